This is an optimization exercise on Yosys and OpenROAD, whose aim is small area, not a production implementation. Only simulation tests tie the RTL to the original design; equivalence was not proved. The runs stand in the order in which they began. Some may have run side by side, so a run need not build on the results above it, and the first need not be the original design. The series may have gaps, and a smaller design here may also do less where the tests do not look. Power is estimated from default activity; no workload was simulated.

===== flow/config.mk =====
export PLATFORM = sky130hd
export DESIGN_NAME = sigmoid_sweep_harness
export DESIGN_NICKNAME = sigmoid_sweep_harness
export VERILOG_FILES = /design/flow/design.v
export SDC_FILE = /design/flow/constraint.sdc
export NUM_CORES = 4
export LEC_CHECK = 0
export CAP_MARGIN = 20
export CORE_MARGIN = 2
export CORE_UTILIZATION = 40
export SLEW_MARGIN = 20

===== flow/constraint.sdc =====
create_clock -name core_clock -period 6.0 [get_ports {clk}]
set_input_delay 1.2000 -clock core_clock [delete_from_list [all_inputs] [get_ports {clk}]]
set_output_delay 1.2000 -clock core_clock [all_outputs]
set_load 0.01 [all_outputs]

===== flow/design.v =====
`default_nettype none
module sigmoid_sweep_harness #(
  parameter int DEPTH   = 256,
  parameter int ADDR_W  = 8,
  parameter int TIMEOUT = 64
) (
  input  wire               clk,
  input  wire               rst,
  input  wire               start,
  input  wire [15:0]        base,
  input  wire [15:0]        step,
  input  wire [ADDR_W:0]    count,
  output logic              dut_valid_in,
  output logic [15:0]       dut_data_in,
  input  wire               dut_valid_out,
  input  wire [15:0]        dut_data_out,
  input  wire [ADDR_W-1:0]  rd_addr,
  output logic [15:0]       rd_data,
  output logic              busy,
  output logic              done,
  output logic              timeout_err,
  output logic [ADDR_W:0]   n_captured
);
  localparam int              TW        = $clog2(TIMEOUT + 1);
  localparam logic [TW-1:0]   c_tmax    = TW'(TIMEOUT - 1);
  localparam logic [TW-1:0]   c_t_one   = TW'(1);
  localparam logic [ADDR_W:0] c_depth   = (ADDR_W + 1)'(DEPTH);
  localparam logic [ADDR_W:0] c_idx_one = (ADDR_W + 1)'(1);
  typedef enum logic [1:0] {
    IDLE    = 2'd0,
    WAIT_HI = 2'd1,
    WAIT_LO = 2'd2
  } state_t;
  state_t          r_state;
  logic [15:0]     r_step;
  logic [ADDR_W:0] r_len;
  logic [ADDR_W:0] r_idx;
  logic [TW-1:0]   r_timer;
  logic [15:0]     r_mem [DEPTH];
  logic            w_wr;
  logic [ADDR_W:0] w_idx_nxt;
  assign w_wr      = (r_state == WAIT_HI) && dut_valid_out;
  assign w_idx_nxt = r_idx + c_idx_one;
  always_ff @(posedge clk or posedge rst) begin
    if (rst) begin
      r_state      <= IDLE;
      r_step       <= '0;
      r_len        <= '0;
      r_idx        <= '0;
      r_timer      <= '0;
      dut_valid_in <= 1'b0;
      dut_data_in  <= '0;
      busy         <= 1'b0;
      done         <= 1'b0;
      timeout_err  <= 1'b0;
      n_captured   <= '0;
    end else begin
      case (r_state)
        IDLE: begin
          if (start) begin
            done        <= (count == '0);
            timeout_err <= 1'b0;
            n_captured  <= '0;
            if (count != '0) begin
              r_step       <= step;
              r_len        <= (count > c_depth) ? c_depth : count;
              r_idx        <= '0;
              r_timer      <= '0;
              dut_data_in  <= base;
              dut_valid_in <= 1'b1;
              busy         <= 1'b1;
              r_state      <= WAIT_HI;
            end
          end
        end
        WAIT_HI: begin
          if (dut_valid_out) begin
            n_captured   <= n_captured + c_idx_one;
            dut_valid_in <= 1'b0;
            r_timer      <= '0;
            r_state      <= WAIT_LO;
          end else if (r_timer == c_tmax) begin
            timeout_err  <= 1'b1;
            done         <= 1'b1;
            busy         <= 1'b0;
            dut_valid_in <= 1'b0;
            r_state      <= IDLE;
          end else begin
            r_timer <= r_timer + c_t_one;
          end
        end
        WAIT_LO: begin
          if (!dut_valid_out) begin
            r_idx   <= w_idx_nxt;
            r_timer <= '0;
            if (w_idx_nxt == r_len) begin
              busy    <= 1'b0;
              done    <= 1'b1;
              r_state <= IDLE;
            end else begin
              dut_data_in  <= dut_data_in + r_step;
              dut_valid_in <= 1'b1;
              r_state      <= WAIT_HI;
            end
          end else if (r_timer == c_tmax) begin
            timeout_err  <= 1'b1;
            done         <= 1'b1;
            busy         <= 1'b0;
            dut_valid_in <= 1'b0;
            r_state      <= IDLE;
          end else begin
            r_timer <= r_timer + c_t_one;
          end
        end
        default: r_state <= IDLE;
      endcase
    end
  end
  always_ff @(posedge clk) begin
    if (w_wr) begin
      r_mem[r_idx[ADDR_W-1:0]] <= dut_data_out;
    end
  end
  always_ff @(posedge clk or posedge rst) begin
    if (rst) begin
      rd_data <= '0;
    end else begin
      rd_data <= r_mem[rd_addr];
    end
  end
endmodule
`default_nettype wire

===== flow/run.sh =====
#!/bin/bash
# synth_recipe.tcl (not shown) runs the flow's synth.tcl, then flattens the netlist and writes it again
# the make line also repeats each setting of config.mk as NAME=value (left out here)
make -C /OpenROAD-flow-scripts/flow DESIGN_CONFIG=/design/flow/config.mk WORK_HOME=/design/flow/orfs CLKGATE_MAP_FILE= SYNTH_SCRIPT=/design/flow/synth_recipe.tcl finish

==> flow_summary.ini, run 1 <==
[yosys]
async_flop_share_pct = 2.10
syn_area_mm2 = 0.162
syn_nets = 7095
synth-seq-area-share_pct = 77.5
yosysUniqueCellTypes = 64
synthesis.instances = 7000
synth_area_leaders = edfxtp_1 76%, mux4_2 16%, mux2i_1 1.8%
synthFlopType = edfxtp_1
yosysTopAreaCell = edfxtp_1
synth_warnings = 1
netlist.area_leader.share_pct = 76.1
synth_seq_cells = 4184
synth_edf_count = 4096
syn_area_per_cell_um2 = 23.1

[clock_tree]
postCtsHoldBufs = 0
cts_buffers = 418
cts_root_buf = clkbuf_16
cts.path.max_buffers = 4
clk_pin_slew_worst_paths_ns = 0.06
cts_tree = done
htree_levels = 5
postCtsSetupBuffers = 0
clock-sinks = 4184
cts_resized = 0
clk_latency_ns = 1.02

[floorplan]
dieArea_mm2 = 0.409
coreArea_mm2 = 0.403
num_rows = 233
die_h_um = 640
die_w_um = 640
pin_count = 114
initial_core_util_pct = 40.1

[route]
routedWlPerCell_um = 31.3
drt-total-wl_mm = 419
vias_per_cell = 5.74
drtIter0Drc = 9759
drc_errors = 0
antenna_left = 0
vias = 76900
first_pass_iters = 6

[setup_path]
critical_path.cell_chain = buf_16 -> buf_12 -> buf_12 -> buf_4 -> mux4_2 -> mux4_2 -> a22oi_1 -> a31oi_1
r2r_cells = 6
critPathCaptureType = flop
slowest_delay_ns = 0.98
reg2reg_from = r_state[1]
crit_type = primary input to flop
critPathSlowestCell = a22oi_1
crit_fanout = 54
reg2reg_to = r_mem[223][14]
startpoint_type = primary input
reg2reg_slack_ns = 2.02
critPathArrivalTime_ns = 4.87
critical_path_required_ns = 6.82

[placement]
io_buffers = 113
dp_hpwl_mm = 257
placed_cells = 12600
gp_congestion = 0.869

[sta]
drv_slew = 0
fin_crit_sh_pct = 67.5
period_needed_ns = 4.05
max_freq_mhz = 247
finalSetupViolCount = 0
tightest_slew_ns = 1.24
max-slew-margin-rel_pct = 17.1
clock_skew_ns = 0.109
finalSetupTns_ns = 0
hold_viol = 0
rsz0062_at_grt = false

[grt]
grt_overflow_total = 0
grt_usage_pct = 20.2
grt_max_degree = 164
antenna_found_initial = 13
grt_pass1_wl_mm = 591
grt_pass1_vias = 77500

[min_path]
hp-start = r_step[5]
hp-class = flop to flop
whs_path_depth = 1
min_to = r_step[5]

[pwr]
p_leak_nw = 58.4
power.density_mw_per_mm2 = 338
finalPower_mw = 62.7
ir_worst_vdd_mv = 0.301

[layout]
area_growth_syn_to_layout_pct = 14.8
nets = 7736
finalNonFillerCells = 13400
drive_above_1_share_pct = 28.9
nFillCells = 33000

[flow_run]
cap_violations = 0

[status]
status = finished clean
## stage by stage
step / area, um^2 / worst slack (ns) / util [%] / hold slack (ns)
floorplan: 162000 / 2.52 / - / 0.469
CTS: 185000 / 2.06 / 46.1 / 0.516
detailed placement: 172000 / 1.06 / 42.8 / 0.503
global route: 186000 / 1.87 / 46.1 / 0.539
finish: 186000 / 1.95 / 46.1 / 0.512
global placement: 172000 / 0.996 / 42.8 / 0.498
## worst max path at each step
stage               slack (ns)              to     startpoint  depth (start not counted)
finish                    1.95     rd_data[13]     rd_addr[0]                          8
global route              1.87  r_mem[134][15]  dut_valid_out                          7
CTS                       2.06   r_mem[207][6]     r_state[1]                          6
detailed placement        1.06     rd_data[13]     rd_addr[0]                          8
global placement           1.0      rd_data[3]     rd_addr[0]                          6
floorplan                 2.52            busy            rst                          1
## worst max-delay path, delay by kind of cell
kind            cells  cell delay [ns]
buf+inv             4             1.30
mux                 2             1.00
compound gates      2             1.17
## power breakdown
group          internal (mW)  switching [mW]
clock network           14.3            11.1
logic                   1.91            2.80
registers               32.3           0.272
## metal layers
metal / wire, um / up-vias / track usage [%]
met1: 169000 / 41800 / 27.9
met4: 17200 / 8 / 7.33
met3: 34100 / 619 / 4.09
li1: - / 31100 / -
met5: 61 / - / 0
met2: 199000 / 3298 / 32.1
## sequential cells by signal, indices dropped and copies added (netlist names)
signal,cells
rd_data,16
dut_data_in,16
r_idx,9
done,1
r_mem,4096
r_state,2
timeout_err,1
dut_valid_in,1
r_step,16
busy,1
n_captured,9
r_timer,7
r_len,9
## cell families (layout without fill, tap and decap cells)
| logic type | after synthesis | count (layout) | share of synthesized area (%) |
|---|---|---|---|
| flops | 4184 | 4184 | 77.5 |
| mux | 1470 | 1470 | 18.0 |
| fa+ha+maj | 26 | 26 | 0.206 |
| simple gates | 524 | 524 | 1.43 |
| other cells | 0 | 6 | 0 |
| xor+xnor | 29 | 29 | 0.157 |
| buf+inv | 402 | 1391 | 1.20 |
| compound gates | 365 | 365 | 1.58 |
## cells in the mapped netlist (6+ instances only)
cell type / count
a211o_1: 16
a211oi_1: 18
a21o_1: 6
a21oi_1: 28
a22oi_1: 178
a31oi_1: 29
and3_1: 9
buf_1: 75
buf_2: 96
buf_4: 70
clkbuf_1: 133
dfrtp_1: 88
edfxtp_1: 4096
ha_1: 25
inv_1: 21
mux2_2: 35
mux2_4: 8
mux2i_1: 291
mux4_2: 1136
nand2_1: 74
nand2b_1: 14
nand3_1: 15
nand4_1: 36
nor2_1: 319
nor2b_1: 10
nor3_1: 18
o21ai_0: 43
o22ai_1: 14
xnor2_1: 15
xor2_1: 14
## final cells by class
| class | instances | area [um^2] | share of cell area, % |
|---|---|---|---|
| clock buffers | 522 | 11000 | 5.90 |
| multi-input cells | 2414 | 34600 | 18.7 |
| well taps | 5405 | 6760 | 3.64 |
| diodes | 6 | 15.0 | 0.00809 |
| flip-flops and latches | 4184 | 125000 | 67.5 |
| repair buffers | 601 | 5550 | 2.99 |
| inverters | 22 | 85.1 | 0.0459 |
| clock inverters | 246 | 2340 | 1.26 |
## placed cells by master, fill, tap and decap left out, types with 38 or more instances in the layout
cell type,count
a22oi_1,178
buf_12,49
buf_4,437
clkbuf_1,96
clkbuf_16,420
clkdlybuf4s50_1,92
clkinv_1,114
clkinv_2,57
dfrtp_1,88
edfxtp_1,4096
mux2i_1,291
mux4_2,1136
nand2_1,68
nor2_1,278
nor2_2,38
o21ai_0,42
==> inputs of run 2 (changes only) <==
==> flow/design.v (replaced) <==
`default_nettype none
module sigmoid_sweep_harness (
  input  wire         clk,
  input  wire         rst,
  input  wire         start,
  input  wire [15:0]  base,
  input  wire [15:0]  step,
  input  wire [8:0]   count,
  output logic        dut_valid_in,
  output logic [15:0] dut_data_in,
  input  wire         dut_valid_out,
  input  wire [15:0]  dut_data_out,
  input  wire [7:0]   rd_addr,
  output logic [15:0] rd_data,
  output logic        busy,
  output logic        done,
  output logic        timeout_err,
  output logic [8:0]  n_captured
);
  localparam int NR = 51;    
  localparam int S  = 5;     
  localparam int NSEL = (NR*S + 3) / 3;   
  function automatic logic [8:0] map5(input logic [7:0] e);
    integer i, qq, rr;
    map5 = {6'd63, 3'd4};
    for (i = 1; i < 256; i = i + 1) begin
      qq = (i - 1) / 5;
      rr = (i - 1) % 5;
      if (e == i[7:0]) map5 = {qq[5:0], rr[2:0]};
    end
  endfunction
  logic [1:0]  r_state;           
  logic [15:0] r_step;
  logic [7:0]  r_lenm1;           
  logic        r_last;            
  logic [5:0]  r_timer;
  logic [5:0]  r_wring;           
  logic [2:0]  r_wslot;
  localparam logic [1:0] IDLE = 2'd0, WAIT_HI = 2'd1, WAIT_LO = 2'd2;
  wire w_wr  = (r_state == WAIT_HI) && dut_valid_out;
  wire w_tmo = (r_timer == 6'd63);
  always_ff @(posedge clk or posedge rst) begin
    if (rst) begin
      r_state      <= IDLE;
      r_timer      <= '0;
      dut_valid_in <= 1'b0;
      dut_data_in  <= '0;
      busy         <= 1'b0;
      done         <= 1'b0;
      timeout_err  <= 1'b0;
      n_captured   <= '0;
    end else begin
      case (r_state)
        IDLE: begin
          if (start) begin
            done        <= (count == '0);
            timeout_err <= 1'b0;
            n_captured  <= '0;
            if (count != '0) begin
              r_timer      <= '0;
              dut_data_in  <= base;
              dut_valid_in <= 1'b1;
              busy         <= 1'b1;
              r_state      <= WAIT_HI;
            end
          end
        end
        WAIT_HI: begin
          if (dut_valid_out) begin
            n_captured   <= n_captured + 9'd1;
            dut_valid_in <= 1'b0;
            r_timer      <= '0;
            r_state      <= WAIT_LO;
          end else if (w_tmo) begin
            timeout_err  <= 1'b1;
            done         <= 1'b1;
            busy         <= 1'b0;
            dut_valid_in <= 1'b0;
            r_state      <= IDLE;
          end else begin
            r_timer <= r_timer + 6'd1;
          end
        end
        WAIT_LO: begin
          if (!dut_valid_out) begin
            r_timer <= '0;
            if (r_last) begin
              busy    <= 1'b0;
              done    <= 1'b1;
              r_state <= IDLE;
            end else begin
              dut_data_in  <= dut_data_in + r_step;
              dut_valid_in <= 1'b1;
              r_state      <= WAIT_HI;
            end
          end else if (w_tmo) begin
            timeout_err  <= 1'b1;
            done         <= 1'b1;
            busy         <= 1'b0;
            dut_valid_in <= 1'b0;
            r_state      <= IDLE;
          end else begin
            r_timer <= r_timer + 6'd1;
          end
        end
        default: r_state <= IDLE;
      endcase
    end
  end
  always_ff @(posedge clk) begin
    if (r_state == IDLE && start) begin
      r_step  <= step;
      r_lenm1 <= (count[8] || count == '0) ? 8'hff : 8'(count - 9'd1);
      r_wring <= 6'd63;
      r_wslot <= 3'd4;
    end else if (w_wr) begin
      r_last <= (n_captured[7:0] == r_lenm1);
      if (r_wslot == 3'd4) begin
        r_wslot <= 3'd0;
        r_wring <= r_wring + 6'd1;
      end else begin
        r_wslot <= r_wslot + 3'd1;
      end
    end
  end
  logic [2:0]  r_ph;                  
  logic [15:0] r_w0;                  
  logic [15:0] r_ring [NR*S];         
  always_ff @(posedge clk or posedge rst) begin
    if (rst) r_ph <= '0;
    else     r_ph <= (r_ph == 3'd4) ? 3'd0 : r_ph + 3'd1;
  end
  wire w_wr0 = w_wr && (r_wring == 6'd63);
  wire w_req = w_wr && (r_wring != 6'd63);
  always_ff @(posedge clk) begin
    if (w_wr0) r_w0 <= dut_data_out;
  end
  logic [1:0]  f_v;
  logic        f_wp, f_hp;
  logic [5:0]  f_ring [2];
  logic [2:0]  f_slot [2];
  logic [15:0] f_data [2];
  wire       w_hv    = f_v[f_hp];
  wire       w_land  = w_hv && (f_slot[f_hp] == r_ph);
  wire       w_dir   = w_req && !w_hv && (r_wslot == r_ph);
  wire       w_push  = w_req && !w_dir;
  wire       w_pv    = w_land || w_dir;
  wire [5:0] w_pring = w_land ? f_ring[f_hp] : r_wring;
  wire [15:0] w_bus  = w_land ? f_data[f_hp] : dut_data_out;
  always_ff @(posedge clk or posedge rst) begin
    if (rst) begin
      f_v  <= '0;
      f_wp <= 1'b0;
      f_hp <= 1'b0;
    end else begin
      if (w_land) begin
        f_v[f_hp] <= 1'b0;
        f_hp      <= !f_hp;
      end
      if (w_push) begin
        f_v[f_wp] <= 1'b1;
        f_wp      <= !f_wp;
      end
    end
  end
  always_ff @(posedge clk) begin
    if (w_push) begin
      f_ring[f_wp] <= r_wring;
      f_slot[f_wp] <= r_wslot;
      f_data[f_wp] <= dut_data_out;
    end
  end
  for (genvar r = 0; r < NR; r++) begin : g_ring
    wire w_pe = w_pv && (w_pring == 6'(r));
    for (genvar q = 0; q < S - 1; q++) begin : g_pos
      always_ff @(posedge clk) r_ring[r*S + q] <= r_ring[r*S + q + 1];
    end
    always_ff @(posedge clk) r_ring[r*S + S - 1] <= w_pe ? w_bus : r_ring[r*S];
  end
  wire [8:0] w_rmap  = map5(rd_addr);
  wire [5:0] w_rring = w_rmap[8:3];
  wire [2:0] w_rslot = w_rmap[2:0];
  wire       w_r0    = (rd_addr == 8'd0);
  logic [S-1:0] w_qhot;
  always_comb begin
    integer s, p;
    w_qhot = '0;
    for (s = 0; s < S; s = s + 1)
      for (p = 0; p < S; p = p + 1)
        if (w_rslot == s[2:0] && r_ph == p[2:0]) w_qhot[(s - p + S) % S] = 1'b1;
  end
  wire w_m0 = f_v[0] && f_ring[0] == w_rring && f_slot[0] == w_rslot;
  wire w_m1 = f_v[1] && f_ring[1] == w_rring && f_slot[1] == w_rslot;
  wire w_rr = !(w_m0 || w_m1);
  logic [3*NSEL-1:0]  w_sel;
  logic [16*3*NSEL-1:0] w_src;
  always_comb begin
    integer r, q;
    for (r = 0; r < NR; r = r + 1)
      for (q = 0; q < S; q = q + 1) begin
        w_sel[r*S + q] = (w_rring == r[5:0]) && w_qhot[q] && w_rr;
        w_src[16*(r*S + q) +: 16] = r_ring[r*S + q];
      end
    w_sel[NR*S]     = w_r0;
    w_sel[NR*S + 1] = w_m0;
    w_sel[NR*S + 2] = w_m1;
    w_src[16*(NR*S) +: 16]     = r_w0;
    w_src[16*(NR*S + 1) +: 16] = f_data[0];
    w_src[16*(NR*S + 2) +: 16] = f_data[1];
  end
  wire [16*NSEL-1:0] w_g;
  for (genvar k = 0; k < NSEL; k++) begin : g_l1
    for (genvar b = 0; b < 16; b++) begin : g_b
      ssh_aoi222 u_aoi (
        .a0(w_sel[3*k]),     .b0(w_src[16*(3*k) + b]),
        .a1(w_sel[3*k + 1]), .b1(w_src[16*(3*k + 1) + b]),
        .a2(w_sel[3*k + 2]), .b2(w_src[16*(3*k + 2) + b]),
        .y(w_g[16*k + b]));
    end
  end
  logic [15:0] w_rd;
  always_comb begin
    integer k;
    w_rd = '0;
    for (k = 0; k < NSEL; k = k + 1) w_rd = w_rd | ~w_g[16*k +: 16];
  end
  always_ff @(posedge clk or posedge rst) begin
    if (rst) rd_data <= '0;
    else     rd_data <= w_rd;
  end
endmodule
`default_nettype wire
module ssh_aoi222 (
  input  wire a0, b0, a1, b1, a2, b2,
  output wire y
);
  assign y = ~((a0 & b0) | (a1 & b1) | (a2 & b2));
endmodule
--- a/flow/config.mk
+++ b/flow/config.mk
@@ -11 +11,3 @@
 export SLEW_MARGIN = 20
+export SYNTH_HIERARCHICAL = 1
+export SYNTH_MINIMUM_KEEP_SIZE = 0
==> flow_summary.ini, run 2 <==
[grt]
grt_pass1_vias = 90500
grt_usage_pct = 29.0
grt_pass1_wl_mm = 657
grt_overflow_total = 0
grt_max_degree = 52
antenna_found_initial = 48

[setup_path]
crit_fanout = 13
critPathCaptureType = flop
crit_type = primary input to flop
critPathArrivalTime_ns = 7.26
critical_path_required_ns = 6.76
startpoint_type = primary input

[route]
drt-total-wl_mm = 466
first_pass_iters = 11
vias_per_cell = 6.11
vias = 91600
routedWlPerCell_um = 31.1
drc_errors = 0
drtIter0Drc = 15400
antenna_left = 0

[floorplan]
coreArea_mm2 = 0.303
pin_count = 114
num_rows = 202
die_w_um = 556
die_h_um = 556
dieArea_mm2 = 0.309
initial_core_util_pct = 40.3

[yosys]
synth_area_leaders = dfxtp_1 67%, a222oi_1 11%, mux2_2 7.5%
synth-seq-area-share_pct = 70.6
synth_warnings = 8
yosysUniqueCellTypes = 97
synth_seq_cells = 4240
netlist.area_leader.share_pct = 67.1
async_flop_share_pct = 1.42
syn_area_mm2 = 0.122
synth_commonest_cells = 4089 x dfxtp_1, 1377 x a222oi_1, 816 x mux2_2, 375 x nand4_1, 251 x nor3_1
synthesis.instances = 8586
syn_area_per_cell_um2 = 14.2
syn_nets = 8686
synth_edf_count = 91
synthFlopType = dfxtp_1
yosysTopAreaCell = dfxtp_1
synthMostInstantiatedCell = dfxtp_1

[pwr]
p_comb_share_pct = 9.2
internal_power_mw = 46.6
power.density_mw_per_mm2 = 384
swShare_pct = 24.5
pwr-share-clk_pct = 42.9
ir_worst_vdd_mv = 0.250
seqPwrFrac_pct = 47.9
power_switching_mw = 15.1
p_leak_nw = 63.5

[min_path]
hp-class = flop to flop

[sta]
fin_crit_sh_pct = 108
clock_skew_ns = 0.0744
period_needed_ns = 6.50
drv_slew = 0
finalSetupViolCount = 16
rsz0062_at_grt = true
finalSetupTns_ns = -5.69
setup_ws_ns = -0.497
max_freq_mhz = 154
max-slew-margin-rel_pct = 15.4
tightest_slew_ns = 1.26
hold_viol = 0

[clock_tree]
postCtsHoldBufs = 0
cts_root_buf = clkbuf_16
clk_latency_ns = 0.93
clock-sinks = 4240
cts_tree = done
cts.path.max_buffers = 4
htree_levels = 5
cts_buffers = 407
clk_pin_slew_worst_paths_ns = 0.07

[layout]
final_common_cell = dfxtp_1
nets = 10800
finalNonFillerCells = 15000
drive_above_1_share_pct = 34.5
finish.utilization_pct = 53.0
area_growth_syn_to_layout_pct = 31.7
nFillCells = 24900
largest_registers = r_ring: 4080 flops, f_data: 32 flops
largest_reg_flops = 4080
seqCellArea_mm2 = 0.0861
final_cell_mix = 4089 x dfxtp_1, 1573 x buf_4, 1377 x a222oi_1
multi_input_area_mm2 = 0.0373

[placement]
placed_cells = 14000
gp_congestion = 0.985
io_buffers = 113
dp_hpwl_mm = 326

[status]
status = failed layout checks
check-failures = negative setup slack

[flow_run]
cap_violations = 0
## run 2: final timing paths
kind                          startpoint             end  slack (ns)  depth (start not counted)
min reg2reg                r_ring[43][3]   r_ring[42][3]        0.30                          0
max in group asynchronous            rst      rd_data[2]        4.13                          3
min                        r_ring[43][3]   r_ring[42][3]        0.30                          0
min in group asynchronous            rst  dut_data_in[3]        0.74                          2
max                           rd_addr[7]      rd_data[9]       -0.50                         25
max reg2reg                 f_ring[1][4]      rd_data[9]        0.67                         19
## run 2: modules after synthesis (local to each module, per instance)
module                 cells inside  area [um^2]  flops+latches
sigmoid_sweep_harness          7210       108000           4240
ssh_aoi222                        1         10.0              0
## run 2: area by class of cell
cell class / count / area share [%]
tap: 3978 / 3.10
multi-input combinational: 3991 / 23.2
timing repair buffer: 1975 / 11.3
clock inverter: 140 / 1.19
antenna: 25 / 0.0389
sequential: 4240 / 53.6
clock buffer: 589 / 7.48
inverter: 43 / 0.105
## run 2: metal layers
layer / part of all wire, % / vias to the layer above / track usage [%]
met2: 44 / 5110 / 44.3
met3: 9.7 / 1028 / 5.56
met4: 6.1 / 24 / 15.3
met1: 40 / 46400 / 38.8
met5: 0.032 / - / 0
li1: - / 39000 / -
## run 2: cell families after synthesis
logic type / after synthesis / synth area share, %
compound gates: 1758 / 13.4
xor+xnor: 61 / 0.444
fa+ha+maj: 32 / 0.332
buf+inv: 360 / 1.30
flops: 4240 / 70.6
mux: 859 / 7.89
simple gates: 1276 / 6.07
## run 2: what timing repair did
item                                    4_1_cts  5_1_grt
gates cloned                                 12        5
hold endpoints to repair                      0        0
gates resized for setup                     309      110
setup buffers                               151       91
endpoints found under the setup margin       16       16
pin swaps                                   212      180
## run 2: through the flow
step | setup slack [ns] | power [mW] | hold WS [ns] | instance area (um^2)
6_report | -0.497 | 61.7 | 0.296 | 161000
2_1_floorplan | 0.107 | 32.1 | 0.330 | 122000
4_1_cts | -0.315 | 61.6 | 0.283 | 159000
5_1_grt | -0.518 | 63.3 | 0.300 | 161000
3_3_place_gp | -1.96 | 34.9 | 0.331 | 142000
3_5_place_dp | -1.92 | 35.0 | 0.335 | 142000
## run 2: critical path, cell delays in order
cell and delay (ns):
buf_8 0.13, buf_12 0.15, buf_4 0.15, nor2b_1 0.35, and3_1 0.43, a222oi_1 0.20
o211ai_1 0.16, a31oi_2 0.09, o311ai_4 0.39, buf_6 0.17, and3_1 0.15, o2111ai_1 0.10
buf_4 0.16, buf_6 0.12, nand4_1 0.14, buf_12 0.18, buf_16 0.13, nor3_2 0.07
buf_4 0.21, a222oi_1 0.70, nand4_1 0.32, nor4_4 0.50, buf_4 0.19, nand4_1 0.24
or4_1 0.60
## run 2: power by group through the flow
stage	registers [mW]	logic (mW)	clock network [mW]
finish	29.6	5.70	26.5
detailed placement	30.2	4.85	0
CTS	29.5	5.37	26.7
global placement	30.1	4.74	0
global route	29.6	5.85	27.9
floorplan	30.0	2.10	0
==> inputs of run 3 (changes only) <==
==> flow/design.v (replaced) <==
`default_nettype none
module sigmoid_sweep_harness (
  input  wire         clk,
  input  wire         rst,
  input  wire         start,
  input  wire [15:0]  base,
  input  wire [15:0]  step,
  input  wire [8:0]   count,
  output logic        dut_valid_in,
  output logic [15:0] dut_data_in,
  input  wire         dut_valid_out,
  input  wire [15:0]  dut_data_out,
  input  wire [7:0]   rd_addr,
  output logic [15:0] rd_data,
  output logic        busy,
  output logic        done,
  output logic        timeout_err,
  output logic [8:0]  n_captured
);
  localparam int NR = 64;    
  localparam int S  = 4;     
  logic [1:0]  r_state;
  logic [15:0] r_step;
  logic [7:0]  r_lenm1;           
  logic        r_last;            
  logic [5:0]  r_timer;
  localparam logic [1:0] IDLE = 2'd0, WAIT_HI = 2'd1, WAIT_LO = 2'd2;
  wire w_wr  = (r_state == WAIT_HI) && dut_valid_out;
  wire w_tmo = (r_timer == 6'd63);
  always_ff @(posedge clk or posedge rst) begin
    if (rst) begin
      r_state      <= IDLE;
      r_timer      <= '0;
      dut_valid_in <= 1'b0;
      dut_data_in  <= '0;
      busy         <= 1'b0;
      done         <= 1'b0;
      timeout_err  <= 1'b0;
      n_captured   <= '0;
    end else begin
      case (r_state)
        IDLE: begin
          if (start) begin
            done        <= (count == '0);
            timeout_err <= 1'b0;
            n_captured  <= '0;
            if (count != '0) begin
              r_timer      <= '0;
              dut_data_in  <= base;
              dut_valid_in <= 1'b1;
              busy         <= 1'b1;
              r_state      <= WAIT_HI;
            end
          end
        end
        WAIT_HI: begin
          if (dut_valid_out) begin
            n_captured   <= n_captured + 9'd1;
            dut_valid_in <= 1'b0;
            r_timer      <= '0;
            r_state      <= WAIT_LO;
          end else if (w_tmo) begin
            timeout_err  <= 1'b1;
            done         <= 1'b1;
            busy         <= 1'b0;
            dut_valid_in <= 1'b0;
            r_state      <= IDLE;
          end else begin
            r_timer <= r_timer + 6'd1;
          end
        end
        WAIT_LO: begin
          if (!dut_valid_out) begin
            r_timer <= '0;
            if (r_last) begin
              busy    <= 1'b0;
              done    <= 1'b1;
              r_state <= IDLE;
            end else begin
              dut_data_in  <= dut_data_in + r_step;
              dut_valid_in <= 1'b1;
              r_state      <= WAIT_HI;
            end
          end else if (w_tmo) begin
            timeout_err  <= 1'b1;
            done         <= 1'b1;
            busy         <= 1'b0;
            dut_valid_in <= 1'b0;
            r_state      <= IDLE;
          end else begin
            r_timer <= r_timer + 6'd1;
          end
        end
        default: r_state <= IDLE;
      endcase
    end
  end
  always_ff @(posedge clk) begin
    if (r_state == IDLE && start) begin
      r_step  <= step;
      r_lenm1 <= (count[8] || count == '0) ? 8'hff : 8'(count - 9'd1);
    end
    if (w_wr) r_last <= (n_captured[7:0] == r_lenm1);
  end
  logic [1:0]  r_ph;                  
  logic        r_lap;                 
  logic [15:0] r_w0;                  
  logic [15:0] r_ring [NR*S];         
  always_ff @(posedge clk or posedge rst) begin
    if (rst) begin
      r_ph  <= '0;
      r_lap <= 1'b0;
    end else begin
      r_ph  <= r_ph + 2'd1;
      if (r_ph == 2'd3) r_lap <= !r_lap;
    end
  end
  wire [7:0] w_wa  = n_captured[7:0];           
  wire       w_wr0 = w_wr && (w_wa == 8'd0);
  wire       w_req = w_wr && (w_wa != 8'd0);
  always_ff @(posedge clk) begin
    if (w_wr0) r_w0 <= dut_data_out;
  end
  logic [1:0]  f_v;
  logic        f_wp, f_hp;
  logic [7:0]  f_addr [2];
  logic [15:0] f_data [2];
  wire       w_hv    = f_v[f_hp];
  wire [7:0] w_haddr = f_addr[f_hp];
  wire       w_land  = w_hv && (w_haddr[1:0] == r_ph);
  wire       w_dir   = w_req && !w_hv && (w_wa[1:0] == r_ph);
  wire       w_push  = w_req && !w_dir;
  wire       w_pv    = w_land || w_dir;
  wire [5:0] w_pring = w_land ? w_haddr[7:2] : w_wa[7:2];
  wire [15:0] w_bus  = w_land ? f_data[f_hp] : dut_data_out;
  wire        w_wpol = r_lap ^ (r_ph == 2'd3);
  wire [15:0] w_busx = ~(w_bus ^ {16{w_wpol}});
  always_ff @(posedge clk or posedge rst) begin
    if (rst) begin
      f_v  <= '0;
      f_wp <= 1'b0;
      f_hp <= 1'b0;
    end else begin
      if (w_land) begin
        f_v[f_hp] <= 1'b0;
        f_hp      <= !f_hp;
      end
      if (w_push) begin
        f_v[f_wp] <= 1'b1;
        f_wp      <= !f_wp;
      end
    end
  end
  always_ff @(posedge clk) begin
    if (w_push) begin
      f_addr[f_wp] <= w_wa;
      f_data[f_wp] <= dut_data_out;
    end
  end
  for (genvar r = 0; r < NR; r++) begin : g_ring
    wire w_pe  = w_pv && (w_pring == 6'(r));
    wire w_pen = !w_pe;
    wire [15:0] w_in;
    for (genvar b = 0; b < 16; b++) begin : g_port
      ssh_o22ai u_port (.a1(w_pen), .a2(w_busx[b]), .b1(w_pe), .b2(r_ring[r*S][b]),
                        .y(w_in[b]));
    end
    for (genvar q = 0; q < S - 1; q++) begin : g_pos
      always_ff @(posedge clk) r_ring[r*S + q] <= r_ring[r*S + q + 1];
    end
    always_ff @(posedge clk) r_ring[r*S + S - 1] <= w_in;
  end
  wire       w_r0 = (rd_addr == 8'd0);
  wire [1:0] w_rq = rd_addr[1:0] - r_ph;        
  wire w_m0 = f_v[0] && (f_addr[0] == rd_addr);
  wire w_m1 = f_v[1] && (f_addr[1] == rd_addr);
  logic [NR*S-1:0]    w_sel;
  logic [16*NR*S-1:0] w_src;
  always_comb begin
    integer r, q;
    for (r = 0; r < NR; r = r + 1)
      for (q = 0; q < S; q = q + 1) begin
        w_sel[r*S + q] = (rd_addr[7:2] == r[5:0]) && (w_rq == q[1:0]);
        w_src[16*(r*S + q) +: 16] = r_ring[r*S + q];
      end
  end
  wire [15:0] w_tn;
  for (genvar b = 0; b < 16; b++) begin : g_tree
    wire [85:0] g;
    wire [21:0] h;
    wire [10:0] k;
    wire [2:0]  m;
    for (genvar i = 0; i < 84; i++) begin : g_l1
      ssh_aoi222 u (
        .a0(w_sel[3*i]),     .b0(w_src[16*(3*i) + b]),
        .a1(w_sel[3*i + 1]), .b1(w_src[16*(3*i + 1) + b]),
        .a2(w_sel[3*i + 2]), .b2(w_src[16*(3*i + 2) + b]),
        .y(g[i]));
    end
    for (genvar i = 0; i < 2; i++) begin : g_l1b
      ssh_aoi22 u (
        .a0(w_sel[252 + 2*i]),     .b0(w_src[16*(252 + 2*i) + b]),
        .a1(w_sel[252 + 2*i + 1]), .b1(w_src[16*(252 + 2*i + 1) + b]),
        .y(g[84 + i]));
    end
    for (genvar i = 0; i < 21; i++) begin : g_l2
      ssh_nand4 u (.a(g[4*i]), .b(g[4*i + 1]), .c(g[4*i + 2]), .d(g[4*i + 3]), .y(h[i]));
    end
    ssh_nand2 u_l2b (.a(g[84]), .b(g[85]), .y(h[21]));
    for (genvar i = 0; i < 11; i++) begin : g_l3
      ssh_nor2 u (.a(h[2*i]), .b(h[2*i + 1]), .y(k[i]));
    end
    ssh_nand4 u_l4a (.a(k[0]), .b(k[1]), .c(k[2]), .d(k[3]), .y(m[0]));
    ssh_nand4 u_l4b (.a(k[4]), .b(k[5]), .c(k[6]), .d(k[7]), .y(m[1]));
    ssh_nand3 u_l4c (.a(k[8]), .b(k[9]), .c(k[10]), .y(m[2]));
    ssh_nor3  u_l5  (.a(m[0]), .b(m[1]), .c(m[2]), .y(w_tn[b]));
  end
  wire w_rpol = r_lap ^ (rd_addr[1:0] < r_ph) ^ (rd_addr[1:0] != 2'd3);
  always_ff @(posedge clk or posedge rst) begin
    if (rst)       rd_data <= '0;
    else if (w_m0) rd_data <= f_data[0];
    else if (w_m1) rd_data <= f_data[1];
    else if (w_r0) rd_data <= r_w0;
    else           rd_data <= ~w_tn ^ {16{w_rpol}};
  end
endmodule
module ssh_nand4 (input wire a, b, c, d, output wire y);
  assign y = ~(a & b & c & d);
endmodule
module ssh_nand3 (input wire a, b, c, output wire y);
  assign y = ~(a & b & c);
endmodule
module ssh_nand2 (input wire a, b, output wire y);
  assign y = ~(a & b);
endmodule
module ssh_nor3 (input wire a, b, c, output wire y);
  assign y = ~(a | b | c);
endmodule
module ssh_nor2 (input wire a, b, output wire y);
  assign y = ~(a | b);
endmodule
module ssh_o22ai (input wire a1, a2, b1, b2, output wire y);
  assign y = ~((a1 | a2) & (b1 | b2));
endmodule
module ssh_aoi22 (input wire a0, b0, a1, b1, output wire y);
  assign y = ~((a0 & b0) | (a1 & b1));
endmodule
module ssh_aoi222 (input wire a0, b0, a1, b1, a2, b2, output wire y);
  assign y = ~((a0 & b0) | (a1 & b1) | (a2 & b2));
endmodule
`default_nettype wire
--- a/flow/config.mk
+++ b/flow/config.mk
@@ -9,3 +9,5 @@
 export CORE_MARGIN = 2
-export CORE_UTILIZATION = 40
+export CORE_UTILIZATION = 65
+export CTS_BUF_LIST = sky130_fd_sc_hd__clkbuf_4 sky130_fd_sc_hd__clkbuf_8
+export PLACE_DENSITY = 0.75
 export SLEW_MARGIN = 20
==> flow_summary.ini, run 3 <==
[status]
status = finished clean

[yosys]
synthMostInstantiatedCell = dfxtp_1
yosysTopAreaCell = dfxtp_1
synth_commonest_cells = 4096 x dfxtp_1, 1344 x a222oi_1, 1028 x o22ai_1, 535 x nor2_1, 380 x nand4_1
syn_area_per_cell_um2 = 13.9
yosysUniqueCellTypes = 66
synth_seq_cells = 4245
synthFlopType = dfxtp_1
synth_warnings = 9
synthesis.instances = 8401
synth_xor_area_share_pct = 0.836
synth-seq-area-share_pct = 74.0
synth_area_leaders = dfxtp_1 70%, a222oi_1 12%, o22ai_1 5.5%
netlist.area_leader.share_pct = 70.4
syn_nets = 8498
async_flop_share_pct = 1.41
muxShareOfSynthArea_pct = 0.499
synth-compound-area-share_pct = 18.2
yosys.area_share.simple_pct = 5.63
synth_fa_ha_area_share_pct = 0.314
synth_edf_count = 89
syn_area_mm2 = 0.116
synth_comb_area_leader = compound AO/OA/AOI/OAI gates

[layout]
area_growth_syn_to_layout_pct = 20.2
seqCellArea_mm2 = 0.0862
largest_registers = r_ring: 4096 flops, f_data: 32 flops
multi_input_area_mm2 = 0.0300
fin_area_mm2 = 0.140
largest_reg_flops = 4096
nets = 9846
finalNonFillerCells = 12600
final_cell_mix = 4096 x dfxtp_1, 1344 x a222oi_1, 1028 x o22ai_1
nFillCells = 10300
final_common_cell = dfxtp_1
drive_above_1_share_pct = 18.8

[route]
drc_errors = 0
drtIter0Drc = 16500
drt-total-wl_mm = 385
vias_per_cell = 7.10
first_pass_iters = 13
antenna_left = 0
routedWlPerCell_um = 30.7
vias = 89200

[sta]
fin_crit_sh_pct = 96.9
clock_skew_ns = 0.0570
tightest_slew_ns = 1.27
setup_ws_ns = 0.185
max-slew-margin-rel_pct = 14.9
period_needed_ns = 5.81
finalSetupViolCount = 0
max_freq_mhz = 172
rsz0062_at_grt = false
drv_slew = 0
hold_viol = 0

[clock_tree]
postCtsSetupBuffers = 0
clk_pin_slew_worst_paths_ns = 0.07
cts_root_buf = clkbuf_8
htree_levels = 6
cts_tree = done
cts_buffers = 626
clk_latency_ns = 1.10
clock-sinks = 4245
postCtsHoldBufs = 0
cts_resized = 0
cts.path.max_buffers = 4

[placement]
gp_congestion = 0.942
place_area_mm2 = 0.127
io_buffers = 113
dp_hpwl_mm = 239
dpl_worst_slack_ns = -0.551
placed_cells = 11500

[floorplan]
die_w_um = 427
coreArea_mm2 = 0.178
pin_count = 114
die_h_um = 427
initial_core_util_pct = 65.3
num_rows = 155
dieArea_mm2 = 0.182

[grt]
top_usage_layer = met2
grt_usage_pct = 41.0
use_met1_pct = 51.6
gr-usage-met2_pct = 60.8
grt_overflow_total = 0
grt_pass1_wl_mm = 567
grt_pass1_vias = 90500
grt_max_degree = 65
antenna_found_initial = 11
grtUsageMet3_pct = 11.9

[setup_path]
crit_type = primary input to flop
critical_path.cell_chain = clkdlybuf4s50_1 -> inv_1 -> ha_1 -> inv_1 -> fa_1 -> nand2b_4 -> buf_12 -> nor2_1 -> buf_12 -> buf_4 -> a222oi_1 -> nand4_1 -> nor2_1 -> buf_4 -> nand4_1 -> buf_4 -> nor3_2 -> xnor3_1 -> nand2_1 -> o21ai_0 -> a21o_1 -> o21ai_0
crit_buf_inv = 8
r2r_cells = 20
reg2reg_from = r_ph[0]
cpLargestDelayFamily = buffers and inverters
critPathCaptureType = flop
critPathArrivalTime_ns = 6.81
reg2reg_to = rd_data[8]
critPathSlowestCell = fa_1
startpoint_type = primary input
slowest_delay_ns = 0.64
critical_path_required_ns = 6.99
crit_fanout = 14
reg2reg_slack_ns = 0.55
cpMostUsedCell = buf_4

[min_path]
min_to = r_ring[196][12]
whs_path_depth = 0
hp-start = r_ring[197][12]
hp-class = flop to flop

[pwr]
ir_worst_vdd_mv = 0.294
power.density_mw_per_mm2 = 416
p_leak_nw = 54.5

[flow_run]
cap_violations = 0
## run 3: cell types whose count changed after synthesis, moves of 33 or more
cell,change
o22ai_1,+1010
mux2_2,-800
nor2_1,+411
nor3_1,-233
clkbuf_1,-123
buf_2,-97
nor4_1,-68
nand2_1,+64
a21oi_1,-58
nor3_2,-36
or4_1,-35
a222oi_1,-33
## run 3: report_power, final
part           internal (mW)  leakage (nW)  switching, mW
registers               29.3          35.8          0.612
clock network           13.7          7.03           10.8
logic                   1.28          11.7           2.60
## run 3: logic make-up after synthesis
| family | after synthesis |
|---|---|
| AO/OA/AOI/OAI | 2559 |
| XOR/XNOR | 85 |
| adder cells (fa/ha/maj) | 28 |
| buffers and inverters | 124 |
| flip-flops | 4245 |
| multiplexers | 51 |
| AND/OR/NAND/NOR | 1309 |
## run 3: through the flow
step | TNS, ns | power (mW) | hold slack (ns) | util, %
floorplan | 0 | 32.2 | 0.330 | -
global placement | -3.68 | 34.0 | 0.330 | 70.9
detailed placement | -4.11 | 34.1 | 0.335 | 71.0
CTS | 0 | 58.1 | 0.324 | 78.4
global route | 0 | 59.7 | 0.318 | 78.5
finish | 0 | 58.2 | 0.320 | 78.5
## run 3: layout make-up
class	instances	area share, %
diodes	11	0.0197
repair buffers	813	5.27
clock inverters	88	0.636
multi-input cells	4032	21.4
flip-flops and latches	4245	61.6
clock buffers	978	8.84
well taps	2355	2.11
inverters	31	0.0841
## run 3: layer usage
metal / wire [um] / vias up / part of all wire [%]
met5: 13 / - / 0.0034
met4: 29700 / 2 / 7.7
met3: 50000 / 1476 / 13
met2: 166000 / 6953 / 43
met1: 139000 / 43400 / 36
li1: - / 37400 / -
## run 3: worst max-delay path by stage
stage | from | cells past startpoint | end
2_1_floorplan | f_hp | 8 | r_ring[103][10]
3_3_place_gp | rd_addr[0] | 21 | rd_data[8]
3_5_place_dp | rd_addr[0] | 21 | rd_data[8]
4_1_cts | rd_addr[0] | 21 | rd_data[8]
5_1_grt | rd_addr[0] | 22 | rd_data[8]
6_report | rd_addr[0] | 22 | rd_data[8]
## run 3: Yosys stat by module (local to each module, per instance)
module | flip-flops and latches | cell area [um^2] | cells inside
ssh_nand4 | 0 | 6.26 | 1
ssh_aoi22 | 0 | 12.5 | 1
ssh_o22ai | 0 | 6.26 | 1
sigmoid_sweep_harness | 4245 | 92900 | 5409
ssh_nor2 | 0 | 3.75 | 1
ssh_nor3 | 0 | 10.0 | 1
ssh_aoi222 | 0 | 10.0 | 1
ssh_nand3 | 0 | 5.00 | 1
ssh_nand2 | 0 | 3.75 | 1
==> inputs of run 4 (changes only) <==
--- a/flow/design.v
+++ b/flow/design.v
@@ -176,3 +176,5 @@
   wire w_m1 = f_v[1] && (f_addr[1] == rd_addr);
-  logic [NR*S-1:0]    w_sel;
+  logic [NR-1:0]      w_rhot;
+  logic [S-1:0]       w_qhot;
+  wire  [NR*S-1:0]    w_sel;
   logic [16*NR*S-1:0] w_src;
@@ -180,9 +182,12 @@
     integer r, q;
-    for (r = 0; r < NR; r = r + 1)
-      for (q = 0; q < S; q = q + 1) begin
-        w_sel[r*S + q] = (rd_addr[7:2] == r[5:0]) && (w_rq == q[1:0]);
-        w_src[16*(r*S + q) +: 16] = r_ring[r*S + q];
-      end
-  end
-  wire [15:0] w_tn;
+    for (r = 0; r < NR; r = r + 1) w_rhot[r] = (rd_addr[7:2] == r[5:0]);
+    for (q = 0; q < S; q = q + 1)  w_qhot[q] = (w_rq == q[1:0]);
+    for (r = 0; r < NR*S; r = r + 1) w_src[16*r +: 16] = r_ring[r];
+  end
+  for (genvar r = 0; r < NR; r++) begin : g_dec
+    for (genvar q = 0; q < S; q++) begin : g_q
+      ssh_and2 u (.a(w_rhot[r]), .b(w_qhot[q]), .y(w_sel[r*S + q]));
+    end
+  end
+  wire [2:0] w_tor [16];                      
   for (genvar b = 0; b < 16; b++) begin : g_tree
@@ -192,3 +197,3 @@
     wire [2:0]  m;
-    for (genvar i = 0; i < 84; i++) begin : g_l1
+    for (genvar i = 0; i < 85; i++) begin : g_l1
       ssh_aoi222 u (
@@ -199,8 +204,3 @@
     end
-    for (genvar i = 0; i < 2; i++) begin : g_l1b
-      ssh_aoi22 u (
-        .a0(w_sel[252 + 2*i]),     .b0(w_src[16*(252 + 2*i) + b]),
-        .a1(w_sel[252 + 2*i + 1]), .b1(w_src[16*(252 + 2*i + 1) + b]),
-        .y(g[84 + i]));
-    end
+    ssh_nand2 u_l1b (.a(w_sel[255]), .b(w_src[16*255 + b]), .y(g[85]));
     for (genvar i = 0; i < 21; i++) begin : g_l2
@@ -215,3 +215,3 @@
     ssh_nand3 u_l4c (.a(k[8]), .b(k[9]), .c(k[10]), .y(m[2]));
-    ssh_nor3  u_l5  (.a(m[0]), .b(m[1]), .c(m[2]), .y(w_tn[b]));
+    assign w_tor[b] = m;
   end
@@ -223,3 +223,5 @@
     else if (w_r0) rd_data <= r_w0;
-    else           rd_data <= ~w_tn ^ {16{w_rpol}};
+    else begin
+      for (int b = 0; b < 16; b++) rd_data[b] <= (|w_tor[b]) ^ w_rpol;
+    end
   end
@@ -232,2 +234,5 @@
 endmodule
+module ssh_and2 (input wire a, b, output wire y);
+  assign y = a & b;
+endmodule
 module ssh_nand2 (input wire a, b, output wire y);
@@ -235,5 +240,2 @@
 endmodule
-module ssh_nor3 (input wire a, b, c, output wire y);
-  assign y = ~(a | b | c);
-endmodule
 module ssh_nor2 (input wire a, b, output wire y);
@@ -244,5 +246,2 @@
 endmodule
-module ssh_aoi22 (input wire a0, b0, a1, b1, output wire y);
-  assign y = ~((a0 & b0) | (a1 & b1));
-endmodule
 module ssh_aoi222 (input wire a0, b0, a1, b1, a2, b2, output wire y);
--- a/flow/config.mk
+++ b/flow/config.mk
@@ -9,5 +9,8 @@
 export CORE_MARGIN = 2
-export CORE_UTILIZATION = 65
-export CTS_BUF_LIST = sky130_fd_sc_hd__clkbuf_4 sky130_fd_sc_hd__clkbuf_8
-export PLACE_DENSITY = 0.75
+export CORE_UTILIZATION = 60
+export CTS_BUF_LIST = sky130_fd_sc_hd__clkbuf_16
+export CTS_CLUSTER_DIAMETER = 50
+export CTS_CLUSTER_SIZE = 24
+export GPL_TIMING_DRIVEN = 0
+export PLACE_DENSITY = 0.7
 export SLEW_MARGIN = 20
==> flow_summary.ini, run 4 <==
[status]
status = failed layout checks
check-failures = negative setup slack

[yosys]
synth_warnings = 9
synth_fa_ha_area_share_pct = 0.314
yosysUniqueCellTypes = 63
synth_area_leaders = dfxtp_1 71%, a222oi_1 12%, o22ai_1 5.5%
async_flop_share_pct = 1.41
synth-seq-area-share_pct = 74.1
synth_xor_area_share_pct = 0.647
yosys.area_share.simple_pct = 5.98
synth_comb_area_leader = compound AO/OA/AOI/OAI gates
synth_commonest_cells = 4096 x dfxtp_1, 1360 x a222oi_1, 1028 x o22ai_1, 392 x nand4_1, 352 x nor2_1
synthMostInstantiatedCell = dfxtp_1
syn_nets = 8447
synthFlopType = dfxtp_1
syn_area_mm2 = 0.116
yosysTopAreaCell = dfxtp_1
syn_area_per_cell_um2 = 13.9
synth_seq_cells = 4245
synthesis.instances = 8350
synth-compound-area-share_pct = 17.9
muxShareOfSynthArea_pct = 0.711
netlist.area_leader.share_pct = 70.6
synth_edf_count = 89

[clock_tree]
postCtsSetupBuffers = 0
clk_latency_ns = 0.97
clk_pin_slew_worst_paths_ns = 0.08
clock-sinks = 4245
cts_root_buf = clkbuf_16
cts.path.max_buffers = 4
htree_levels = 5
postCtsHoldBufs = 0
cts_tree = done
cts_buffers = 278

[sta]
setup_ws_ns = -0.0553
period_needed_ns = 6.06
max_freq_mhz = 165
finalSetupViolCount = 1
tightest_slew_ns = 1.28
rsz0062_at_grt = false
hold_viol = 0
clock_skew_ns = 0.0440
fin_crit_sh_pct = 101
max-slew-margin-rel_pct = 14.4
timing.hold.ws_ns = 0.323
finalSetupTns_ns = -0.0553
drv_slew = 0

[floorplan]
initial_core_util_pct = 60.4
die_w_um = 444
pin_count = 114
die_h_um = 444
coreArea_mm2 = 0.193
num_rows = 161
dieArea_mm2 = 0.197

[layout]
final_cell_mix = 4096 x dfxtp_1, 1360 x a222oi_1, 1028 x o22ai_1
largest_registers = r_ring: 4096 flops, f_data: 32 flops
finalNonFillerCells = 11700
nets = 9038
fin_area_mm2 = 0.133
nFillCells = 13400
area_growth_syn_to_layout_pct = 14.3
drive_above_1_share_pct = 8.80
largest_reg_flops = 4096
final_common_cell = dfxtp_1
finish.utilization_pct = 69.0

[setup_path]
r2r_cells = 16
startpoint_type = primary input
critPathSlowestCell = clkbuf_1
critPathLaunch = rd_addr[6]
reg2reg_slack_ns = 0.35
critical_path_required_ns = 6.83
reg2reg_to = rd_data[4]
cpLargestDelayFamily = simple AND/OR/NAND/NOR gates
reg2reg_from = r_ph[0]
crit_buf_inv = 3
crit_type = primary input to flop
crit_fanout = 16
slowest_delay_ns = 0.72
critical_path.cell_chain = clkdlybuf4s50_1 -> nand2b_1 -> clkbuf_1 -> clkbuf_1 -> nor2_1 -> and2_1 -> a222oi_1 -> nand4_1 -> nor2_1 -> nand4_1 -> nor3_1 -> xor2_1 -> mux2i_1 -> a21oi_1 -> mux2_2
critPathCaptureType = flop
critPathArrivalTime_ns = 6.89
cp.depth = 15
crit_end = rd_data[12]

[placement]
gp_congestion = 0.899
io_buffers = 108
dp_hpwl_mm = 241
placed_cells = 11200
dpl_worst_slack_ns = -1.24
place_area_mm2 = 0.123

[grt]
grt_pass1_wl_mm = 546
grt_max_degree = 45
grt_usage_pct = 36.8
antenna_found_initial = 30
grt_pass1_vias = 82600
grt_overflow_total = 0

[route]
first_pass_iters = 17
drtIter0Drc = 15400
drc_errors = 0
vias_per_cell = 7.17
antenna_left = 0
routedWlPerCell_um = 32.3
drt-total-wl_mm = 378
vias = 83700

[min_path]
hp-start = r_ring[178][12]
hp-class = flop to flop

[pwr]
finalPower_mw = 54.1
power.density_mw_per_mm2 = 407
p_leak_nw = 49.8
ir_worst_vdd_mv = 0.377

[flow_run]
cap_violations = 0
run 4: kinds of logic after synthesis:
logic type	count (synthesis)
buffers and inverters	83
DFF	4245
xor gates and xnor gates	85
AOI/OAI and AO/OA	2516
adders and majority gates	28
muxes	78
and+or+nand+nor	1315
run 4: power breakdown:
part	internal (mW)	switching, mW
logic	1.43	2.93
registers	29.1	0.493
clock network	10.1	10.1
total	40.6	13.6
run 4: worst min path at each step:
stage | to | slack [ns] | cells past startpoint
floorplan | r_ring[101][0] | 0.33 | 0
detailed placement | r_ring[194][9] | 0.33 | 0
global route | r_ring[192][3] | 0.33 | 0
CTS | r_ring[177][12] | 0.33 | 0
global placement | r_ring[188][8] | 0.33 | 0
finish | r_ring[177][12] | 0.32 | 0
run 4: layout make-up:
cell class	instances	area [um^2]	area share [%]
Clock inverter	180	2110	1.59
Sequential cell	4245	86200	64.9
Clock buffer	289	7230	5.44
Inverter	20	77.6	0.0584
Antenna cell	21	52.6	0.0396
Tap cell	2526	3160	2.38
Buffer	62	289	0.218
Multi-Input combinational cell	4022	30100	22.7
Timing Repair Buffer	312	3630	2.73
run 4: Yosys stat by module, one instance, submodules excluded:
module,cells,cell area [um^2],times used
ssh_nand2,1,3.75,32
ssh_and2,1,6.26,256
ssh_nand3,1,5.00,16
ssh_aoi222,1,10.0,1360
ssh_nor2,1,3.75,176
ssh_o22ai,1,6.26,1024
sigmoid_sweep_harness,5118,91400,1
ssh_nand4,1,6.26,368
run 4: timing repair:
action	in CTS	in global routing
setup endpoints to repair	16	1
gates resized for setup	1	0
endpoints found under the hold margin	0	0
run 4: per-layer routing:
layer	track usage (%)	wire length [um]
met3	10.0	44200
met1	46.8	140000
met2	55.2	165000
met4	24.7	28100
met5	0.415	142
==> inputs of run 5 (changes only) <==
--- a/flow/design.v
+++ b/flow/design.v
@@ -159,5 +159,14 @@
   end
+  logic [7:0] w_phi, w_plo;
+  always_comb begin
+    integer i;
+    for (i = 0; i < 8; i = i + 1) begin
+      w_phi[i] = w_pv && (w_pring[5:3] == i[2:0]);
+      w_plo[i] = (w_pring[2:0] == i[2:0]);
+    end
+  end
   for (genvar r = 0; r < NR; r++) begin : g_ring
-    wire w_pe  = w_pv && (w_pring == 6'(r));
-    wire w_pen = !w_pe;
+    wire w_pe, w_pen;
+    ssh_and2  u_pe  (.a(w_phi[r / 8]), .b(w_plo[r % 8]), .y(w_pe));
+    ssh_nand2 u_pen (.a(w_phi[r / 8]), .b(w_plo[r % 8]), .y(w_pen));
     wire [15:0] w_in;
@@ -176,3 +185,3 @@
   wire w_m1 = f_v[1] && (f_addr[1] == rd_addr);
-  logic [NR-1:0]      w_rhot;
+  logic [7:0]         w_rhi, w_rlo;
   logic [S-1:0]       w_qhot;
@@ -181,6 +190,9 @@
   always_comb begin
-    integer r, q;
-    for (r = 0; r < NR; r = r + 1) w_rhot[r] = (rd_addr[7:2] == r[5:0]);
-    for (q = 0; q < S; q = q + 1)  w_qhot[q] = (w_rq == q[1:0]);
-    for (r = 0; r < NR*S; r = r + 1) w_src[16*r +: 16] = r_ring[r];
+    integer i;
+    for (i = 0; i < 8; i = i + 1) begin
+      w_rhi[i] = (rd_addr[7:5] == i[2:0]);
+      w_rlo[i] = (rd_addr[4:2] == i[2:0]);
+    end
+    for (i = 0; i < S; i = i + 1)  w_qhot[i] = (w_rq == i[1:0]);
+    for (i = 0; i < NR*S; i = i + 1) w_src[16*i +: 16] = r_ring[i];
   end
@@ -188,3 +200,3 @@
     for (genvar q = 0; q < S; q++) begin : g_q
-      ssh_and2 u (.a(w_rhot[r]), .b(w_qhot[q]), .y(w_sel[r*S + q]));
+      ssh_and3 u (.a(w_rhi[r / 8]), .b(w_rlo[r % 8]), .c(w_qhot[q]), .y(w_sel[r*S + q]));
     end
@@ -234,2 +246,5 @@
 endmodule
+module ssh_and3 (input wire a, b, c, output wire y);
+  assign y = a & b & c;
+endmodule
 module ssh_and2 (input wire a, b, output wire y);
--- a/flow/config.mk
+++ b/flow/config.mk
@@ -11,6 +11,7 @@
 export CTS_BUF_LIST = sky130_fd_sc_hd__clkbuf_16
-export CTS_CLUSTER_DIAMETER = 50
-export CTS_CLUSTER_SIZE = 24
+export CTS_CLUSTER_DIAMETER = 60
+export CTS_CLUSTER_SIZE = 28
 export GPL_TIMING_DRIVEN = 0
 export PLACE_DENSITY = 0.7
+export SETUP_SLACK_MARGIN = 0.2
 export SLEW_MARGIN = 20
==> flow_summary.ini, run 5 <==
[route]
vias = 82300
routedWlPerCell_um = 31.5
vias_per_cell = 7.20
wl_met3_mm = 42.3
wl_met1_mm = 138
drtIter0Drc = 15700
route.top_layer_used = met5
drc_errors = 0
dr_wl_met2_mm = 159
first_pass_iters = 10
antenna_left = 0
drt-total-wl_mm = 360

[sta]
hold_viol = 0
finalSetupViolCount = 0
period_needed_ns = 5.84
clock_skew_ns = 0.0551
max_freq_mhz = 171
max-slew-margin-rel_pct = 22.9
setup_ws_ns = 0.159
drv_slew = 0
finalSetupTns_ns = 0
timing.hold.ws_ns = 0.325
rsz0062_at_grt = true
fin_crit_sh_pct = 97.3
tightest_slew_ns = 1.16

[yosys]
synthFlopType = dfxtp_1
synth-seq-area-share_pct = 74.5
synthesis.instances = 8261
syn_nets = 8358
synth_seq_cells = 4245
synth_edf_count = 89
netlist.area_leader.share_pct = 70.9
syn_area_per_cell_um2 = 14.0
syn_area_mm2 = 0.116
async_flop_share_pct = 1.41
synthMostInstantiatedCell = dfxtp_1
synth_area_leaders = dfxtp_1 71%, a222oi_1 12%, o22ai_1 5.5%
yosysTopAreaCell = dfxtp_1
synth_commonest_cells = 4096 x dfxtp_1, 1360 x a222oi_1, 1026 x o22ai_1, 373 x nand4_1, 263 x and3_1
yosysUniqueCellTypes = 60
synth_warnings = 9

[setup_path]
slowest_delay_ns = 0.68
critical_path.cell_chain = clkdlybuf4s50_1 -> inv_1 -> ha_1 -> inv_1 -> fa_2 -> nor2b_4 -> buf_16 -> buf_16 -> and3_1 -> a222oi_1 -> nand4_1 -> nor2_1 -> nand4_1 -> nor3_1 -> xnor2_1 -> o211ai_1 -> o21ai_0 -> o21ai_0
critPathSlowestCell = clkdlybuf4s50_1
crit_type = primary input to flop
cpLargestDelayFamily = simple AND/OR/NAND/NOR gates
critPathArrivalTime_ns = 6.59
critical_path_required_ns = 6.75
crit_fanout = 22
startpoint_type = primary input
crit_buf_inv = 5
critPathCaptureType = flop

[layout]
largest_reg_flops = 4096
nets = 8852
drive_above_1_share_pct = 6.80
largest_registers = r_ring: 4096 flops, f_data: 32 flops
final_cell_mix = 4096 x dfxtp_1, 1360 x a222oi_1, 1026 x o22ai_1
fin_area_mm2 = 0.129
finalNonFillerCells = 11400
area_growth_syn_to_layout_pct = 11.5
finish.utilization_pct = 67.2
final_common_cell = dfxtp_1

[clock_tree]
cts.path.max_buffers = 3
postCtsHoldBufs = 0
htree_levels = 4
clk_pin_slew_worst_paths_ns = 0.10
cts_buffers = 193
cts_root_buf = clkbuf_16
clk_latency_ns = 0.88
clock-sinks = 4245
cts_tree = done

[grt]
grt_pass1_wl_mm = 525
grt_max_degree = 48
grt_overflow_total = 0
grt_usage_pct = 35.1
grt_pass1_vias = 81200
antenna_found_initial = 30

[flow_run]
cap_violations = 0

[floorplan]
num_rows = 161
initial_core_util_pct = 60.2
coreArea_mm2 = 0.192
die_h_um = 443
die_w_um = 443
dieArea_mm2 = 0.196
pin_count = 114

[pwr]
p_leak_nw = 49.0
ir_worst_vdd_mv = 0.469
finalPower_mw = 49.5
power.density_mw_per_mm2 = 384

[placement]
io_buffers = 106
place_area_mm2 = 0.123
placed_cells = 11100
dpl_worst_slack_ns = -0.655
gp_congestion = 0.898
dp_hpwl_mm = 227

[min_path]
hp-class = flop to flop

[status]
status = finished clean
-- run 5: Yosys stat by module (local to each module, per instance) --
module                 cells  copies in the design  flip-flops and latches
ssh_and2                   1                    64                       0
ssh_o22ai                  1                  1024                       0
ssh_nand4                  1                   368                       0
ssh_nor2                   1                   176                       0
ssh_nand3                  1                    16                       0
sigmoid_sweep_harness   4901                     1                    4245
ssh_aoi222                 1                  1360                       0
ssh_and3                   1                   256                       0
ssh_nand2                  1                    96                       0
-- run 5: worst reg2reg max path: stages (launching register included) --
cell      delay (ns)
dfrtp_1         0.48
ha_1            0.19
inv_1           0.05
fa_2            0.62
nor2_4          0.15
buf_16          0.22
buf_12          0.19
and3_1          0.55
a222oi_1        0.56
nand4_1         0.16
nor2_1          0.45
nand4_1         0.44
nor3_1          0.35
xnor2_1         0.12
o211ai_1        0.17
o21ai_0         0.12
o21ai_0         0.31
-- run 5: final cells by class --
class / instances / area (um^2)
plain buffers: 42 / 195
diodes: 21 / 52.6
well taps: 2526 / 3160
fillers: 13800 / 63100
clock inverters: 111 / 1150
inverters: 21 / 81.3
repair buffers: 299 / 3560
clock buffers: 202 / 5050
flip-flops and latches: 4245 / 86200
multi-input cells: 3953 / 29600
-- run 5: worst paths after layout --
kind | cells after the start | endpoint | start | slack, ns
worst max register to register | 16 | rd_data[10] | r_ph[0] | 0.79
worst min register to register | 0 | r_ring[106][11] | r_ring[107][11] | 0.33
worst min-delay path | 0 | r_ring[106][11] | r_ring[107][11] | 0.33
min in group asynchronous | 2 | dut_data_in[4] | rst | 0.60
max in group asynchronous | 3 | rd_data[0] | rst | 4.83
worst max-delay path | 18 | rd_data[10] | rd_addr[0] | 0.16
-- run 5: repair_timing --
item / CTS / global route
setup buffers: 0 / 0
gates resized for setup: 0 / 33
hold endpoints to repair: 0 / 0
setup endpoints to repair: 0 / 11
-- run 5: power breakdown --
part           switching, mW  internal, mW
clock network           9.02          6.69
logic                   2.57          1.38
registers              0.601          29.3
-- run 5: metal layers --
| layer | global-route usage [%] | up-vias |
|---|---|---|
| met4 | 19.3 | 8 |
| met5 | 0 | - |
| met2 | 53.3 | 5270 |
| met1 | 46.6 | 40900 |
| li1 | - | 35200 |
| met3 | 8.25 | 906 |
-- run 5: logic make-up (layout without fill, tap and decap cells) --
family	count (synthesis)	in the layout	synth area share, %
multiplexers	39	39	0.338
AO/OA/AOI/OAI	2561	2561	18.2
adder cells (fa/ha/maj)	28	28	0.316
flip-flops	4245	4245	74.5
XOR/XNOR	86	86	0.657
AND/OR/NAND/NOR	1239	1239	5.78
other	0	21	0
buffers and inverters	63	675	0.236
==> inputs of run 6 (changes only) <==
--- a/flow/config.mk
+++ b/flow/config.mk
@@ -9,3 +9,3 @@
 export CORE_MARGIN = 2
-export CORE_UTILIZATION = 60
+export CORE_UTILIZATION = 65
 export CTS_BUF_LIST = sky130_fd_sc_hd__clkbuf_16
@@ -14,4 +14,4 @@
 export GPL_TIMING_DRIVEN = 0
-export PLACE_DENSITY = 0.7
-export SETUP_SLACK_MARGIN = 0.2
+export PLACE_DENSITY = 0.75
+export SETUP_SLACK_MARGIN = 0.3
 export SLEW_MARGIN = 20
==> flow_summary.ini, run 6 <==
[clock_tree]
clk_latency_ns = 0.88
postCtsHoldBufs = 0
cts_tree = done
postCtsSetupBuffers = 0
cts.path.max_buffers = 3
clock-sinks = 4245
clk_pin_slew_worst_paths_ns = 0.10
cts_root_buf = clkbuf_16
htree_levels = 4
cts_buffers = 188

[grt]
grt_overflow_total = 0
grt_max_degree = 48
grt_pass1_vias = 81800
grt_pass1_wl_mm = 527
antenna_found_initial = 29
grt_usage_pct = 38.4

[layout]
area_growth_syn_to_layout_pct = 11.2
largest_registers = r_ring: 4096 flops, f_data: 32 flops
nets = 8846
final_common_cell = dfxtp_1
finish.utilization_pct = 72.9
fin_area_mm2 = 0.129
multi_input_area_mm2 = 0.0297
seqCellArea_mm2 = 0.0862
drive_above_1_share_pct = 6.98
finalNonFillerCells = 11200
final_cell_mix = 4096 x dfxtp_1, 1360 x a222oi_1, 1026 x o22ai_1
largest_reg_flops = 4096
nFillCells = 11400

[yosys]
yosysTopAreaCell = dfxtp_1
synth-seq-area-share_pct = 74.5
synthMostInstantiatedCell = dfxtp_1
synthFlopType = dfxtp_1
synth_area_leaders = dfxtp_1 71%, a222oi_1 12%, o22ai_1 5.5%
syn_area_per_cell_um2 = 14.0
synth_commonest_cells = 4096 x dfxtp_1, 1360 x a222oi_1, 1026 x o22ai_1, 373 x nand4_1, 263 x and3_1
synth_edf_count = 89
yosysUniqueCellTypes = 60
synthesis.instances = 8261
syn_nets = 8358
syn_area_mm2 = 0.116
synth_seq_cells = 4245
netlist.area_leader.share_pct = 70.9
async_flop_share_pct = 1.41
synth_warnings = 9

[floorplan]
coreArea_mm2 = 0.176
die_w_um = 426
die_h_um = 426
dieArea_mm2 = 0.181
pin_count = 114
initial_core_util_pct = 65.6
num_rows = 154

[route]
routedWlPerCell_um = 32.1
drc_errors = 0
drt-total-wl_mm = 360
first_pass_iters = 13
antenna_left = 0
vias = 83400
drtIter0Drc = 16600
vias_per_cell = 7.43

[sta]
fin_crit_sh_pct = 97.4
finalSetupViolCount = 0
period_needed_ns = 5.84
tightest_slew_ns = 1.11
max_freq_mhz = 171
rsz0062_at_grt = true
hold_viol = 0
clock_skew_ns = 0.0406
drv_slew = 0
max-slew-margin-rel_pct = 26.2
setup_ws_ns = 0.159

[flow_run]
cap_violations = 0

[placement]
dp_hpwl_mm = 228
dpl_worst_slack_ns = -0.975
io_buffers = 106
place_area_mm2 = 0.123
gp_congestion = 0.904
placed_cells = 10900

[pwr]
internal_power_mw = 37.2
power_switching_mw = 12.1
ir_worst_vdd_mv = 0.318
power.density_mw_per_mm2 = 383
p_leak_nw = 48.9
p_comb_share_pct = 8.2
seqPwrFrac_pct = 60.5
pwr-share-clk_pct = 31.3
swShare_pct = 24.5

[setup_path]
critPathCaptureType = flop
startpoint_type = primary input
crit_type = primary input to flop
crit_fanout = 40
critPathArrivalTime_ns = 6.56
critical_path_required_ns = 6.72

[min_path]
hp-class = flop to flop

[status]
status = finished clean
## run 6: stage by stage
stage           TNS, ns  power [mW]  hold slack (ns)
2_1_floorplan         0        32.0            0.330
3_3_place_gp   -4730.11        33.6            0.331
3_5_place_dp     -11.25        34.3            0.335
4_1_cts               0        49.1            0.328
5_1_grt               0        50.6            0.332
6_report              0        49.3            0.335
## run 6: cell families after synthesis
kind of cell	after synthesis	synth area share, %
flops	4245	74.5
compound gates	2561	18.2
simple gates	1239	5.78
xor+xnor	86	0.657
buf+inv	63	0.236
mux	39	0.338
fa+ha+maj	28	0.316
## run 6: power groups by stage
stage	combinational [mW]	clock, mW	sequential [mW]
after floorplan	1.70	0	30.3
after global placement	3.20	0	30.4
after detailed placement	3.83	0	30.4
after CTS	3.86	15.4	29.8
after global routing	4.15	16.5	29.9
final	4.05	15.4	29.9
## run 6: worst paths after layout
kind,startpoint,end,slack [ns],depth (start not counted)
worst max-delay path,rd_addr[0],rd_data[8],0.16,17
worst min-delay path,r_ring[218][2],r_ring[217][2],0.33,0
worst max register to register,r_ph[0],rd_data[8],0.68,16
worst min register to register,r_ring[218][2],r_ring[217][2],0.33,0
max in group asynchronous,rst,rd_data[6],4.81,3
min in group asynchronous,rst,dut_data_in[0],0.60,2
## run 6: final cells by class
class                      count  share of cell area, %
antenna                       25                 0.0486
buffer                        42                  0.152
clock buffer                 195                   3.79
clock inverter               100                  0.849
inverter                      21                 0.0632
multi-input combinational   3953                   23.1
sequential                  4245                   66.9
tap                         2340                   2.27
timing repair buffer         298                   2.78
## run 6: modules after synthesis, one instance, submodules excluded, a selection
module,copies in the design,cell area (um^2),cells,flip-flops and latches
ssh_nand2,96,3.75,1,0
ssh_and3,256,6.26,1,0
ssh_o22ai,1024,6.26,1,0
ssh_aoi222,1360,10.0,1,0
ssh_nor2,176,3.75,1,0
sigmoid_sweep_harness,1,90300,4901,4245
ssh_and2,64,6.26,1,0
## run 6: repair_timing
action	in CTS	in global routing
setup endpoints to repair	10	16
resized for setup	22	57
pin swaps	3	11
## run 6: metal layers
| layer | share of wire, % | GRT usage, % |
|---|---|---|
| met3 | 12 | 9.65 |
| met1 | 37 | 50.1 |
| met2 | 44 | 57.3 |
| met4 | 7.1 | 24.7 |
| met5 | 0.016 | 0 |
## run 6: worst max-delay path, stage by stage
cell and delay [ns]:
clkdlybuf4s50_1 0.67, inv_1 0.09, ha_1 0.20, inv_1 0.07
fa_2 0.51, and2_4 0.32, buf_12 0.25, and3_2 0.41
a222oi_1 0.41, nand4_1 0.33, nor2_1 0.39, nand4_1 0.41
nor3_1 0.34, xnor2_1 0.10, o211ai_1 0.17, o21ai_0 0.10
o21ai_0 0.49
==> inputs of run 7 (changes only) <==
--- a/flow/config.mk
+++ b/flow/config.mk
@@ -9,3 +9,3 @@
 export CORE_MARGIN = 2
-export CORE_UTILIZATION = 65
+export CORE_UTILIZATION = 60
 export CTS_BUF_LIST = sky130_fd_sc_hd__clkbuf_16
@@ -14,4 +14,4 @@
 export GPL_TIMING_DRIVEN = 0
-export PLACE_DENSITY = 0.75
-export SETUP_SLACK_MARGIN = 0.3
+export PLACE_DENSITY = 0.7
+export SETUP_SLACK_MARGIN = 0.35
 export SLEW_MARGIN = 20
==> flow_summary.ini, run 7 <==
[route]
first_pass_iters = 9
drtIter0Drc = 15300
drc_errors = 0
routedWlPerCell_um = 31.5
drt-total-wl_mm = 359
antenna_left = 0
vias_per_cell = 7.22
vias = 82400

[clock_tree]
cts.path.max_buffers = 3
clk_latency_ns = 0.89
clock-sinks = 4245
cts_buffers = 193
cts_tree = done
clk_pin_slew_worst_paths_ns = 0.10
postCtsHoldBufs = 0
cts_root_buf = clkbuf_16
htree_levels = 4

[sta]
drv_slew = 0
max-slew-margin-rel_pct = 22.8
tightest_slew_ns = 1.16
setup_ws_ns = 0.248
hold_viol = 0
fin_crit_sh_pct = 95.9
period_needed_ns = 5.75
clock_skew_ns = 0.0534
finalSetupTns_ns = 0
finalSetupViolCount = 0
max_freq_mhz = 174
timing.hold.ws_ns = 0.327
rsz0062_at_grt = true

[setup_path]
crit_fanout = 36
critical_path.cell_chain = clkdlybuf4s50_1 -> inv_1 -> ha_1 -> inv_1 -> fa_2 -> and2_4 -> buf_12 -> and3_2 -> a222oi_1 -> nand4_1 -> nor2_1 -> nand4_1 -> nor3_1 -> xnor2_1 -> o211ai_1 -> o21ai_0 -> o21ai_0
startpoint_type = primary input
crit_type = primary input to flop
critPathSlowestCell = clkdlybuf4s50_1
slowest_delay_ns = 0.66
critPathCaptureType = flop
critical_path_required_ns = 6.79
critPathArrivalTime_ns = 6.55

[grt]
antenna_found_initial = 27
grt_pass1_wl_mm = 525
grt_max_degree = 48
grt_overflow_total = 0
grt_usage_pct = 35.1
grt_pass1_vias = 81200

[layout]
drive_above_1_share_pct = 7.21
nets = 8852
largest_reg_flops = 4096
largest_registers = r_ring: 4096 flops, f_data: 32 flops
finalNonFillerCells = 11400
final_cell_mix = 4096 x dfxtp_1, 1360 x a222oi_1, 1026 x o22ai_1
finish.utilization_pct = 67.2
final_common_cell = dfxtp_1
area_growth_syn_to_layout_pct = 11.6

[flow_run]
cap_violations = 0

[status]
status = finished clean

[yosys]
syn_nets = 8358
synthFlopType = dfxtp_1
synth_edf_count = 89
synth-seq-area-share_pct = 74.5
async_flop_share_pct = 1.41
synth_seq_cells = 4245
synthMostInstantiatedCell = dfxtp_1
synth_area_leaders = dfxtp_1 71%, a222oi_1 12%, o22ai_1 5.5%
yosysTopAreaCell = dfxtp_1
synthesis.instances = 8261
yosysUniqueCellTypes = 60
synth_commonest_cells = 4096 x dfxtp_1, 1360 x a222oi_1, 1026 x o22ai_1, 373 x nand4_1, 263 x and3_1
syn_area_mm2 = 0.116
syn_area_per_cell_um2 = 14.0
netlist.area_leader.share_pct = 70.9
synth_warnings = 9

[pwr]
ir_worst_vdd_mv = 0.468
power.density_mw_per_mm2 = 384
p_leak_nw = 49.0

[floorplan]
coreArea_mm2 = 0.192
pin_count = 114
die_w_um = 443
num_rows = 161
dieArea_mm2 = 0.196
initial_core_util_pct = 60.2
die_h_um = 443

[min_path]
hp-class = flop to flop

[placement]
dp_hpwl_mm = 227
dpl_worst_slack_ns = -0.655
gp_congestion = 0.898
placed_cells = 11100
io_buffers = 106
-- run 7: cell counts after synthesis --
Identical to the previous run, type by type.
-- run 7: path summary, 6_finish.rpt --
kind | end | start | slack (ns) | depth (start not counted)
min | r_ring[170][3] | r_ring[171][3] | 0.33 | 0
max | rd_data[11] | rd_addr[0] | 0.25 | 17
max in group asynchronous | rd_data[0] | rst | 4.85 | 3
max reg2reg | rd_data[11] | r_ph[0] | 0.84 | 16
min in group asynchronous | dut_data_in[4] | rst | 0.59 | 2
min reg2reg | r_ring[170][3] | r_ring[171][3] | 0.33 | 0
-- run 7: layout make-up --
| class | count | area (um^2) |
|---|---|---|
| buffer | 42 | 195 |
| clock buffer | 202 | 5050 |
| inverter | 21 | 81.3 |
| tap | 2526 | 3160 |
| multi-input combinational | 3953 | 29700 |
| timing repair buffer | 299 | 3560 |
| sequential | 4245 | 86200 |
| antenna | 15 | 37.5 |
| fill | 13800 | 63000 |
| clock inverter | 111 | 1150 |
-- run 7: kinds of logic (layout without fill, tap and decap cells) --
group                    count (synthesis)  count (layout)  synth area share (%)
AO/OA/AOI/OAI                         2561            2561                  18.2
XOR/XNOR                                86              86                 0.657
adder cells (fa/ha/maj)                 28              28                 0.316
buffers and inverters                   63             675                 0.236
flip-flops                            4245            4245                  74.5
multiplexers                            39              39                 0.338
other                                    0              15                     0
AND/OR/NAND/NOR                       1239            1239                  5.78
-- run 7: power breakdown --
| part | internal [mW] | switching (mW) |
|---|---|---|
| registers | 29.3 | 0.602 |
| clock network | 6.69 | 9.03 |
| logic | 1.38 | 2.57 |
| total | 37.3 | 12.2 |
-- run 7: what timing repair did --
action | CTS | global route
pin swaps | 1 | 9
setup endpoints to repair | 7 | 16
setup buffers | 0 | 0
resized for setup | 7 | 65
-- run 7: routing by layer --
metal | global-route usage [%] | share of wire (%)
met1 | 46.6 | 38
met2 | 53.3 | 44
met3 | 8.27 | 12
met4 | 19.5 | 5.8
met5 | 0 | 0.027
-- run 7: worst max-delay path: cells and delay by family --
| kind | cells | cell delay [ns] |
|---|---|---|
| and+or+nand+nor | 6 | 2.44 |
| buffers and inverters | 4 | 1.10 |
| AOI/OAI and AO/OA | 4 | 0.92 |
| adders and majority gates | 2 | 0.70 |
| xor gates and xnor gates | 1 | 0.13 |
-- run 7: metrics by stage --
stage / instance area, um^2 / total power [mW]
after floorplan: 116000 / 32.0
after global placement: 120000 / 33.6
after detailed placement: 123000 / 34.3
after CTS: 129000 / 49.4
after global routing: 129000 / 50.8
final: 129000 / 49.5
-- run 7: modules after synthesis, one instance, submodules excluded --
module	area, um^2	flip-flops and latches	copies in the design
ssh_nand2	3.75	0	96
sigmoid_sweep_harness	90300	4245	1
ssh_nor2	3.75	0	176
ssh_nand3	5.00	0	16
ssh_and2	6.26	0	64
ssh_aoi222	10.0	0	1360
ssh_and3	6.26	0	256
ssh_o22ai	6.26	0	1024
ssh_nand4	6.26	0	368

## port drivers added, routing unchanged
The results above use ideal ports. As a check the final layouts listed here were re-extracted and re-timed, cells and wires unchanged.
Step 1 sets driving cells, clkbuf_16 on the clock port and buf_2 on the other inputs (assumed; they add their load-dependent delay and slew).
Step 2 also shifts input and output timing later by t, the mid clock arrival at the registers, as if the neighbouring blocks saw the same clock.
Slacks: ideal ports / drivers / drivers and shift; pairs: ideal ports / drivers.
run	t (ns)	slack for setup (ns)	worst hold slack (ns)
run 1	1.077	1.953 / 1.978 / 0.901	0.512 / 0.512 / 0.512
run 2	0.994	-0.497 / -0.435 / -1.429	0.296 / 0.296 / 0.296
run 3	1.165	0.185 / 0.252 / -0.913	0.320 / 0.320 / 0.320
run 4	1.047	-0.055 / -0.150 / -1.197	0.323 / 0.323 / 0.323
run 5	0.948	0.159 / 0.119 / -0.829	0.325 / 0.325 / 0.325
run 6	0.956	0.159 / 0.056 / -0.900	0.335 / 0.335 / 0.335
run 7	0.959	0.248 / 0.189 / -0.770	0.327 / 0.327 / 0.327
Met with ideal ports but missed after step 2: setup timing in run 3, run 5, run 6 and run 7. For run 4, which loses most, drivers alone change the setup slack by -0.095 ns; drivers and shift together by -1.142 ns.
